Context: an optimization exercise on an open-source flow, tuned for small area. The choices shown serve that exercise and are no tape-out recipe.
Function was checked by simulation only, so behaviour that the tests miss may differ from the original.
Order is by start time. A run may have started before the one above it ended, and the first run may already hold edits.
The series may have gaps, and a smaller design here may also do less where the tests do not look.
Power figures rest on the tool's default switching activity, not on a simulated workload.

==> flow/run.sh <==
#!/bin/bash
# synth_recipe.tcl (not shown) runs the flow's synth.tcl, then flattens the netlist and writes it again
# the make line also repeats each setting of config.mk as NAME=value (left out here)
make -C /OpenROAD-flow-scripts/flow DESIGN_CONFIG=/design/flow/config.mk WORK_HOME=/design/flow/orfs CLKGATE_MAP_FILE= SYNTH_SCRIPT=/design/flow/synth_recipe.tcl finish
==> flow/config.mk <==
export PLATFORM = sky130hd
export DESIGN_NAME = timeService
export DESIGN_NICKNAME = timeService
export VERILOG_FILES = /design/flow/design.v
export SDC_FILE = /design/flow/constraint.sdc
export NUM_CORES = 4
export LEC_CHECK = 0
export CAP_MARGIN = 20
export CORE_MARGIN = 2
export CORE_UTILIZATION = 40
export SLEW_MARGIN = 20
==> flow/constraint.sdc <==
create_clock -name core_clock -period 5.5 [get_ports {CLK}]
set_input_delay 1.1000 -clock core_clock [delete_from_list [all_inputs] [get_ports {CLK}]]
set_output_delay 1.1000 -clock core_clock [all_outputs]
set_load 0.01 [all_outputs]
==> flow/design.v <==
package timePkg;
  localparam int secWidth = 32;
  localparam int fracWidth = 50;
  localparam int timeWidth = 64;
  localparam int countWidth = 28;
  localparam int edgeWidth = 8;
  localparam int controlWidth = 5;
  localparam int statusWidth = 32;
  localparam int ctlModeLsb = 0;
  localparam int ctlDisablePps = 2;
  localparam int statPpsLostSticky = 31;
  localparam int statGpsSticky = 30;
  localparam int statPpsInSticky = 29;
  localparam int statTimeSetSticky = 28;
  localparam int statPpsOk = 27;
  localparam int statPpsLost = 26;
  localparam int stickyWidth = statPpsLostSticky - statTimeSetSticky + 1;
  typedef enum logic [2:0] {
    opNone,
    opSetTime,
    opSetDelta,
    opSetControl,
    opClear
  } cmdOp;
  typedef enum logic [1:0] {
    modeDrive,
    modeEcho,
    modeToggle,
    modeOff
  } ppsOutMode;
endpackage
module timeCommand (
  input  logic                               CLK,
  input  logic                               rst,
  input  timePkg::cmdOp                      cmd,
  input  logic [timePkg::timeWidth-1:0]      timeIn,
  input  logic [timePkg::timeWidth-1:0]      nowTime,
  input  logic                               ppsOk,
  input  logic                               ppsLost,
  output logic                               setTime,
  output logic [timePkg::controlWidth-1:0]   controlOut,
  output timePkg::ppsOutMode                 outMode,
  output logic                               disablePps,
  output logic [timePkg::stickyWidth-1:0]    stickyBits,
  output logic [timePkg::timeWidth-1:0]      deltaTime
);
  logic ctlWrite;
  logic clearSticky;
  logic captureDelta;
  logic timeSetSticky;
  logic ppsInSticky;
  logic ppsLostSticky;
  always_comb
  begin
    setTime = 1'b0;
    ctlWrite = 1'b0;
    clearSticky = 1'b0;
    captureDelta = 1'b0;
    case (cmd)
      timePkg::opSetTime: setTime = 1'b1;
      timePkg::opSetDelta: captureDelta = 1'b1;
      timePkg::opSetControl: ctlWrite = 1'b1;
      timePkg::opClear:
      begin
        ctlWrite = 1'b1;
        clearSticky = 1'b1;
      end
      default: ;
    endcase
  end
  always_ff @(posedge CLK)
  begin
    if (rst)
    begin
      controlOut <= '0;
      deltaTime <= '0;
      timeSetSticky <= 1'b0;
      ppsInSticky <= 1'b0;
      ppsLostSticky <= 1'b0;
    end
    else
    begin
      if (ctlWrite)
        controlOut <= timeIn[timePkg::controlWidth-1:0];
      if (captureDelta)
        deltaTime <= nowTime - timeIn;
      if (clearSticky)
      begin
        timeSetSticky <= 1'b0;
        ppsInSticky <= 1'b0;
        ppsLostSticky <= 1'b0;
      end
      else
      begin
        if (setTime)
          timeSetSticky <= 1'b1;
        if (ppsOk)
          ppsInSticky <= 1'b1;
        if (ppsLost)
          ppsLostSticky <= 1'b1;
      end
    end
  end
  assign outMode = timePkg::ppsOutMode'(controlOut[timePkg::ctlModeLsb +: $bits(outMode)]);
  assign disablePps = controlOut[timePkg::ctlDisablePps];
  always_comb
  begin
    stickyBits = '0;
    stickyBits[timePkg::statPpsLostSticky - timePkg::statTimeSetSticky] = ppsLostSticky;
    stickyBits[timePkg::statGpsSticky - timePkg::statTimeSetSticky] = 1'b0;
    stickyBits[timePkg::statPpsInSticky - timePkg::statTimeSetSticky] = ppsInSticky;
    stickyBits[timePkg::statTimeSetSticky - timePkg::statTimeSetSticky] = timeSetSticky;
  end
endmodule
module ppsMonitor #(
  parameter int tickCount = 200,
  parameter int windowTol = 2
) (
  input  logic                              CLK,
  input  logic                              rst,
  input  logic                              ppsIn,
  input  logic                              disablePps,
  output logic                              ppsSync,
  output logic                              ppsEdge,
  output logic                              ppsAccept,
  output logic                              ppsOk,
  output logic                              ppsLost,
  output logic [timePkg::edgeWidth-1:0]     edgeCount,
  output logic [timePkg::countWidth-1:0]    ticksPerPps
);
  localparam logic [timePkg::countWidth-1:0] minTicks = timePkg::countWidth'(tickCount - windowTol);
  localparam logic [timePkg::countWidth-1:0] maxTicks = timePkg::countWidth'(tickCount + windowTol);
  logic                  syncMeta;
  logic                  prevLevel;
  logic                  rawEdge;
  logic                  inWindow;
  logic [timePkg::countWidth-1:0] fromRise;
  logic [timePkg::countWidth-1:0] freeCount;
  logic [timePkg::countWidth-1:0] freeSamp;
  assign rawEdge = ppsSync && !prevLevel && !disablePps;
  assign inWindow = (fromRise > minTicks) && (fromRise < maxTicks);
  always_ff @(posedge CLK)
  begin
    if (rst)
    begin
      syncMeta <= 1'b0;
      ppsSync <= 1'b0;
      prevLevel <= 1'b0;
      fromRise <= '0;
      ppsEdge <= 1'b0;
      ppsAccept <= 1'b0;
      ppsOk <= 1'b0;
      ppsLost <= 1'b0;
      edgeCount <= '0;
      freeCount <= '0;
      freeSamp <= '0;
      ticksPerPps <= '0;
    end
    else
    begin
      syncMeta <= ppsIn;
      ppsSync <= syncMeta;
      if (!disablePps)
        prevLevel <= ppsSync;
      fromRise <= rawEdge ? timePkg::countWidth'(1) : fromRise + 1'b1;
      ppsEdge <= rawEdge;
      ppsAccept <= rawEdge && inWindow;
      ppsOk <= ppsAccept || (ppsOk && !ppsLost);
      ppsLost <= ppsOk && ((rawEdge && !inWindow) || (fromRise == maxTicks));
      if (ppsEdge)
        edgeCount <= edgeCount + 1'b1;
      freeCount <= freeCount + 1'b1;
      if (rawEdge && inWindow)
      begin
        freeSamp <= freeCount;
        ticksPerPps <= freeCount - freeSamp;
      end
    end
  end
endmodule
module timeKeeper #(
  parameter int tickCount = 200
) (
  input  logic                             CLK,
  input  logic                             rst,
  input  logic                             setTime,
  input  logic [timePkg::timeWidth-1:0]    timeIn,
  input  logic                             ppsAccept,
  input  logic                             ppsOk,
  output logic                             secWrap,
  output logic [timePkg::timeWidth-1:0]    nowTime
);
  localparam int reportWidth = timePkg::timeWidth - timePkg::secWidth;
  localparam int padWidth = timePkg::fracWidth - 2 - reportWidth;
  localparam logic [timePkg::fracWidth-1:0] fracInc =
    timePkg::fracWidth'((64'd1 << (timePkg::fracWidth - 2)) / 64'(tickCount));
  logic [timePkg::secWidth-1:0]  seconds;
  logic [timePkg::fracWidth-1:0] frac;
  logic [1:0]           prevTop;
  logic                 secStep;
  logic                 ppsStep;
  assign secWrap = prevTop != frac[timePkg::fracWidth-1 -: 2];
  assign ppsStep = ppsOk && ppsAccept;
  assign secStep = ppsOk ? ppsAccept : secWrap;
  always_ff @(posedge CLK)
  begin
    if (rst)
    begin
      seconds <= '0;
      frac <= '0;
      prevTop <= '0;
      nowTime <= '0;
    end
    else
    begin
      prevTop <= frac[timePkg::fracWidth-1 -: 2];
      if (setTime)
      begin
        seconds <= timeIn[timePkg::timeWidth-1 -: timePkg::secWidth];
        frac <= {frac[timePkg::fracWidth-1 -: 2], timeIn[reportWidth-1:0], {padWidth{1'b0}}};
      end
      else
      begin
        if (secStep)
          seconds <= seconds + 1'b1;
        if (ppsStep)
          frac <= {frac[timePkg::fracWidth-1 -: 2], {(timePkg::fracWidth - 2){1'b0}}};
        else
          frac <= frac + fracInc;
      end
      nowTime <= {seconds, frac[timePkg::fracWidth-3 -: reportWidth]};
    end
  end
endmodule
module ppsDriver #(
  parameter int highTicks = 180
) (
  input  logic               CLK,
  input  logic               rst,
  input  timePkg::ppsOutMode outMode,
  input  logic               ppsSync,
  input  logic               ppsAccept,
  input  logic               ppsOk,
  input  logic               secWrap,
  output logic               ppsOut
);
  localparam logic [timePkg::countWidth-1:0] highCount = timePkg::countWidth'(highTicks);
  logic [timePkg::countWidth-1:0] perCount;
  logic                  restart;
  logic                  localPulse;
  logic                  toggle;
  assign restart = ppsOk ? ppsAccept : secWrap;
  always_ff @(posedge CLK)
  begin
    if (rst)
    begin
      perCount <= highCount;
      localPulse <= 1'b0;
      toggle <= 1'b0;
    end
    else
    begin
      perCount <= restart ? '0 : perCount + 1'b1;
      localPulse <= perCount < highCount;
      toggle <= !toggle;
    end
  end
  always_comb
  begin
    case (outMode)
      timePkg::modeDrive: ppsOut = localPulse;
      timePkg::modeEcho: ppsOut = ppsSync;
      timePkg::modeToggle: ppsOut = toggle;
      default: ppsOut = 1'b0;
    endcase
  end
endmodule
module timeService #(
  parameter int tickCount = 200,
  parameter int windowTol = 2,
  parameter int highTicks = 180
) (
  input  logic                              CLK,
  input  logic                              rst,
  input  timePkg::cmdOp                     cmd,
  input  logic [timePkg::timeWidth-1:0]     timeIn,
  input  logic                              ppsIn,
  output logic [timePkg::statusWidth-1:0]   statusOut,
  output logic [timePkg::controlWidth-1:0]  controlOut,
  output logic [timePkg::countWidth-1:0]    ticksPerPps,
  output logic [timePkg::timeWidth-1:0]     nowTime,
  output logic [timePkg::timeWidth-1:0]     deltaTime,
  output logic                              ppsOut
);
  logic                   setTime;
  timePkg::ppsOutMode              outMode;
  logic                   disablePps;
  logic [timePkg::stickyWidth-1:0] stickyBits;
  logic                   ppsSync;
  logic                   ppsAccept;
  logic                   ppsOk;
  logic                   ppsLost;
  logic [timePkg::edgeWidth-1:0]   edgeCount;
  logic                   secWrap;
  timeCommand uCommand (
    .CLK        (CLK),
    .rst        (rst),
    .cmd        (cmd),
    .timeIn     (timeIn),
    .nowTime    (nowTime),
    .ppsOk      (ppsOk),
    .ppsLost    (ppsLost),
    .setTime    (setTime),
    .controlOut (controlOut),
    .outMode    (outMode),
    .disablePps (disablePps),
    .stickyBits (stickyBits),
    .deltaTime  (deltaTime)
  );
  ppsMonitor #(
    .tickCount (tickCount),
    .windowTol (windowTol)
  ) uMonitor (
    .CLK         (CLK),
    .rst         (rst),
    .ppsIn       (ppsIn),
    .disablePps  (disablePps),
    .ppsSync     (ppsSync),
    .ppsEdge     (),
    .ppsAccept   (ppsAccept),
    .ppsOk       (ppsOk),
    .ppsLost     (ppsLost),
    .edgeCount   (edgeCount),
    .ticksPerPps (ticksPerPps)
  );
  timeKeeper #(
    .tickCount (tickCount)
  ) uKeeper (
    .CLK       (CLK),
    .rst       (rst),
    .setTime   (setTime),
    .timeIn    (timeIn),
    .ppsAccept (ppsAccept),
    .ppsOk     (ppsOk),
    .secWrap   (secWrap),
    .nowTime   (nowTime)
  );
  ppsDriver #(
    .highTicks (highTicks)
  ) uDriver (
    .CLK       (CLK),
    .rst       (rst),
    .outMode   (outMode),
    .ppsSync   (ppsSync),
    .ppsAccept (ppsAccept),
    .ppsOk     (ppsOk),
    .secWrap   (secWrap),
    .ppsOut    (ppsOut)
  );
  always_comb
  begin
    statusOut = '0;
    statusOut[timePkg::statPpsLostSticky:timePkg::statTimeSetSticky] = stickyBits;
    statusOut[timePkg::statPpsOk] = ppsOk;
    statusOut[timePkg::statPpsLost] = ppsLost;
    statusOut[timePkg::edgeWidth-1:0] = edgeCount;
  end
endmodule
==> run summary, run 1 <==
The flow ran to the end and the layout has no timing, DRC or antenna violations. The I/O pin count came out at 264. The global-route wire length before repair came out at 94.28 mm. The fmax is 230.2 MHz. The worst register-to-register path ends at uCommand.deltaTime[58]. The via count normalized by instance count came out at roughly 5.3. In this run the worst path has a maximum fanout of 4. Traced cell by cell, the critical path runs through clkdlybuf4s50_1 -> ha_1 -> fa_1 -> nor2b_1 -> o211ai_1 -> a31oi_1 -> a211o_1 -> a31oi_1 -> o41a_1 -> o21ai_1 -> a21oi_1 -> or4_1 -> nand3_1. The switching power summed over all nets came out at 1926 uW. For the final routed database, the setup TNS stands at 0 ns. The CTS clock-pin slew for the worst setup and hold paths is about 0.060 ns. TritonCTS built the clock tree. Of all flip-flops after synthesis, the portion carrying an async set or reset was 0%. The biggest area consumer among synthesized cells is sky130_fd_sc_hd__dfxtp_1. The nature of the critical path endpoint is a flop. The area of the placeable core came out at 49,760 sq um. The power density over the cells came out at around 290 nW/um^2. For this run, the post-layout net count is 2,929. The count of max-cap constraint violations is 0. The reg-to-reg critical path startpoint is uKeeper.nowTime[0]. The critical path startpoint category is a primary input. The number of buffers created by CTS is 43. The minimum period implied by the final worst setup slack is 4.345 ns. The placer congestion estimate came out at 0.9425.

The initial antenna violation count was 0. The most used flip-flop cell after synthesis is sky130_fd_sc_hd__dfxtp_1. The sum of net half-perimeters after detailed placement came out at 43.81 mm. The wire length per cell after detailed routing is around 17 um. The remaining design rule violation count came out at 0. By startpoint and endpoint, the worst setup path is classified as primary input to flop.

The synthesized design contains 0 enable-type register cells. On the worst path, the slowest cell contributes a delay of 0.55 ns. Between clock sinks in the finished design, the worst skew comes to 0.02283 ns. The number of endpoints with negative hold slack in the final report is 0. Summing every instance area after synthesis gives 20,030 sq um. The number of buffers added for setup after CTS is 0.

From synthesis to final layout, the design area changed by 21.41%. By area the synthesized netlist is led by sky130_fd_sc_hd__dfxtp_1 38%, sky130_fd_sc_hd__nand2_1 7.0%, sky130_fd_sc_hd__a21oi_1 6.6%. The number of I/O port buffers came out at 244. Measured along the x axis, the die boundary spans 227.8 um.

The max-slew violation count came out at 0. The count of buffering cells on the critical path with inverters included is 1. The sequential standard cell area is 7547 sq um. The starting utilization of the core area is 40.25%. The source of the critical timing path is timeIn[0]. The proportion of total power due to net switching came out at between 20 and 30%.

The die covers 51,880 sq um. The synthesized area per cell came out at approximately 7.8 sq um. The final routed wirelength across all metal layers came out at 58.97 mm. The share of layout cells above drive strength 1 is 3.766%. The arrival time at the worst endpoint came out at approximately 4.9 ns. The number of violations reported at the end of detailed-routing iteration 0 is 1,249. The critical path crosses 13 cells after its start point. For this block, the via count after detailed routing is 18,420. The total area of multi-input combinational cells is 11,490 sq um. The standard cell with the maximum stage delay on the critical path is sky130_fd_sc_hd__o41a_1. The most numerous cell type found on the critical path is sky130_fd_sc_hd__a31oi_1. The die is 227.8 um tall. The antenna diode instance count came out at 0. The detail route stage leaves a number of antenna-violating nets equal to 0. In the finished design, the share of the clock period the worst path needs comes to 78.99%. The standard-cell row count is slightly above 80. The share of synthesized area in the top cell type comes to between 30% and 40%.

The transition time of the tightest slew-check pin is about 1 ns. The H-tree generated during clock tree synthesis spans 2 levels. The clock latency at the later pin of the worst-skew pair came out at just under 0.6 ns. Among cell families on the critical path, the largest total delay comes from compound AO/OA/AOI/OAI gates.

After clock tree synthesis, the repair step resized 0 gates. By count the netlist is led by 377 x sky130_fd_sc_hd__dfxtp_1, 375 x sky130_fd_sc_hd__nand2_1, 264 x sky130_fd_sc_hd__a21oi_1, 264 x sky130_fd_sc_hd__nor2_1, 136 x sky130_fd_sc_hd__o21ai_0. After global routing the overflow that remains totals 0.

IR analysis of the VDD net gives a maximum drop of 0.2039 mV. The internal power of the cells totals 5028 uW. Setup repair after global routing left no endpoint under its margin. After synthesis the netlist holds a flip-flop and latch count of about 380. In this run, post-CTS hold repair placed 0 buffers. The share of power burned in the clock network is 41.5%. The number of global-route vias before repair was 17,620. The number of cells traversed by the worst hold path came out at 1. The Yosys warning count is 5. The post-route total power is just under 7000 uW. The required time at the endpoint of the critical path came out at 6.02 ns.

Summed over all cells, the static leakage comes to 0.009360 uW. The instance area at placement is 22,910 sq um. The pin count of the biggest net entering global routing is between 100 and 150. The relative slew slack came out at 34.68%.

Yosys mapped the design onto 75 distinct sky130hd cell types. Synthesis produced approximately 2,600 cells. The area of all placed cells without fillers is 24,320 sq um. The worst-case reg-to-reg path depth came out at 13. The share of the Yosys chip area taken by registers is 37.68%. In this run the clock root is driven by a sky130_fd_sc_hd__clkbuf_16.

The number of buffers on the longest clock path is 3. The type of the worst min-delay path is flop to flop. The worst hold path endpoint is uDriver.toggle.

The number of sinks driven by the clock tree is 377. The number of iterations in the first detailed-routing pass is 5. The setup check on the worst reg-to-reg path leaves a slack of 1.81 ns. Registers are responsible for 43.1% of the overall power.

The all-layer global routing usage is 22.05%. The worst hold path begins at uDriver.toggle. The number of setup violations in the final report is 0. Among all cell types in the netlist, the one instantiated most often is sky130_fd_sc_hd__dfxtp_1. The portion of total power attributed to combinational logic is 15.4%. The filler cell count in the final layout is 4,962.
==> worst reg2reg max path: cells and delay by family, from the launching register on <==
family	cells	cell delay, ns
AOI/OAI and AO/OA	7	1.95
adders and majority gates	2	0.60
buffers and inverters	1	0.05
DFF	1	0.34
and+or+nand+nor	3	0.70
==> sequential cells by signal, summed over array words and instances, names as in the netlist <==
register                count
uCommand.deltaTime         64
uKeeper.nowTime            64
uKeeper.frac               50
uKeeper.seconds            32
uDriver.perCount           28
uMonitor.freeCount         28
uMonitor.freeSamp          28
uMonitor.fromRise          28
uMonitor.ticksPerPps       28
uMonitor.edgeCount          8
uCommand.controlOut         5
uKeeper.prevTop             2
uCommand.ppsInSticky        1
uCommand.ppsLostSticky      1
uCommand.timeSetSticky      1
uDriver.localPulse          1
uDriver.toggle              1
uMonitor.ppsAccept          1
uMonitor.ppsEdge            1
uMonitor.ppsLost            1
uMonitor.ppsOk              1
uMonitor.ppsSync            1
uMonitor.prevLevel          1
uMonitor.syncMeta           1
==> layout make-up <==
type                       count  area share, %
multi-input combinational   1955          47.25
sequential                   377          31.04
timing repair buffer         260          10.56
clock buffer                  60          5.058
tap                          672          3.458
inverter                     123          1.899
clock inverter                13         0.7409
==> per-layer routing <==
metal,vias up,wire [um],GRT usage (%)
met1,8643,26210,28.09
met3,101,3153,3.813
met4,0,1745,7.833
met2,476,27860,37.46
li1,9198,-,-
met5,-,0,0
==> power by group through the flow <==
stage               Clock, uW  Sequential, uW  Combinational [uW]
global route             3060            3010                1180
floorplan                   0            3030                 697
detailed placement          0            3050                1060
global placement            0            3050                1060
finish                   2890            3000                1070
CTS                      2960            3000                1070
==> kinds of logic after synthesis <==
kind of cell	after synthesis	synth area share, %
AOI/OAI and AO/OA	616	18.20
xor gates and xnor gates	186	8.133
adders and majority gates	99	6.259
buffers and inverters	264	5.441
DFF	377	37.68
muxes	9	0.4498
other	1	0.01872
and+or+nand+nor	1026	23.82
==> how the worst max path moves through the flow <==
| stage | to | slack, ns |
|---|---|---|
| floorplan | uCommand.deltaTime[51] | 1.70 |
| global placement | uCommand.deltaTime[58] | 0.73 |
| detailed placement | uCommand.deltaTime[56] | 0.63 |
| CTS | uCommand.deltaTime[56] | 1.23 |
| global route | uCommand.deltaTime[56] | 0.86 |
| finish | uCommand.deltaTime[58] | 1.16 |
==> through the flow <==
step | setup slack (ns) | utilization [%] | cells | hold slack, ns
final | 1.156 | 48.87 | 3460 | 0.4122
after global routing | 0.8556 | 48.87 | 3460 | 0.4410
after CTS | 1.233 | 48.87 | 3460 | 0.4131
after detailed placement | 0.6291 | 46.04 | 3387 | 0.4047
after global placement | 0.7257 | 46.04 | 3387 | 0.3993
after floorplan | 1.700 | - | 2596 | 0.3923
==> layout by cell type (no fill, tap or decap), types with 8 or more instances in the layout <==
master and instances:
sky130_fd_sc_hd__nand4_1 56, sky130_fd_sc_hd__xor2_1 93, sky130_fd_sc_hd__and4_1 10, sky130_fd_sc_hd__buf_4 16, sky130_fd_sc_hd__clkbuf_1 8, sky130_fd_sc_hd__a21o_1 33, sky130_fd_sc_hd__a22oi_1 21, sky130_fd_sc_hd__nor4_1 15
sky130_fd_sc_hd__clkbuf_16 43, sky130_fd_sc_hd__xnor2_1 93, sky130_fd_sc_hd__nor2b_1 79, sky130_fd_sc_hd__clkbuf_8 9, sky130_fd_sc_hd__conb_1 19, sky130_fd_sc_hd__and3_1 35, sky130_fd_sc_hd__nor2_1 262, sky130_fd_sc_hd__mux2i_1 9
sky130_fd_sc_hd__o21ai_0 135, sky130_fd_sc_hd__o21a_1 17, sky130_fd_sc_hd__nand3_1 71, sky130_fd_sc_hd__o21ai_1 13, sky130_fd_sc_hd__nand2_1 374, sky130_fd_sc_hd__a21oi_1 264, sky130_fd_sc_hd__inv_1 123, sky130_fd_sc_hd__nand2b_1 17
sky130_fd_sc_hd__o31ai_1 13, sky130_fd_sc_hd__ha_1 97, sky130_fd_sc_hd__or3_1 32, sky130_fd_sc_hd__clkdlybuf4s50_1 243, sky130_fd_sc_hd__a31oi_1 20, sky130_fd_sc_hd__o21bai_1 17, sky130_fd_sc_hd__a211oi_1 16, sky130_fd_sc_hd__dfxtp_1 377
sky130_fd_sc_hd__nor3_1 34
==> inputs of run 2 (changes only) <==
==> flow/design.v (replaced) <==
package timePkg;
  localparam int secWidth = 32;
  localparam int fracWidth = 50;
  localparam int timeWidth = 64;
  localparam int countWidth = 28;
  localparam int edgeWidth = 8;
  localparam int controlWidth = 5;
  localparam int statusWidth = 32;
  localparam int ctlModeLsb = 0;
  localparam int ctlDisablePps = 2;
  localparam int statPpsLostSticky = 31;
  localparam int statGpsSticky = 30;
  localparam int statPpsInSticky = 29;
  localparam int statTimeSetSticky = 28;
  localparam int statPpsOk = 27;
  localparam int statPpsLost = 26;
  localparam int stickyWidth = statPpsLostSticky - statTimeSetSticky + 1;
  typedef enum logic [2:0] {
    opNone,
    opSetTime,
    opSetDelta,
    opSetControl,
    opClear
  } cmdOp;
  typedef enum logic [1:0] {
    modeDrive,
    modeEcho,
    modeToggle,
    modeOff
  } ppsOutMode;
endpackage
module timeService #(
  parameter int tickCount = 200,
  parameter int windowTol = 2,
  parameter int highTicks = 180
) (
  input  logic                              CLK,
  input  logic                              rst,
  input  timePkg::cmdOp                     cmd,
  input  logic [timePkg::timeWidth-1:0]     timeIn,
  input  logic                              ppsIn,
  output logic [timePkg::statusWidth-1:0]   statusOut,
  output logic [timePkg::controlWidth-1:0]  controlOut,
  output logic [timePkg::countWidth-1:0]    ticksPerPps,
  output logic [timePkg::timeWidth-1:0]     nowTime,
  output logic [timePkg::timeWidth-1:0]     deltaTime,
  output logic                              ppsOut
);
  localparam int cw = timePkg::countWidth;
  localparam logic [cw-1:0] minTicks = cw'(tickCount - windowTol);
  localparam logic [cw-1:0] maxTicks = cw'(tickCount + windowTol);
  localparam logic [cw-1:0] highCount = cw'(highTicks);
  localparam logic [47:0] fracInc = 48'((64'd1 << 48) / 64'(tickCount));
  logic setTime, ctlWrite, clearSticky, captureDelta;
  assign setTime = (cmd == timePkg::opSetTime);
  assign captureDelta = (cmd == timePkg::opSetDelta);
  assign ctlWrite = (cmd == timePkg::opSetControl) || (cmd == timePkg::opClear);
  assign clearSticky = (cmd == timePkg::opClear);
  logic timeSetSticky, ppsInSticky, ppsLostSticky;
  logic disablePps;
  assign disablePps = controlOut[timePkg::ctlDisablePps];
  logic syncMeta, ppsSync, prevLevel;
  logic [cw-1:0] fromRise;
  logic [cw-1:0] sinceAccept;
  logic ppsEdge, ppsAccept, ppsOk, ppsLost;
  logic [timePkg::edgeWidth-1:0] edgeCount;
  logic rawEdge, inWindow, acceptNow;
  assign rawEdge = ppsSync && !prevLevel && !disablePps;
  assign inWindow = (fromRise > minTicks) && (fromRise < maxTicks);
  assign acceptNow = rawEdge && inWindow;
  logic [31:0] seconds;
  logic [47:0] frac;
  logic        secWrap;
  logic        secStep, ppsStep;
  logic [48:0] fracNext;
  assign ppsStep = ppsOk && ppsAccept;
  assign secStep = ppsOk ? ppsAccept : secWrap;
  logic [48:0] fc0; logic [47:0] fs0;
  logic [6:0] bc;
  assign bc[0] = 1'b0;
  assign fc0[0] = 1'b0;
  assign fs0[0] = ~(frac[0] ^ fc0[0]); assign fc0[1] = frac[0] | fc0[0];
  assign fs0[1] = frac[1] ^ fc0[1]; assign fc0[2] = frac[1] & fc0[1];
  assign fs0[2] = frac[2] ^ fc0[2]; assign fc0[3] = frac[2] & fc0[2];
  assign fs0[3] = frac[3] ^ fc0[3]; assign fc0[4] = frac[3] & fc0[3];
  assign fs0[4] = frac[4] ^ fc0[4]; assign fc0[5] = frac[4] & fc0[4];
  assign fs0[5] = ~(frac[5] ^ fc0[5]); assign fc0[6] = frac[5] | fc0[5];
  assign fs0[6] = ~(frac[6] ^ fc0[6]); assign fc0[7] = frac[6] | fc0[6];
  assign fs0[7] = ~(frac[7] ^ fc0[7]); assign fc0[8] = frac[7] | fc0[7];
  logic [8:0] t0;
  assign t0[0] = bc[0];
  assign fracNext[0] = fs0[0] ^ t0[0]; assign t0[1] = fs0[0] & t0[0];
  assign fracNext[1] = fs0[1] ^ t0[1]; assign t0[2] = fs0[1] & t0[1];
  assign fracNext[2] = fs0[2] ^ t0[2]; assign t0[3] = fs0[2] & t0[2];
  assign fracNext[3] = fs0[3] ^ t0[3]; assign t0[4] = fs0[3] & t0[3];
  assign fracNext[4] = fs0[4] ^ t0[4]; assign t0[5] = fs0[4] & t0[4];
  assign fracNext[5] = fs0[5] ^ t0[5]; assign t0[6] = fs0[5] & t0[5];
  assign fracNext[6] = fs0[6] ^ t0[6]; assign t0[7] = fs0[6] & t0[6];
  assign fracNext[7] = fs0[7] ^ t0[7]; assign t0[8] = fs0[7] & t0[7];
  assign bc[1] = fc0[8] | (bc[0] & (&fs0[7:0]));
  assign fs0[8] = frac[8]; assign fc0[9] = 1'b0;
  assign fs0[9] = ~(frac[9] ^ fc0[9]); assign fc0[10] = frac[9] | fc0[9];
  assign fs0[10] = frac[10] ^ fc0[10]; assign fc0[11] = frac[10] & fc0[10];
  assign fs0[11] = ~(frac[11] ^ fc0[11]); assign fc0[12] = frac[11] | fc0[11];
  assign fs0[12] = ~(frac[12] ^ fc0[12]); assign fc0[13] = frac[12] | fc0[12];
  assign fs0[13] = ~(frac[13] ^ fc0[13]); assign fc0[14] = frac[13] | fc0[13];
  assign fs0[14] = ~(frac[14] ^ fc0[14]); assign fc0[15] = frac[14] | fc0[14];
  assign fs0[15] = frac[15] ^ fc0[15]; assign fc0[16] = frac[15] & fc0[15];
  logic [8:0] t1;
  assign t1[0] = bc[1];
  assign fracNext[8] = fs0[8] ^ t1[0]; assign t1[1] = fs0[8] & t1[0];
  assign fracNext[9] = fs0[9] ^ t1[1]; assign t1[2] = fs0[9] & t1[1];
  assign fracNext[10] = fs0[10] ^ t1[2]; assign t1[3] = fs0[10] & t1[2];
  assign fracNext[11] = fs0[11] ^ t1[3]; assign t1[4] = fs0[11] & t1[3];
  assign fracNext[12] = fs0[12] ^ t1[4]; assign t1[5] = fs0[12] & t1[4];
  assign fracNext[13] = fs0[13] ^ t1[5]; assign t1[6] = fs0[13] & t1[5];
  assign fracNext[14] = fs0[14] ^ t1[6]; assign t1[7] = fs0[14] & t1[6];
  assign fracNext[15] = fs0[15] ^ t1[7]; assign t1[8] = fs0[15] & t1[7];
  assign bc[2] = fc0[16] | (bc[1] & (&fs0[15:8]));
  assign fs0[16] = frac[16]; assign fc0[17] = 1'b0;
  assign fs0[17] = frac[17] ^ fc0[17]; assign fc0[18] = frac[17] & fc0[17];
  assign fs0[18] = ~(frac[18] ^ fc0[18]); assign fc0[19] = frac[18] | fc0[18];
  assign fs0[19] = frac[19] ^ fc0[19]; assign fc0[20] = frac[19] & fc0[19];
  assign fs0[20] = ~(frac[20] ^ fc0[20]); assign fc0[21] = frac[20] | fc0[20];
  assign fs0[21] = frac[21] ^ fc0[21]; assign fc0[22] = frac[21] & fc0[21];
  assign fs0[22] = frac[22] ^ fc0[22]; assign fc0[23] = frac[22] & fc0[22];
  assign fs0[23] = frac[23] ^ fc0[23]; assign fc0[24] = frac[23] & fc0[23];
  logic [8:0] t2;
  assign t2[0] = bc[2];
  assign fracNext[16] = fs0[16] ^ t2[0]; assign t2[1] = fs0[16] & t2[0];
  assign fracNext[17] = fs0[17] ^ t2[1]; assign t2[2] = fs0[17] & t2[1];
  assign fracNext[18] = fs0[18] ^ t2[2]; assign t2[3] = fs0[18] & t2[2];
  assign fracNext[19] = fs0[19] ^ t2[3]; assign t2[4] = fs0[19] & t2[3];
  assign fracNext[20] = fs0[20] ^ t2[4]; assign t2[5] = fs0[20] & t2[4];
  assign fracNext[21] = fs0[21] ^ t2[5]; assign t2[6] = fs0[21] & t2[5];
  assign fracNext[22] = fs0[22] ^ t2[6]; assign t2[7] = fs0[22] & t2[6];
  assign fracNext[23] = fs0[23] ^ t2[7]; assign t2[8] = fs0[23] & t2[7];
  assign bc[3] = fc0[24] | (bc[2] & (&fs0[23:16]));
  assign fs0[24] = frac[24]; assign fc0[25] = 1'b0;
  assign fs0[25] = ~(frac[25] ^ fc0[25]); assign fc0[26] = frac[25] | fc0[25];
  assign fs0[26] = ~(frac[26] ^ fc0[26]); assign fc0[27] = frac[26] | fc0[26];
  assign fs0[27] = ~(frac[27] ^ fc0[27]); assign fc0[28] = frac[27] | fc0[27];
  assign fs0[28] = frac[28] ^ fc0[28]; assign fc0[29] = frac[28] & fc0[28];
  assign fs0[29] = ~(frac[29] ^ fc0[29]); assign fc0[30] = frac[29] | fc0[29];
  assign fs0[30] = frac[30] ^ fc0[30]; assign fc0[31] = frac[30] & fc0[30];
  assign fs0[31] = ~(frac[31] ^ fc0[31]); assign fc0[32] = frac[31] | fc0[31];
  logic [8:0] t3;
  assign t3[0] = bc[3];
  assign fracNext[24] = fs0[24] ^ t3[0]; assign t3[1] = fs0[24] & t3[0];
  assign fracNext[25] = fs0[25] ^ t3[1]; assign t3[2] = fs0[25] & t3[1];
  assign fracNext[26] = fs0[26] ^ t3[2]; assign t3[3] = fs0[26] & t3[2];
  assign fracNext[27] = fs0[27] ^ t3[3]; assign t3[4] = fs0[27] & t3[3];
  assign fracNext[28] = fs0[28] ^ t3[4]; assign t3[5] = fs0[28] & t3[4];
  assign fracNext[29] = fs0[29] ^ t3[5]; assign t3[6] = fs0[29] & t3[5];
  assign fracNext[30] = fs0[30] ^ t3[6]; assign t3[7] = fs0[30] & t3[6];
  assign fracNext[31] = fs0[31] ^ t3[7]; assign t3[8] = fs0[31] & t3[7];
  assign bc[4] = fc0[32] | (bc[3] & (&fs0[31:24]));
  assign fs0[32] = ~frac[32]; assign fc0[33] = frac[32];
  assign fs0[33] = ~(frac[33] ^ fc0[33]); assign fc0[34] = frac[33] | fc0[33];
  assign fs0[34] = ~(frac[34] ^ fc0[34]); assign fc0[35] = frac[34] | fc0[34];
  assign fs0[35] = frac[35] ^ fc0[35]; assign fc0[36] = frac[35] & fc0[35];
  assign fs0[36] = frac[36] ^ fc0[36]; assign fc0[37] = frac[36] & fc0[36];
  assign fs0[37] = frac[37] ^ fc0[37]; assign fc0[38] = frac[37] & fc0[37];
  assign fs0[38] = ~(frac[38] ^ fc0[38]); assign fc0[39] = frac[38] | fc0[38];
  assign fs0[39] = frac[39] ^ fc0[39]; assign fc0[40] = frac[39] & fc0[39];
  logic [8:0] t4;
  assign t4[0] = bc[4];
  assign fracNext[32] = fs0[32] ^ t4[0]; assign t4[1] = fs0[32] & t4[0];
  assign fracNext[33] = fs0[33] ^ t4[1]; assign t4[2] = fs0[33] & t4[1];
  assign fracNext[34] = fs0[34] ^ t4[2]; assign t4[3] = fs0[34] & t4[2];
  assign fracNext[35] = fs0[35] ^ t4[3]; assign t4[4] = fs0[35] & t4[3];
  assign fracNext[36] = fs0[36] ^ t4[4]; assign t4[5] = fs0[36] & t4[4];
  assign fracNext[37] = fs0[37] ^ t4[5]; assign t4[6] = fs0[37] & t4[5];
  assign fracNext[38] = fs0[38] ^ t4[6]; assign t4[7] = fs0[38] & t4[6];
  assign fracNext[39] = fs0[39] ^ t4[7]; assign t4[8] = fs0[39] & t4[7];
  assign bc[5] = fc0[40] | (bc[4] & (&fs0[39:32]));
  assign fs0[40] = ~frac[40]; assign fc0[41] = frac[40];
  assign fs0[41] = frac[41] ^ fc0[41]; assign fc0[42] = frac[41] & fc0[41];
  assign fs0[42] = frac[42] ^ fc0[42]; assign fc0[43] = frac[42] & fc0[42];
  assign fs0[43] = frac[43] ^ fc0[43]; assign fc0[44] = frac[43] & fc0[43];
  assign fs0[44] = frac[44] ^ fc0[44]; assign fc0[45] = frac[44] & fc0[44];
  assign fs0[45] = frac[45] ^ fc0[45]; assign fc0[46] = frac[45] & fc0[45];
  assign fs0[46] = frac[46] ^ fc0[46]; assign fc0[47] = frac[46] & fc0[46];
  assign fs0[47] = frac[47] ^ fc0[47]; assign fc0[48] = frac[47] & fc0[47];
  logic [8:0] t5;
  assign t5[0] = bc[5];
  assign fracNext[40] = fs0[40] ^ t5[0]; assign t5[1] = fs0[40] & t5[0];
  assign fracNext[41] = fs0[41] ^ t5[1]; assign t5[2] = fs0[41] & t5[1];
  assign fracNext[42] = fs0[42] ^ t5[2]; assign t5[3] = fs0[42] & t5[2];
  assign fracNext[43] = fs0[43] ^ t5[3]; assign t5[4] = fs0[43] & t5[3];
  assign fracNext[44] = fs0[44] ^ t5[4]; assign t5[5] = fs0[44] & t5[4];
  assign fracNext[45] = fs0[45] ^ t5[5]; assign t5[6] = fs0[45] & t5[5];
  assign fracNext[46] = fs0[46] ^ t5[6]; assign t5[7] = fs0[46] & t5[6];
  assign fracNext[47] = fs0[47] ^ t5[7]; assign t5[8] = fs0[47] & t5[7];
  assign bc[6] = fc0[48] | (bc[5] & (&fs0[47:40]));
  assign fracNext[48] = bc[6];
  logic [63:0] deltaNext;
  logic [64:0] dsc0; logic [63:0] dss0; logic [63:0] dsp, dsg;
  assign dsp = nowTime ^ ~timeIn; assign dsg = nowTime & ~timeIn;
  logic [16:0] dsbc, dsbg, dsbp;
  assign dsbc[0] = 1'b1;
  assign dsc0[0] = 1'b0;
  assign dss0[0] = dsp[0] ^ dsc0[0]; assign dsc0[1] = dsg[0] | (dsp[0] & dsc0[0]);
  assign dss0[1] = dsp[1] ^ dsc0[1]; assign dsc0[2] = dsg[1] | (dsp[1] & dsc0[1]);
  assign dss0[2] = dsp[2] ^ dsc0[2]; assign dsc0[3] = dsg[2] | (dsp[2] & dsc0[2]);
  assign dss0[3] = dsp[3] ^ dsc0[3]; assign dsc0[4] = dsg[3] | (dsp[3] & dsc0[3]);
  assign dsbg[0] = dsc0[4]; assign dsbp[0] = &dss0[3:0];
  logic [4:0] dst0;
  assign dst0[0] = dsbc[0];
  assign deltaNext[0] = dss0[0] ^ dst0[0]; assign dst0[1] = dss0[0] & dst0[0];
  assign deltaNext[1] = dss0[1] ^ dst0[1]; assign dst0[2] = dss0[1] & dst0[1];
  assign deltaNext[2] = dss0[2] ^ dst0[2]; assign dst0[3] = dss0[2] & dst0[2];
  assign deltaNext[3] = dss0[3] ^ dst0[3]; assign dst0[4] = dss0[3] & dst0[3];
  assign dss0[4] = dsp[4]; assign dsc0[5] = dsg[4];
  assign dss0[5] = dsp[5] ^ dsc0[5]; assign dsc0[6] = dsg[5] | (dsp[5] & dsc0[5]);
  assign dss0[6] = dsp[6] ^ dsc0[6]; assign dsc0[7] = dsg[6] | (dsp[6] & dsc0[6]);
  assign dss0[7] = dsp[7] ^ dsc0[7]; assign dsc0[8] = dsg[7] | (dsp[7] & dsc0[7]);
  assign dsbg[1] = dsc0[8]; assign dsbp[1] = &dss0[7:4];
  logic [4:0] dst1;
  assign dst1[0] = dsbc[1];
  assign deltaNext[4] = dss0[4] ^ dst1[0]; assign dst1[1] = dss0[4] & dst1[0];
  assign deltaNext[5] = dss0[5] ^ dst1[1]; assign dst1[2] = dss0[5] & dst1[1];
  assign deltaNext[6] = dss0[6] ^ dst1[2]; assign dst1[3] = dss0[6] & dst1[2];
  assign deltaNext[7] = dss0[7] ^ dst1[3]; assign dst1[4] = dss0[7] & dst1[3];
  assign dss0[8] = dsp[8]; assign dsc0[9] = dsg[8];
  assign dss0[9] = dsp[9] ^ dsc0[9]; assign dsc0[10] = dsg[9] | (dsp[9] & dsc0[9]);
  assign dss0[10] = dsp[10] ^ dsc0[10]; assign dsc0[11] = dsg[10] | (dsp[10] & dsc0[10]);
  assign dss0[11] = dsp[11] ^ dsc0[11]; assign dsc0[12] = dsg[11] | (dsp[11] & dsc0[11]);
  assign dsbg[2] = dsc0[12]; assign dsbp[2] = &dss0[11:8];
  logic [4:0] dst2;
  assign dst2[0] = dsbc[2];
  assign deltaNext[8] = dss0[8] ^ dst2[0]; assign dst2[1] = dss0[8] & dst2[0];
  assign deltaNext[9] = dss0[9] ^ dst2[1]; assign dst2[2] = dss0[9] & dst2[1];
  assign deltaNext[10] = dss0[10] ^ dst2[2]; assign dst2[3] = dss0[10] & dst2[2];
  assign deltaNext[11] = dss0[11] ^ dst2[3]; assign dst2[4] = dss0[11] & dst2[3];
  assign dss0[12] = dsp[12]; assign dsc0[13] = dsg[12];
  assign dss0[13] = dsp[13] ^ dsc0[13]; assign dsc0[14] = dsg[13] | (dsp[13] & dsc0[13]);
  assign dss0[14] = dsp[14] ^ dsc0[14]; assign dsc0[15] = dsg[14] | (dsp[14] & dsc0[14]);
  assign dss0[15] = dsp[15] ^ dsc0[15]; assign dsc0[16] = dsg[15] | (dsp[15] & dsc0[15]);
  assign dsbg[3] = dsc0[16]; assign dsbp[3] = &dss0[15:12];
  logic [4:0] dst3;
  assign dst3[0] = dsbc[3];
  assign deltaNext[12] = dss0[12] ^ dst3[0]; assign dst3[1] = dss0[12] & dst3[0];
  assign deltaNext[13] = dss0[13] ^ dst3[1]; assign dst3[2] = dss0[13] & dst3[1];
  assign deltaNext[14] = dss0[14] ^ dst3[2]; assign dst3[3] = dss0[14] & dst3[2];
  assign deltaNext[15] = dss0[15] ^ dst3[3]; assign dst3[4] = dss0[15] & dst3[3];
  assign dss0[16] = dsp[16]; assign dsc0[17] = dsg[16];
  assign dss0[17] = dsp[17] ^ dsc0[17]; assign dsc0[18] = dsg[17] | (dsp[17] & dsc0[17]);
  assign dss0[18] = dsp[18] ^ dsc0[18]; assign dsc0[19] = dsg[18] | (dsp[18] & dsc0[18]);
  assign dss0[19] = dsp[19] ^ dsc0[19]; assign dsc0[20] = dsg[19] | (dsp[19] & dsc0[19]);
  assign dsbg[4] = dsc0[20]; assign dsbp[4] = &dss0[19:16];
  logic [4:0] dst4;
  assign dst4[0] = dsbc[4];
  assign deltaNext[16] = dss0[16] ^ dst4[0]; assign dst4[1] = dss0[16] & dst4[0];
  assign deltaNext[17] = dss0[17] ^ dst4[1]; assign dst4[2] = dss0[17] & dst4[1];
  assign deltaNext[18] = dss0[18] ^ dst4[2]; assign dst4[3] = dss0[18] & dst4[2];
  assign deltaNext[19] = dss0[19] ^ dst4[3]; assign dst4[4] = dss0[19] & dst4[3];
  assign dss0[20] = dsp[20]; assign dsc0[21] = dsg[20];
  assign dss0[21] = dsp[21] ^ dsc0[21]; assign dsc0[22] = dsg[21] | (dsp[21] & dsc0[21]);
  assign dss0[22] = dsp[22] ^ dsc0[22]; assign dsc0[23] = dsg[22] | (dsp[22] & dsc0[22]);
  assign dss0[23] = dsp[23] ^ dsc0[23]; assign dsc0[24] = dsg[23] | (dsp[23] & dsc0[23]);
  assign dsbg[5] = dsc0[24]; assign dsbp[5] = &dss0[23:20];
  logic [4:0] dst5;
  assign dst5[0] = dsbc[5];
  assign deltaNext[20] = dss0[20] ^ dst5[0]; assign dst5[1] = dss0[20] & dst5[0];
  assign deltaNext[21] = dss0[21] ^ dst5[1]; assign dst5[2] = dss0[21] & dst5[1];
  assign deltaNext[22] = dss0[22] ^ dst5[2]; assign dst5[3] = dss0[22] & dst5[2];
  assign deltaNext[23] = dss0[23] ^ dst5[3]; assign dst5[4] = dss0[23] & dst5[3];
  assign dss0[24] = dsp[24]; assign dsc0[25] = dsg[24];
  assign dss0[25] = dsp[25] ^ dsc0[25]; assign dsc0[26] = dsg[25] | (dsp[25] & dsc0[25]);
  assign dss0[26] = dsp[26] ^ dsc0[26]; assign dsc0[27] = dsg[26] | (dsp[26] & dsc0[26]);
  assign dss0[27] = dsp[27] ^ dsc0[27]; assign dsc0[28] = dsg[27] | (dsp[27] & dsc0[27]);
  assign dsbg[6] = dsc0[28]; assign dsbp[6] = &dss0[27:24];
  logic [4:0] dst6;
  assign dst6[0] = dsbc[6];
  assign deltaNext[24] = dss0[24] ^ dst6[0]; assign dst6[1] = dss0[24] & dst6[0];
  assign deltaNext[25] = dss0[25] ^ dst6[1]; assign dst6[2] = dss0[25] & dst6[1];
  assign deltaNext[26] = dss0[26] ^ dst6[2]; assign dst6[3] = dss0[26] & dst6[2];
  assign deltaNext[27] = dss0[27] ^ dst6[3]; assign dst6[4] = dss0[27] & dst6[3];
  assign dss0[28] = dsp[28]; assign dsc0[29] = dsg[28];
  assign dss0[29] = dsp[29] ^ dsc0[29]; assign dsc0[30] = dsg[29] | (dsp[29] & dsc0[29]);
  assign dss0[30] = dsp[30] ^ dsc0[30]; assign dsc0[31] = dsg[30] | (dsp[30] & dsc0[30]);
  assign dss0[31] = dsp[31] ^ dsc0[31]; assign dsc0[32] = dsg[31] | (dsp[31] & dsc0[31]);
  assign dsbg[7] = dsc0[32]; assign dsbp[7] = &dss0[31:28];
  logic [4:0] dst7;
  assign dst7[0] = dsbc[7];
  assign deltaNext[28] = dss0[28] ^ dst7[0]; assign dst7[1] = dss0[28] & dst7[0];
  assign deltaNext[29] = dss0[29] ^ dst7[1]; assign dst7[2] = dss0[29] & dst7[1];
  assign deltaNext[30] = dss0[30] ^ dst7[2]; assign dst7[3] = dss0[30] & dst7[2];
  assign deltaNext[31] = dss0[31] ^ dst7[3]; assign dst7[4] = dss0[31] & dst7[3];
  assign dss0[32] = dsp[32]; assign dsc0[33] = dsg[32];
  assign dss0[33] = dsp[33] ^ dsc0[33]; assign dsc0[34] = dsg[33] | (dsp[33] & dsc0[33]);
  assign dss0[34] = dsp[34] ^ dsc0[34]; assign dsc0[35] = dsg[34] | (dsp[34] & dsc0[34]);
  assign dss0[35] = dsp[35] ^ dsc0[35]; assign dsc0[36] = dsg[35] | (dsp[35] & dsc0[35]);
  assign dsbg[8] = dsc0[36]; assign dsbp[8] = &dss0[35:32];
  logic [4:0] dst8;
  assign dst8[0] = dsbc[8];
  assign deltaNext[32] = dss0[32] ^ dst8[0]; assign dst8[1] = dss0[32] & dst8[0];
  assign deltaNext[33] = dss0[33] ^ dst8[1]; assign dst8[2] = dss0[33] & dst8[1];
  assign deltaNext[34] = dss0[34] ^ dst8[2]; assign dst8[3] = dss0[34] & dst8[2];
  assign deltaNext[35] = dss0[35] ^ dst8[3]; assign dst8[4] = dss0[35] & dst8[3];
  assign dss0[36] = dsp[36]; assign dsc0[37] = dsg[36];
  assign dss0[37] = dsp[37] ^ dsc0[37]; assign dsc0[38] = dsg[37] | (dsp[37] & dsc0[37]);
  assign dss0[38] = dsp[38] ^ dsc0[38]; assign dsc0[39] = dsg[38] | (dsp[38] & dsc0[38]);
  assign dss0[39] = dsp[39] ^ dsc0[39]; assign dsc0[40] = dsg[39] | (dsp[39] & dsc0[39]);
  assign dsbg[9] = dsc0[40]; assign dsbp[9] = &dss0[39:36];
  logic [4:0] dst9;
  assign dst9[0] = dsbc[9];
  assign deltaNext[36] = dss0[36] ^ dst9[0]; assign dst9[1] = dss0[36] & dst9[0];
  assign deltaNext[37] = dss0[37] ^ dst9[1]; assign dst9[2] = dss0[37] & dst9[1];
  assign deltaNext[38] = dss0[38] ^ dst9[2]; assign dst9[3] = dss0[38] & dst9[2];
  assign deltaNext[39] = dss0[39] ^ dst9[3]; assign dst9[4] = dss0[39] & dst9[3];
  assign dss0[40] = dsp[40]; assign dsc0[41] = dsg[40];
  assign dss0[41] = dsp[41] ^ dsc0[41]; assign dsc0[42] = dsg[41] | (dsp[41] & dsc0[41]);
  assign dss0[42] = dsp[42] ^ dsc0[42]; assign dsc0[43] = dsg[42] | (dsp[42] & dsc0[42]);
  assign dss0[43] = dsp[43] ^ dsc0[43]; assign dsc0[44] = dsg[43] | (dsp[43] & dsc0[43]);
  assign dsbg[10] = dsc0[44]; assign dsbp[10] = &dss0[43:40];
  logic [4:0] dst10;
  assign dst10[0] = dsbc[10];
  assign deltaNext[40] = dss0[40] ^ dst10[0]; assign dst10[1] = dss0[40] & dst10[0];
  assign deltaNext[41] = dss0[41] ^ dst10[1]; assign dst10[2] = dss0[41] & dst10[1];
  assign deltaNext[42] = dss0[42] ^ dst10[2]; assign dst10[3] = dss0[42] & dst10[2];
  assign deltaNext[43] = dss0[43] ^ dst10[3]; assign dst10[4] = dss0[43] & dst10[3];
  assign dss0[44] = dsp[44]; assign dsc0[45] = dsg[44];
  assign dss0[45] = dsp[45] ^ dsc0[45]; assign dsc0[46] = dsg[45] | (dsp[45] & dsc0[45]);
  assign dss0[46] = dsp[46] ^ dsc0[46]; assign dsc0[47] = dsg[46] | (dsp[46] & dsc0[46]);
  assign dss0[47] = dsp[47] ^ dsc0[47]; assign dsc0[48] = dsg[47] | (dsp[47] & dsc0[47]);
  assign dsbg[11] = dsc0[48]; assign dsbp[11] = &dss0[47:44];
  logic [4:0] dst11;
  assign dst11[0] = dsbc[11];
  assign deltaNext[44] = dss0[44] ^ dst11[0]; assign dst11[1] = dss0[44] & dst11[0];
  assign deltaNext[45] = dss0[45] ^ dst11[1]; assign dst11[2] = dss0[45] & dst11[1];
  assign deltaNext[46] = dss0[46] ^ dst11[2]; assign dst11[3] = dss0[46] & dst11[2];
  assign deltaNext[47] = dss0[47] ^ dst11[3]; assign dst11[4] = dss0[47] & dst11[3];
  assign dss0[48] = dsp[48]; assign dsc0[49] = dsg[48];
  assign dss0[49] = dsp[49] ^ dsc0[49]; assign dsc0[50] = dsg[49] | (dsp[49] & dsc0[49]);
  assign dss0[50] = dsp[50] ^ dsc0[50]; assign dsc0[51] = dsg[50] | (dsp[50] & dsc0[50]);
  assign dss0[51] = dsp[51] ^ dsc0[51]; assign dsc0[52] = dsg[51] | (dsp[51] & dsc0[51]);
  assign dsbg[12] = dsc0[52]; assign dsbp[12] = &dss0[51:48];
  logic [4:0] dst12;
  assign dst12[0] = dsbc[12];
  assign deltaNext[48] = dss0[48] ^ dst12[0]; assign dst12[1] = dss0[48] & dst12[0];
  assign deltaNext[49] = dss0[49] ^ dst12[1]; assign dst12[2] = dss0[49] & dst12[1];
  assign deltaNext[50] = dss0[50] ^ dst12[2]; assign dst12[3] = dss0[50] & dst12[2];
  assign deltaNext[51] = dss0[51] ^ dst12[3]; assign dst12[4] = dss0[51] & dst12[3];
  assign dss0[52] = dsp[52]; assign dsc0[53] = dsg[52];
  assign dss0[53] = dsp[53] ^ dsc0[53]; assign dsc0[54] = dsg[53] | (dsp[53] & dsc0[53]);
  assign dss0[54] = dsp[54] ^ dsc0[54]; assign dsc0[55] = dsg[54] | (dsp[54] & dsc0[54]);
  assign dss0[55] = dsp[55] ^ dsc0[55]; assign dsc0[56] = dsg[55] | (dsp[55] & dsc0[55]);
  assign dsbg[13] = dsc0[56]; assign dsbp[13] = &dss0[55:52];
  logic [4:0] dst13;
  assign dst13[0] = dsbc[13];
  assign deltaNext[52] = dss0[52] ^ dst13[0]; assign dst13[1] = dss0[52] & dst13[0];
  assign deltaNext[53] = dss0[53] ^ dst13[1]; assign dst13[2] = dss0[53] & dst13[1];
  assign deltaNext[54] = dss0[54] ^ dst13[2]; assign dst13[3] = dss0[54] & dst13[2];
  assign deltaNext[55] = dss0[55] ^ dst13[3]; assign dst13[4] = dss0[55] & dst13[3];
  assign dss0[56] = dsp[56]; assign dsc0[57] = dsg[56];
  assign dss0[57] = dsp[57] ^ dsc0[57]; assign dsc0[58] = dsg[57] | (dsp[57] & dsc0[57]);
  assign dss0[58] = dsp[58] ^ dsc0[58]; assign dsc0[59] = dsg[58] | (dsp[58] & dsc0[58]);
  assign dss0[59] = dsp[59] ^ dsc0[59]; assign dsc0[60] = dsg[59] | (dsp[59] & dsc0[59]);
  assign dsbg[14] = dsc0[60]; assign dsbp[14] = &dss0[59:56];
  logic [4:0] dst14;
  assign dst14[0] = dsbc[14];
  assign deltaNext[56] = dss0[56] ^ dst14[0]; assign dst14[1] = dss0[56] & dst14[0];
  assign deltaNext[57] = dss0[57] ^ dst14[1]; assign dst14[2] = dss0[57] & dst14[1];
  assign deltaNext[58] = dss0[58] ^ dst14[2]; assign dst14[3] = dss0[58] & dst14[2];
  assign deltaNext[59] = dss0[59] ^ dst14[3]; assign dst14[4] = dss0[59] & dst14[3];
  assign dss0[60] = dsp[60]; assign dsc0[61] = dsg[60];
  assign dss0[61] = dsp[61] ^ dsc0[61]; assign dsc0[62] = dsg[61] | (dsp[61] & dsc0[61]);
  assign dss0[62] = dsp[62] ^ dsc0[62]; assign dsc0[63] = dsg[62] | (dsp[62] & dsc0[62]);
  assign dss0[63] = dsp[63] ^ dsc0[63]; assign dsc0[64] = dsg[63] | (dsp[63] & dsc0[63]);
  assign dsbg[15] = dsc0[64]; assign dsbp[15] = &dss0[63:60];
  logic [4:0] dst15;
  assign dst15[0] = dsbc[15];
  assign deltaNext[60] = dss0[60] ^ dst15[0]; assign dst15[1] = dss0[60] & dst15[0];
  assign deltaNext[61] = dss0[61] ^ dst15[1]; assign dst15[2] = dss0[61] & dst15[1];
  assign deltaNext[62] = dss0[62] ^ dst15[2]; assign dst15[3] = dss0[62] & dst15[2];
  assign deltaNext[63] = dss0[63] ^ dst15[3]; assign dst15[4] = dss0[63] & dst15[3];
  logic [4:0] dsgc;
  assign dsgc[0] = dsbc[0];
  logic dsGG0, dsGP0;
  assign dsGG0 = (dsbg[3] | (dsbp[3] & (dsbg[2] | (dsbp[2] & (dsbg[1] | (dsbp[1] & dsbg[0])))))); assign dsGP0 = (dsbp[3] & (dsbp[2] & (dsbp[1] & dsbp[0])));
  assign dsgc[1] = dsGG0 | (dsGP0 & dsgc[0]);
  assign dsbc[1] = dsbg[0] | (dsbp[0] & dsbc[0]);
  assign dsbc[2] = dsbg[1] | (dsbp[1] & dsbc[1]);
  assign dsbc[3] = dsbg[2] | (dsbp[2] & dsbc[2]);
  logic dsGG1, dsGP1;
  assign dsGG1 = (dsbg[7] | (dsbp[7] & (dsbg[6] | (dsbp[6] & (dsbg[5] | (dsbp[5] & dsbg[4])))))); assign dsGP1 = (dsbp[7] & (dsbp[6] & (dsbp[5] & dsbp[4])));
  assign dsgc[2] = dsGG1 | (dsGP1 & dsgc[1]);
  assign dsbc[4] = dsgc[1];
  assign dsbc[5] = dsbg[4] | (dsbp[4] & dsbc[4]);
  assign dsbc[6] = dsbg[5] | (dsbp[5] & dsbc[5]);
  assign dsbc[7] = dsbg[6] | (dsbp[6] & dsbc[6]);
  logic dsGG2, dsGP2;
  assign dsGG2 = (dsbg[11] | (dsbp[11] & (dsbg[10] | (dsbp[10] & (dsbg[9] | (dsbp[9] & dsbg[8])))))); assign dsGP2 = (dsbp[11] & (dsbp[10] & (dsbp[9] & dsbp[8])));
  assign dsgc[3] = dsGG2 | (dsGP2 & dsgc[2]);
  assign dsbc[8] = dsgc[2];
  assign dsbc[9] = dsbg[8] | (dsbp[8] & dsbc[8]);
  assign dsbc[10] = dsbg[9] | (dsbp[9] & dsbc[9]);
  assign dsbc[11] = dsbg[10] | (dsbp[10] & dsbc[10]);
  logic dsGG3, dsGP3;
  assign dsGG3 = (dsbg[15] | (dsbp[15] & (dsbg[14] | (dsbp[14] & (dsbg[13] | (dsbp[13] & dsbg[12])))))); assign dsGP3 = (dsbp[15] & (dsbp[14] & (dsbp[13] & dsbp[12])));
  assign dsgc[4] = dsGG3 | (dsGP3 & dsgc[3]);
  assign dsbc[12] = dsgc[3];
  assign dsbc[13] = dsbg[12] | (dsbp[12] & dsbc[12]);
  assign dsbc[14] = dsbg[13] | (dsbp[13] & dsbc[13]);
  assign dsbc[15] = dsbg[14] | (dsbp[14] & dsbc[14]);
  assign dsbc[16] = dsgc[4];
  logic [cw-1:0] perCount;
  logic localPulse, toggle;
  always_ff @(posedge CLK)
  begin
    if (rst)
    begin
      controlOut <= '0;
      deltaTime <= '0;
      timeSetSticky <= 1'b0;
      ppsInSticky <= 1'b0;
      ppsLostSticky <= 1'b0;
      syncMeta <= 1'b0;
      ppsSync <= 1'b0;
      prevLevel <= 1'b0;
      fromRise <= '0;
      sinceAccept <= '0;
      ppsEdge <= 1'b0;
      ppsAccept <= 1'b0;
      ppsOk <= 1'b0;
      ppsLost <= 1'b0;
      edgeCount <= '0;
      ticksPerPps <= '0;
      seconds <= '0;
      frac <= '0;
      secWrap <= 1'b0;
      nowTime <= '0;
      perCount <= highCount;
      localPulse <= 1'b0;
      toggle <= 1'b0;
    end
    else
    begin
      if (ctlWrite)
        controlOut <= timeIn[timePkg::controlWidth-1:0];
      if (captureDelta)
        deltaTime <= deltaNext;
      if (clearSticky)
      begin
        timeSetSticky <= 1'b0;
        ppsInSticky <= 1'b0;
        ppsLostSticky <= 1'b0;
      end
      else
      begin
        if (setTime)
          timeSetSticky <= 1'b1;
        if (ppsOk)
          ppsInSticky <= 1'b1;
        if (ppsLost)
          ppsLostSticky <= 1'b1;
      end
      syncMeta <= ppsIn;
      ppsSync <= syncMeta;
      if (!disablePps)
        prevLevel <= ppsSync;
      fromRise <= rawEdge ? cw'(1) : fromRise + 1'b1;
      ppsEdge <= rawEdge;
      ppsAccept <= acceptNow;
      ppsOk <= ppsAccept || (ppsOk && !ppsLost);
      ppsLost <= ppsOk && ((rawEdge && !inWindow) || (fromRise == maxTicks));
      if (ppsEdge)
        edgeCount <= edgeCount + 1'b1;
      sinceAccept <= acceptNow ? cw'(1) : sinceAccept + 1'b1;
      if (acceptNow)
        ticksPerPps <= sinceAccept;
      secWrap <= 1'b0;
      if (setTime)
      begin
        seconds <= timeIn[63:32];
        frac <= {timeIn[31:0], 16'b0};
      end
      else
      begin
        if (secStep)
          seconds <= seconds + 1'b1;
        if (ppsStep)
          frac <= '0;
        else
        begin
          frac <= fracNext[47:0];
          secWrap <= fracNext[48];
        end
      end
      nowTime <= {seconds, frac[47:16]};
      perCount <= secStep ? '0 : perCount + 1'b1;
      localPulse <= perCount < highCount;
      toggle <= !toggle;
    end
  end
  always_comb
  begin
    case (controlOut[1:0])
      timePkg::modeDrive: ppsOut = localPulse;
      timePkg::modeEcho: ppsOut = ppsSync;
      timePkg::modeToggle: ppsOut = toggle;
      default: ppsOut = 1'b0;
    endcase
  end
  always_comb
  begin
    statusOut = '0;
    statusOut[timePkg::statPpsLostSticky] = ppsLostSticky;
    statusOut[timePkg::statPpsInSticky] = ppsInSticky;
    statusOut[timePkg::statTimeSetSticky] = timeSetSticky;
    statusOut[timePkg::statPpsOk] = ppsOk;
    statusOut[timePkg::statPpsLost] = ppsLost;
    statusOut[timePkg::edgeWidth-1:0] = edgeCount;
  end
endmodule
==> flow/flow/run.sh (new file) <==
#!/bin/bash
# The standard layout (standard.sh: standard synthesis and ORFS to finish) with two changes:
#  - each port buffer is the smallest buffer cell instead of the flow's default pick;
#  - the clock tree uses clkbuf_4 cells in clusters of at most 10 sinks, without dummy loads.
set -euo pipefail
export BUFFER_PORTS_ARGS="-buffer_cell sky130_fd_sc_hd__buf_1"
export CTS_ARGS="-sink_clustering_enable -repair_clock_nets -dont_use_dummy_load -buf_list sky130_fd_sc_hd__clkbuf_4 -sink_clustering_size 10 -sink_clustering_max_diameter 40"
bash standard.sh finish > standard.log 2>&1
==> flow/standard.sh (new file) <==
#!/bin/bash
# synth_recipe.tcl (not shown) runs the flow's synth.tcl, then flattens the netlist and writes it again
# the make line also repeats each setting of config.mk as NAME=value (left out here)
make -C /OpenROAD-flow-scripts/flow DESIGN_CONFIG=/design/flow/config.mk WORK_HOME=/design/flow/orfs CLKGATE_MAP_FILE= SYNTH_SCRIPT=/design/flow/synth_recipe.tcl "${@:-finish}"
removed: flow/run.sh
==> run summary, run 2 <==
The flow ran to the end and the layout has no timing, DRC or antenna violations. The area growth from synthesis to layout came out at 10.86%. The starting utilization of the core area is between 40% and 50%.

The multiplexer fraction of the synthesized cell area came out at under 10%. sky130_fd_sc_hd__dfxtp_1 takes more of the synthesized area than any other cell. The largest registers in the layout are deltaTime: 64 flops, nowTime: 64 flops, frac: 48 flops.

The portion of total power attributed to combinational logic came out at 18.1%. The min-delay analysis places its worst path in the category flop to flop. For this design, the CTS-stage hold fixing added 0 buffers. The final routed wirelength across all metal layers came out at 39.12 mm. The minimum period implied by the final worst setup slack came out at 4.755 ns.

The post-route clock period utilization is 86.46%. The number of vias in the routed layout came out at 12,640. After the first detailed-routing iteration, the DRC count stood at 590. The synthesized area per cell is 9.324 sq um. The largest fanout of any net on the critical path came out at 3.

On the final layout, the worst hold slack is 0.3995 ns. The count of unique library cells instantiated by Yosys is slightly below 70. In this run the power density over the cells is about 270 nW/um^2. The number of buffers created by CTS came out at slightly below 60. In this run the cell area of the synthesized design comes to 16,620 sq um. The largest stage delay on the critical path came out at ~0.42 ns. The number of gates resized after cts is 0. The count of max-cap constraint violations came out at 0. TritonCTS built the clock tree. The share of layout cells above drive strength 1 came out at between 5 and 6%. The worst-case vdd ir drop came out at about 0.14 mV. The number of setup violations in the final report is 0. The total global routing overflow is 0. The number of endpoints with negative hold slack in the final report came out at 0. Traced cell by cell, the critical path runs through buf_1 -> inv_1 -> ha_1 -> fa_1 -> fa_1 -> inv_1 -> fa_1 -> nand4b_1 -> a2111oi_2 -> buf_4 -> o21ai_1 -> o31ai_4 -> a31oi_1 -> buf_4 -> o31ai_1 -> ha_1 -> ha_1 -> ha_1 -> xnor2_1 -> a211oi_1.

The share of synthesized flip-flops with an asynchronous set or reset is 0%. The initial antenna violation count came out at 5. The total area of multi-input combinational cells came out at 8725 sq um. The chip height came out at slightly above 200 um.

The clock net in this run drives a total of 346 sinks. By instance count, the leading cell after synthesis is sky130_fd_sc_hd__dfxtp_1. Leaving out fill and tap cells, the most frequent cell in the layout is sky130_fd_sc_hd__dfxtp_1.

The fmax came out at 210.3 MHz. STA puts the critical path data arrival time at 5.41 ns. The relative slew slack is 30.67%. The number of buffers added for setup after CTS is 0.

For this run, the number of Yosys warnings is 1. The accumulated negative setup slack came out at 0 ns. The number of instances in the synthesized netlist is 1,783. The most frequent cell on the critical path is sky130_fd_sc_hd__ha_1.

The static leakage came out at about 0.0076 uW. The H-tree level count is 2. After synthesis, flip-flops and latches occupy 41.66% of the total area. STA classifies the critical path endpoint as a flop.

The number of cells in the design after placement is 2,504. The internal power came out at 3522 uW. Global routing used 17.99% of the available tracks across all layers. The number of cells traversed by the worst hold path is 1.

The I/O pin count came out at 264. The instance area at placement came out at 17,980 sq um. The adder and majority gate portion of the synthesized area came out at 16.57%.

Routability-driven placement finished with a final weighted congestion of 0.8608. The switching power summed over all nets came out at about 1500 uW. The antenna violation net count after detailed routing came out at 0. The proportion of total power due to net switching came out at 29.32%. The critical path is of the primary input to flop type. The count of flip-flops with a built-in enable after synthesis is 0.

The total of flip-flops plus latches after synthesis came out at 346. Summed over all nets, the half-perimeter wirelength after detailed placement is between 20 and 30 mm. The via count normalized by instance count came out at between 4 and 5. The design draws 4983 uW.

The number of global-route vias before repair is 12,280. The number of iterations in the first detailed-routing pass came out at 5. Clock latency on the worst-skew pair, taken at its later pin, is 0.79 ns. Port buffering added 244 buffers.

The compound-cell area share of the yosys netlist came out at 8.023%. The die area is around 43,000 sq um. Of the total synthesized cell area, the portion taken by AND, OR, NAND and NOR gates is a little under a fifth. The required time at the endpoint of the critical path is 6.15 ns. Ranked by total cell area, the synthesized netlist is headed by sky130_fd_sc_hd__dfxtp_1 42%, sky130_fd_sc_hd__ha_1 11%, sky130_fd_sc_hd__fa_1 5.7%. The area of the placeable core came out at 40,920 sq um. On the critical path, the stage with the largest delay is an instance of sky130_fd_sc_hd__fa_1. The remaining design rule violation count is 0. The top cell types in the final layout, fill and taps aside, are 346 x sky130_fd_sc_hd__dfxtp_1, 243 x sky130_fd_sc_hd__buf_1, 212 x sky130_fd_sc_hd__nor2_1. The transition time of the tightest slew-check pin came out at 1.040 ns. The filler cell count in the final layout is roughly 4,100. Setup repair after global routing left no endpoint under its margin. Entering global routing, the biggest net connects 66 pins.

The first global-routing pass estimated 63.76 mm of wire. The wire length per cell after detailed routing is ~15 um. The initialized floorplan defines 74 standard-cell rows. The share of power burned in the clock network came out at a little over a quarter. The finished layout holds 2,565 standard cells, fillers aside.

The floorplan step set the die width to between 200 and 250 um. The final-stage net count is 2,294. After routing the design area is 18,430 sq um. The root buffer cell chosen for the clock tree is sky130_fd_sc_hd__clkbuf_4. No sink is reached through more buffers than the 3 on the longest clock path.

The critical path startpoint category is a primary input. For this run, the leading register cell type out of synthesis is sky130_fd_sc_hd__dfxtp_1. By area, the combinational part of the netlist is dominated by simple AND/OR/NAND/NOR gates. The worst reg-to-reg setup slack is 0.90 ns. Ranked by instance count, the synthesized netlist is headed by 346 x sky130_fd_sc_hd__dfxtp_1, 213 x sky130_fd_sc_hd__nor2_1, 163 x sky130_fd_sc_hd__nand2_1. The sequential standard cell area is slightly below 7000 sq um. The share of Yosys cell area claimed by the top area cell type came out at a little over two fifths.

Between clock sinks in the finished design, the worst skew comes to 0.1040 ns. After Yosys synthesis, XOR and XNOR cells account for 6.585% of the synthesized area. The CTS clock-pin slew for the worst setup and hold paths is roughly 0.09 ns. The sequential power share is 55.1%. The worst-case reg-to-reg path depth came out at 18. The max-slew violation count is 0.
run 2: changes by cell type after synthesis, sizes merged, moves of 45 or more:
cell / change
o21ai: -125
ha: +48
clkbuf: -48
nand2: -213
fa: +45
nor2: -52
a21oi: -193
run 2: final cells by class:
cell class | count | area share, %
Inverter | 158 | 3.218
Multi-Input combinational cell | 1203 | 47.34
Antenna cell | 3 | 0.04073
Tap cell | 532 | 3.612
Clock buffer | 58 | 2.363
Sequential cell | 346 | 37.58
Timing Repair Buffer | 265 | 5.845
run 2: cell families after synthesis:
kind of cell / Yosys count
compound gates: 198
xor+xnor: 125
fa+ha+maj: 192
buf+inv: 252
flops: 346
mux: 37
other cells: 1
simple gates: 632
run 2: path summary, 6_finish.rpt:
| check | from | endpoint |
|---|---|---|
| worst max-delay path | timeIn[0] | deltaTime[59] |
| worst max register to register | nowTime[0] | deltaTime[59] |
| worst min register to register | frac[46] | nowTime[30] |
| worst min-delay path | frac[46] | nowTime[30] |
run 2: power groups by stage:
stage / Clock [uW] / Combinational, uW / Sequential, uW
floorplan: 0 / 613 / 2810
global placement: 0 / 883 / 2800
detailed placement: 0 / 902 / 2810
CTS: 1420 / 913 / 2750
global route: 1510 / 1040 / 2770
finish: 1330 / 902 / 2750
run 2: critical path: cells and delay by family:
kind	cells	cell delay, ns
AO/OA/AOI/OAI	6	1.46
XOR/XNOR	1	0.07
adder cells (fa/ha/maj)	7	1.86
buffers and inverters	5	0.63
AND/OR/NAND/NOR	1	0.26
run 2: metrics by stage:
stage | setup slack, ns | utilization (%)
2_1_floorplan | 0.6675 | -
3_3_place_gp | 0.01962 | 43.94
3_5_place_dp | -0.06502 | 43.94
4_1_cts | 0.7707 | 45.00
5_1_grt | 0.4157 | 45.03
6_report | 0.7448 | 45.03
run 2: layer usage:
layer  vias to the layer above  wire [um]  track usage [%]
li1                       6376          -                -
met1                      5885      18190            23.97
met2                       272      17050            27.57
met3                       101       2355            4.463
met4                         4       1501            7.997
met5                         -         26                0
==> inputs of run 3 (changes only) <==
--- a/flow/design.v
+++ b/flow/design.v
@@ -406,6 +406,14 @@
   assign dsbc[14] = dsbg[13] | (dsbp[13] & dsbc[13]);
   assign dsbc[15] = dsbg[14] | (dsbp[14] & dsbc[14]);
   assign dsbc[16] = dsgc[4];
+  function automatic logic [27:0] inc28(input logic [27:0] q);
+    logic [28:0] t;
+    t[0] = 1'b1;
+    for (int i = 0; i < 28; i++) begin
+      inc28[i] = q[i] ^ t[i];
+      t[i+1] = (i == 13) ? &q[13:0] : q[i] & t[i];
+    end
+  endfunction
   logic [cw-1:0] perCount;
   logic localPulse, toggle;
   always_ff @(posedge CLK)
@@ -461,14 +469,14 @@
       ppsSync <= syncMeta;
       if (!disablePps)
         prevLevel <= ppsSync;
-      fromRise <= rawEdge ? cw'(1) : fromRise + 1'b1;
+      fromRise <= rawEdge ? cw'(1) : inc28(fromRise);
       ppsEdge <= rawEdge;
       ppsAccept <= acceptNow;
       ppsOk <= ppsAccept || (ppsOk && !ppsLost);
       ppsLost <= ppsOk && ((rawEdge && !inWindow) || (fromRise == maxTicks));
       if (ppsEdge)
         edgeCount <= edgeCount + 1'b1;
-      sinceAccept <= acceptNow ? cw'(1) : sinceAccept + 1'b1;
+      sinceAccept <= acceptNow ? cw'(1) : inc28(sinceAccept);
       if (acceptNow)
         ticksPerPps <= sinceAccept;
       secWrap <= 1'b0;
@@ -490,7 +498,7 @@
         end
       end
       nowTime <= {seconds, frac[47:16]};
-      perCount <= secStep ? '0 : perCount + 1'b1;
+      perCount <= secStep ? '0 : inc28(perCount);
       localPulse <= perCount < highCount;
       toggle <= !toggle;
     end
==> run summary, run 3 <==
The largest fanout of any net on the critical path is 3. The chip height came out at 207.0 um. The biggest area consumer among synthesized cells is sky130_fd_sc_hd__dfxtp_1.

The starting utilization of the core area came out at 40.44%. The library cell used most frequently in the layout, excluding fill and tap cells, is sky130_fd_sc_hd__dfxtp_1. The global-route wire length before repair is 61.09 mm. Clock tree synthesis inserted a total of 61 buffers. The hold buffer count at cts is 0. The routed length on met2 came out at 18.15 mm.

The number of I/O port buffers came out at 244. The met3 wirelength from detailed routing is 2.611 mm. The instance area at placement came out at 17,840 sq um. The power density over the cells is around 280 nW/um^2. STA classifies the critical path startpoint as a primary input. Before CTS, the worst setup slack after placement is -0.1782 ns. The tree is rooted in a sky130_fd_sc_hd__clkbuf_4. The worst-case vdd ir drop is 0.1457 mV.

STA classifies the critical path endpoint as a flop. After routing the design area is 18,310 sq um. The H-tree level count is 2. For this run, the top clock speed supported by timing is 206.8 MHz. STA puts the critical path data required time at 6.20 ns.

The smallest setup slack after layout is ~0.66 ns. The Yosys warning count is 1. In this run, post-CTS repair resized a total of 0 instances. In the final layout, the registers with the most flip-flops are deltaTime: 64 flops, nowTime: 64 flops, frac: 48 flops. The worst reg-to-reg setup slack is roughly 0.78 ns. The share of synthesized flip-flops with an asynchronous set or reset is 0%.

The most used flip-flop cell after synthesis is sky130_fd_sc_hd__dfxtp_1. Sequential elements use 42.04% of the synthesized area. The detailed router put a total of 17.28 mm of wire on met1.

The CTS tree is done. The initial antenna violation count is 3. After clock tree synthesis, the clock-pin slew on the worst setup and hold paths is 0.08 ns. The critical path is of the primary input to flop type.

The max-slew violation count is 0. The minimum period implied by the final worst setup slack is 4.836 ns. The layout has 4,009 filler cells. The placer congestion estimate is around 0.9.

Using the TritonRoute via totals, the vias-per-cell ratio works out to around 4.9. The final routed wirelength across all metal layers is between 30 and 40 mm. Of the cells placed in the final design, the portion with a size suffix greater than 1 is 5.544%.

Setup repair after global routing left no endpoint under its margin. The transition time of the tightest slew-check pin came out at 0.8496 ns. The I/O pin count came out at 264. Across every metal layer, demand over resource in global routing totals 18.25%.

The flow ran to the end and the layout has no timing, DRC or antenna violations. In the layout the commonest cells are 346 x sky130_fd_sc_hd__dfxtp_1, 243 x sky130_fd_sc_hd__buf_1, 217 x sky130_fd_sc_hd__ha_1. The highest metal layer with signal wires is met4.

By area the synthesized netlist is led by sky130_fd_sc_hd__dfxtp_1 42%, sky130_fd_sc_hd__ha_1 16%, sky130_fd_sc_hd__fa_1 5.7%. For this run, design rule violations remaining after detail routing come to 0. The static leakage came out at slightly above 0.008 uW. The post-route clock period utilization came out at 87.93%. In the synthesized netlist, the cells that appear most often are 346 x sky130_fd_sc_hd__dfxtp_1, 217 x sky130_fd_sc_hd__ha_1, 150 x sky130_fd_sc_hd__inv_1. The wire length per cell after detailed routing is 16.04 um. The final-stage net count came out at between 2,000 and 2,500. The number of iterations in the first detailed-routing pass is 4. No sink is reached through more buffers than the 3 on the longest clock path. The relative slew slack is between 40% and 50%. Across the routed clock network, the largest skew measured is 0.09659 ns.

The tightest min-delay check is of the flop to flop type. The number of buffers added for setup after CTS is 0. The number of vias in the routed layout came out at 11,950. Once detail routing completed, the nets flagged for antenna violations numbered 0.

The standard-cell row count is 74. The area of the placeable core is 40,740 sq um. The number of instances in the synthesized netlist came out at 1,660. The die area is 42,830 sq um.

The number of setup violations in the final report is 0. The count of flip-flops with a built-in enable after synthesis came out at 0. The netlist uses 63 different library cells. The total of flip-flops plus latches after synthesis came out at 346.

Data arrives at the worst endpoint at 5.53 ns. Cells fill 44.95% of the core in the end. The number of endpoints with negative hold slack in the final report is 0. The area growth from synthesis to layout is 11.14%. The final-layout worst hold slack is 0.4204 ns. At the later pin of the worst-skew pair, clock insertion delay measures 0.82 ns.

Among all cell types in the netlist, the one instantiated most often is sky130_fd_sc_hd__dfxtp_1. Dividing the synthesized area by the synthesized cell count gives 9.925 sq um. The count of max-cap constraint violations is 0. The number of global-route vias before repair is 11,740. The pin count of the biggest net entering global routing came out at 79.

The mapped netlist covers 16,480 sq um. The total global routing overflow is 0. The width of the die is 207.0 um. The clock drives 346 sinks.

The number of violations reported at the end of detailed-routing iteration 0 is ~500. The post-route total power is 5041 uW. The sum of net half-perimeters after detailed placement came out at around 29 mm.

The share of Yosys cell area claimed by the top area cell type is about 42%.
## run 3: worst max-delay path: stages
cell and delay [ns]:
sky130_fd_sc_hd__buf_1 0.11, sky130_fd_sc_hd__inv_1 0.06, sky130_fd_sc_hd__ha_1 0.21, sky130_fd_sc_hd__fa_1 0.44, sky130_fd_sc_hd__fa_1 0.38, sky130_fd_sc_hd__inv_1 0.08
sky130_fd_sc_hd__fa_1 0.41, sky130_fd_sc_hd__nand4b_1 0.28, sky130_fd_sc_hd__a2111oi_2 0.48, sky130_fd_sc_hd__o21ai_1 0.23, sky130_fd_sc_hd__o31ai_4 0.32, sky130_fd_sc_hd__a41oi_1 0.26
sky130_fd_sc_hd__a21oi_1 0.21, sky130_fd_sc_hd__ha_1 0.17, sky130_fd_sc_hd__ha_1 0.15, sky130_fd_sc_hd__ha_1 0.16, sky130_fd_sc_hd__xor2_1 0.17, sky130_fd_sc_hd__xnor2_1 0.08
sky130_fd_sc_hd__a211oi_1 0.25
## run 3: final timing paths
| kind | cells after the start | endpoint | from |
|---|---|---|---|
| worst max-delay path | 19 | deltaTime[63] | timeIn[0] |
| worst min-delay path | 1 | perCount[0] | perCount[0] |
| worst max register to register | 17 | deltaTime[63] | nowTime[0] |
| worst min register to register | 1 | perCount[0] | perCount[0] |
## run 3: logic make-up after synthesis
| family | share of synthesized area, % |
|---|---|
| simple gates | 16.51 |
| compound gates | 7.503 |
| xor+xnor | 3.190 |
| fa+ha+maj | 22.19 |
| other cells | 0.02276 |
| flops | 42.04 |
| buf+inv | 6.204 |
| mux | 2.339 |
## run 3: power breakdown
group | switching, uW | internal [uW] | total, uW
Clock | 876 | 502 | 1380
Combinational | 522 | 395 | 916
Sequential | 89.9 | 2660 | 2750
## run 3: final cells by class
cell class / instances / area, sq um / area share, %
multi-input cells: 1091 / 8621 / 47.08
clock buffers: 61 / 457.9 / 2.501
diodes: 3 / 7.507 / 0.04100
repair buffers: 264 / 1070 / 5.842
inverters: 150 / 563.0 / 3.075
flip-flops and latches: 346 / 6927 / 37.83
well taps: 532 / 665.6 / 3.635
## run 3: metal layers
metal | vias to the layer above | track usage [%]
li1 | 5995 | -
met1 | 5617 | 22.60
met2 | 268 | 29.94
met3 | 72 | 5.557
met4 | 0 | 6.687
met5 | - | 0
## run 3: stage by stage
step,setup TNS (ns),std cells
floorplan,0,1678
global placement,-0.09032,2383
detailed placement,-0.1782,2383
CTS,0,2444
global route,0,2447
finish,0,2447
==> inputs of run 4 (changes only) <==
--- a/flow/design.v
+++ b/flow/design.v
@@ -199,18 +199,16 @@
   assign dsp = nowTime ^ ~timeIn; assign dsg = nowTime & ~timeIn;
   logic [16:0] dsbc, dsbg, dsbp;
   assign dsbc[0] = 1'b1;
-  assign dsc0[0] = 1'b0;
-  assign dss0[0] = dsp[0] ^ dsc0[0]; assign dsc0[1] = dsg[0] | (dsp[0] & dsc0[0]);
-  assign dss0[1] = dsp[1] ^ dsc0[1]; assign dsc0[2] = dsg[1] | (dsp[1] & dsc0[1]);
-  assign dss0[2] = dsp[2] ^ dsc0[2]; assign dsc0[3] = dsg[2] | (dsp[2] & dsc0[2]);
-  assign dss0[3] = dsp[3] ^ dsc0[3]; assign dsc0[4] = dsg[3] | (dsp[3] & dsc0[3]);
-  assign dsbg[0] = dsc0[4]; assign dsbp[0] = &dss0[3:0];
-  logic [4:0] dst0;
-  assign dst0[0] = dsbc[0];
-  assign deltaNext[0] = dss0[0] ^ dst0[0]; assign dst0[1] = dss0[0] & dst0[0];
-  assign deltaNext[1] = dss0[1] ^ dst0[1]; assign dst0[2] = dss0[1] & dst0[1];
-  assign deltaNext[2] = dss0[2] ^ dst0[2]; assign dst0[3] = dss0[2] & dst0[2];
-  assign deltaNext[3] = dss0[3] ^ dst0[3]; assign dst0[4] = dss0[3] & dst0[3];
+  assign dsc0[0] = 1'b1;
+  assign deltaNext[0] = dsp[0] ^ dsc0[0]; assign dsc0[1] = dsg[0] | (dsp[0] & dsc0[0]);
+  assign dss0[0] = 1'b0;
+  assign deltaNext[1] = dsp[1] ^ dsc0[1]; assign dsc0[2] = dsg[1] | (dsp[1] & dsc0[1]);
+  assign dss0[1] = 1'b0;
+  assign deltaNext[2] = dsp[2] ^ dsc0[2]; assign dsc0[3] = dsg[2] | (dsp[2] & dsc0[2]);
+  assign dss0[2] = 1'b0;
+  assign deltaNext[3] = dsp[3] ^ dsc0[3]; assign dsc0[4] = dsg[3] | (dsp[3] & dsc0[3]);
+  assign dss0[3] = 1'b0;
+  assign dsbg[0] = dsc0[4]; assign dsbp[0] = 1'b0;
   assign dss0[4] = dsp[4]; assign dsc0[5] = dsg[4];
   assign dss0[5] = dsp[5] ^ dsc0[5]; assign dsc0[6] = dsg[5] | (dsp[5] & dsc0[5]);
   assign dss0[6] = dsp[6] ^ dsc0[6]; assign dsc0[7] = dsg[6] | (dsp[6] & dsc0[6]);
==> flow/flow/run.sh (replaced) <==
#!/bin/bash
# The standard layout (standard.sh: standard synthesis and ORFS to finish) with two changes:
#  - each port buffer is the smallest buffer cell instead of the flow's default pick;
#  - the clock tree uses clkbuf_4 cells in clusters of at most 10 sinks within 60 um, without dummy loads.
set -euo pipefail
export BUFFER_PORTS_ARGS="-buffer_cell sky130_fd_sc_hd__buf_1"
export CTS_ARGS="-sink_clustering_enable -repair_clock_nets -dont_use_dummy_load -buf_list sky130_fd_sc_hd__clkbuf_4 -sink_clustering_size 10 -sink_clustering_max_diameter 60"
bash standard.sh finish > standard.log 2>&1
==> run summary, run 4 <==
The area of all placed cells without fillers is 17,970 sq um. By instance count, the leading cell after synthesis is sky130_fd_sc_hd__dfxtp_1. The total of flip-flops plus latches after synthesis came out at 346. CTS saw roughly 350 sinks. The number of global-route vias before repair came to 11,600. For this design the static power due to leakage is 0.007942 uW. The initial antenna violation count is 9. The share of Yosys cell area claimed by the top area cell type came out at 42.46%. The final-stage net count came out at 2,239. Ranked by total cell area, the synthesized netlist is headed by sky130_fd_sc_hd__dfxtp_1 42%, sky130_fd_sc_hd__ha_1 16%, sky130_fd_sc_hd__fa_1 5.8%. The adder and majority gate portion of the synthesized area is 22.26%. In the final layout, the registers with the most flip-flops are deltaTime: 64 flops, nowTime: 64 flops, frac: 48 flops. The power density over the cells is 267.5 nW/um^2.

Measured along the y axis, the die boundary spans 206.0 um. The worst register-to-register path begins at nowTime[16]. Using the TritonRoute via totals, the vias-per-cell ratio works out to 4.866. The die area came out at between 40,000 and 50,000 sq um. In this run the worst setup path begins at timeIn[16]. Cells fill 44.91% of the core in the end. The minimum period implied by the final worst setup slack is around 4.6 ns.

The sum of net half-perimeters after detailed placement came out at 30.68 mm. The number of instances in the synthesized netlist is between 1,500 and 2,000. The worst-case vdd ir drop is 0.1354 mV. The multiplexer fraction of the synthesized cell area came out at less than 1%.

For the worst setup path, the data required time is around 6.2 ns. The count of unique library cells instantiated by Yosys came out at 58. The wire length per cell after detailed routing is 16.53 um. The arrival time at the worst endpoint is 5.21 ns. The I/O pin count came out at 264.

The number of buffers added for setup after CTS came out at 0. The remaining design rule violation count is 0. Setup repair after global routing left no endpoint under its margin.

In this run the horizontal extent of the chip is 206.0 um. Cells with a size suffix above 1 make up 3.727% of the layout. The compound-cell area share of the yosys netlist is 8.214%. The fmax is 219.6 MHz. The max-slew violation count is 0. Entering global routing, the biggest net connects 77 pins. The clock latency at the later pin of the worst-skew pair is 0.77 ns. The number of gates resized after CTS was 0.

The synthesized design spends more area on one cell type than any other, namely sky130_fd_sc_hd__dfxtp_1. The starting utilization of the core area came out at between 40% and 50%. The top cell types in the final layout, fill and taps aside, are 346 x sky130_fd_sc_hd__dfxtp_1, 243 x sky130_fd_sc_hd__buf_1, 215 x sky130_fd_sc_hd__ha_1. The area of the placeable core came out at around 40,000 sq um. The count of flip-flops with a built-in enable after synthesis is 0. The CTS clock-pin slew for the worst setup and hold paths came out at 0.11 ns. For this run, the detailed router's first-pass iteration total came to 4. Along the worst path, the maximum fanout reaches 3.

By count the netlist is led by 346 x sky130_fd_sc_hd__dfxtp_1, 215 x sky130_fd_sc_hd__ha_1, 188 x sky130_fd_sc_hd__nand2_1. The clock tree synthesis step divided the H-tree into 2 levels. Headroom to the max-slew limit came out at 32.00%. The standard-cell row count is 73.

The library cell used most frequently in the layout, excluding fill and tap cells, is sky130_fd_sc_hd__dfxtp_1. After synthesis, the largest family of logic cells by area is adder cells. The instance area at placement is ~18,000 sq um.

The nature of the critical path endpoint is a flop. The transition time of the tightest slew-check pin is 1.018 ns. The startpoint of the worst hold path is sinceAccept[1]. Registers take between 6000 and 7000 sq um.

Fill cells in the final layout number 3,966. The start-to-end type of the worst setup path is primary input to flop. The average instance in the mapped netlist occupies 9.682 sq um. The number of violations reported at the end of detailed-routing iteration 0 came out at 499. The tool flagged a number of max-cap violations equal to 0. The antenna violation net count after detailed routing came out at 0.

The xor and xnor area share after synthesis came out at ~3.2%. Across every metal layer, demand over resource in global routing totals 19.01%. Summed over all layers, the global routing overflow is 0. The synthesized netlist devotes 17.14% of its cell area to simple gates. The first global-routing pass estimated 63.05 mm of wire. The run finished with no timing, DRC or antenna violations. The number of I/O port buffers is 244. The Yosys warning count is 1.

The share of the yosys chip area belonging to registers is 42.46%. STA classifies the critical path startpoint as a primary input. The number of endpoints with negative hold slack in the final report is 0. The type of the worst min-delay path is flop to flop. The synthesized cell area came out at 16,310 sq um. The most used flip-flop cell after synthesis is sky130_fd_sc_hd__dfxtp_1. The final routed wirelength across all metal layers is a little over 40 mm. The number of buffers created by CTS is 42.

The multi-input combinational cells in the finished layout cover a total of ~8500 sq um. The final setup skew is roughly 0.071 ns. For this design, the CTS-stage hold fixing added 0 buffers.

Counting flops with an async set or reset pin after synthesis yields a share of 0%. The root buffer cell is sky130_fd_sc_hd__clkbuf_4. The area growth from synthesis to layout came out at 10.14%. Setup violations remaining at the end of the flow were counted as 0.

TritonCTS built the clock tree. The number of buffers on the longest clock path came out at 3. At the end of routability-driven placement, the weighted congestion stood at 0.8903.

The accumulated negative setup slack is 0 ns. The post-route clock period utilization is 82.80%. The number of vias in the routed layout came out at between 10,000 and 15,000.
## run 4: cell count changes after synthesis, sizes merged, moves of 5 or more
cell	change
buf	-6
clkbuf	+9
o31ai	-5
nand3	+10
nand2	+51
nor2	-30
inv	-8
a21oi	+29
mux2i	-28
## run 4: cell type report
cell class                      instances  area share (%)
Clock buffer                           42           1.755
Timing Repair Buffer                  254           5.647
Multi-Input combinational cell       1121           47.34
Inverter                              142           2.966
Tap cell                              525           3.656
Antenna cell                            6         0.08356
Sequential cell                       346           38.55
## run 4: critical path: stages
cell	delay, ns
sky130_fd_sc_hd__buf_1	0.10
sky130_fd_sc_hd__inv_1	0.05
sky130_fd_sc_hd__ha_1	0.20
sky130_fd_sc_hd__fa_1	0.41
sky130_fd_sc_hd__fa_1	0.37
sky130_fd_sc_hd__inv_1	0.07
sky130_fd_sc_hd__fa_1	0.43
sky130_fd_sc_hd__nand4b_1	0.27
sky130_fd_sc_hd__nor4_1	0.41
sky130_fd_sc_hd__nand3_1	0.19
sky130_fd_sc_hd__a211oi_1	0.34
sky130_fd_sc_hd__o21ai_0	0.12
sky130_fd_sc_hd__a21boi_0	0.18
sky130_fd_sc_hd__ha_1	0.18
sky130_fd_sc_hd__ha_1	0.15
sky130_fd_sc_hd__ha_1	0.15
sky130_fd_sc_hd__xor2_1	0.18
sky130_fd_sc_hd__xnor2_1	0.08
sky130_fd_sc_hd__a211oi_1	0.22
## run 4: layer usage
layer  global-route usage [%]  routed length [um]  up-vias
li1                         -                   -     5997
met1                    23.69               17870     5544
met2                    32.02               18850      239
met3                    5.377                2556       64
met4                    5.332                 910       10
met5                        0                  74        -
## run 4: worst paths after layout
| kind | to | slack (ns) | depth (start not counted) |
|---|---|---|---|
| worst max-delay path | deltaTime[63] | 0.95 | 19 |
| worst min-delay path | ticksPerPps[1] | 0.42 | 2 |
| worst max register to register | deltaTime[63] | 1.13 | 17 |
| worst min register to register | ticksPerPps[1] | 0.42 | 2 |
## run 4: logic make-up (layout without fill, tap and decap cells)
family,count (synthesis),in the layout
xor+xnor,60,60
buf+inv,236,438
mux,10,10
simple gates,561,561
flops,346,346
other cells,1,25
compound gates,209,209
fa+ha+maj,262,262
## run 4: through the flow
step / setup slack (ns) / power (uW) / hold slack [ns] / std cells
finish: 0.9461 / 4807 / 0.4186 / 2436
global route: 0.7293 / 5138 / 0.4389 / 2433
CTS: 1.016 / 4889 / 0.4239 / 2430
detailed placement: 0.1995 / 3679 / 0.4084 / 2388
global placement: 0.3367 / 3659 / 0.4008 / 2387
floorplan: 0.9247 / 3395 / 0.3923 / 1703
## run 4: where the power goes
part	internal (uW)	switching, uW	total (uW)	leakage [uW]
logic	373	506	879	0.00493
clock network	352	835	1190	0.000193
registers	2650	88.1	2740	0.00282
==> inputs of run 5 (changes only) <==
--- a/flow/design.v
+++ b/flow/design.v
@@ -76,124 +76,142 @@
   assign ppsStep = ppsOk && ppsAccept;
   assign secStep = ppsOk ? ppsAccept : secWrap;
   logic [48:0] fc0; logic [47:0] fs0;
-  logic [6:0] bc;
+  logic [12:0] bc;
   assign bc[0] = 1'b0;
   assign fc0[0] = 1'b0;
   assign fs0[0] = ~(frac[0] ^ fc0[0]); assign fc0[1] = frac[0] | fc0[0];
   assign fs0[1] = frac[1] ^ fc0[1]; assign fc0[2] = frac[1] & fc0[1];
   assign fs0[2] = frac[2] ^ fc0[2]; assign fc0[3] = frac[2] & fc0[2];
   assign fs0[3] = frac[3] ^ fc0[3]; assign fc0[4] = frac[3] & fc0[3];
-  assign fs0[4] = frac[4] ^ fc0[4]; assign fc0[5] = frac[4] & fc0[4];
-  assign fs0[5] = ~(frac[5] ^ fc0[5]); assign fc0[6] = frac[5] | fc0[5];
-  assign fs0[6] = ~(frac[6] ^ fc0[6]); assign fc0[7] = frac[6] | fc0[6];
-  assign fs0[7] = ~(frac[7] ^ fc0[7]); assign fc0[8] = frac[7] | fc0[7];
-  logic [8:0] t0;
+  logic [4:0] t0;
   assign t0[0] = bc[0];
   assign fracNext[0] = fs0[0] ^ t0[0]; assign t0[1] = fs0[0] & t0[0];
   assign fracNext[1] = fs0[1] ^ t0[1]; assign t0[2] = fs0[1] & t0[1];
   assign fracNext[2] = fs0[2] ^ t0[2]; assign t0[3] = fs0[2] & t0[2];
   assign fracNext[3] = fs0[3] ^ t0[3]; assign t0[4] = fs0[3] & t0[3];
-  assign fracNext[4] = fs0[4] ^ t0[4]; assign t0[5] = fs0[4] & t0[4];
-  assign fracNext[5] = fs0[5] ^ t0[5]; assign t0[6] = fs0[5] & t0[5];
-  assign fracNext[6] = fs0[6] ^ t0[6]; assign t0[7] = fs0[6] & t0[6];
-  assign fracNext[7] = fs0[7] ^ t0[7]; assign t0[8] = fs0[7] & t0[7];
-  assign bc[1] = fc0[8] | (bc[0] & (&fs0[7:0]));
+  assign bc[1] = fc0[4] | (bc[0] & (&fs0[3:0]));
+  assign fs0[4] = frac[4]; assign fc0[5] = 1'b0;
+  assign fs0[5] = ~(frac[5] ^ fc0[5]); assign fc0[6] = frac[5] | fc0[5];
+  assign fs0[6] = ~(frac[6] ^ fc0[6]); assign fc0[7] = frac[6] | fc0[6];
+  assign fs0[7] = ~(frac[7] ^ fc0[7]); assign fc0[8] = frac[7] | fc0[7];
+  logic [4:0] t1;
+  assign t1[0] = bc[1];
+  assign fracNext[4] = fs0[4] ^ t1[0]; assign t1[1] = fs0[4] & t1[0];
+  assign fracNext[5] = fs0[5] ^ t1[1]; assign t1[2] = fs0[5] & t1[1];
+  assign fracNext[6] = fs0[6] ^ t1[2]; assign t1[3] = fs0[6] & t1[2];
+  assign fracNext[7] = fs0[7] ^ t1[3]; assign t1[4] = fs0[7] & t1[3];
+  assign bc[2] = fc0[8] | (bc[1] & (&fs0[7:4]));
   assign fs0[8] = frac[8]; assign fc0[9] = 1'b0;
   assign fs0[9] = ~(frac[9] ^ fc0[9]); assign fc0[10] = frac[9] | fc0[9];
   assign fs0[10] = frac[10] ^ fc0[10]; assign fc0[11] = frac[10] & fc0[10];
   assign fs0[11] = ~(frac[11] ^ fc0[11]); assign fc0[12] = frac[11] | fc0[11];
-  assign fs0[12] = ~(frac[12] ^ fc0[12]); assign fc0[13] = frac[12] | fc0[12];
+  logic [4:0] t2;
+  assign t2[0] = bc[2];
+  assign fracNext[8] = fs0[8] ^ t2[0]; assign t2[1] = fs0[8] & t2[0];
+  assign fracNext[9] = fs0[9] ^ t2[1]; assign t2[2] = fs0[9] & t2[1];
+  assign fracNext[10] = fs0[10] ^ t2[2]; assign t2[3] = fs0[10] & t2[2];
+  assign fracNext[11] = fs0[11] ^ t2[3]; assign t2[4] = fs0[11] & t2[3];
+  assign bc[3] = fc0[12] | (bc[2] & (&fs0[11:8]));
+  assign fs0[12] = ~frac[12]; assign fc0[13] = frac[12];
   assign fs0[13] = ~(frac[13] ^ fc0[13]); assign fc0[14] = frac[13] | fc0[13];
   assign fs0[14] = ~(frac[14] ^ fc0[14]); assign fc0[15] = frac[14] | fc0[14];
   assign fs0[15] = frac[15] ^ fc0[15]; assign fc0[16] = frac[15] & fc0[15];
-  logic [8:0] t1;
-  assign t1[0] = bc[1];
-  assign fracNext[8] = fs0[8] ^ t1[0]; assign t1[1] = fs0[8] & t1[0];
-  assign fracNext[9] = fs0[9] ^ t1[1]; assign t1[2] = fs0[9] & t1[1];
-  assign fracNext[10] = fs0[10] ^ t1[2]; assign t1[3] = fs0[10] & t1[2];
-  assign fracNext[11] = fs0[11] ^ t1[3]; assign t1[4] = fs0[11] & t1[3];
-  assign fracNext[12] = fs0[12] ^ t1[4]; assign t1[5] = fs0[12] & t1[4];
-  assign fracNext[13] = fs0[13] ^ t1[5]; assign t1[6] = fs0[13] & t1[5];
-  assign fracNext[14] = fs0[14] ^ t1[6]; assign t1[7] = fs0[14] & t1[6];
-  assign fracNext[15] = fs0[15] ^ t1[7]; assign t1[8] = fs0[15] & t1[7];
-  assign bc[2] = fc0[16] | (bc[1] & (&fs0[15:8]));
+  logic [4:0] t3;
+  assign t3[0] = bc[3];
+  assign fracNext[12] = fs0[12] ^ t3[0]; assign t3[1] = fs0[12] & t3[0];
+  assign fracNext[13] = fs0[13] ^ t3[1]; assign t3[2] = fs0[13] & t3[1];
+  assign fracNext[14] = fs0[14] ^ t3[2]; assign t3[3] = fs0[14] & t3[2];
+  assign fracNext[15] = fs0[15] ^ t3[3]; assign t3[4] = fs0[15] & t3[3];
+  assign bc[4] = fc0[16] | (bc[3] & (&fs0[15:12]));
   assign fs0[16] = frac[16]; assign fc0[17] = 1'b0;
   assign fs0[17] = frac[17] ^ fc0[17]; assign fc0[18] = frac[17] & fc0[17];
   assign fs0[18] = ~(frac[18] ^ fc0[18]); assign fc0[19] = frac[18] | fc0[18];
   assign fs0[19] = frac[19] ^ fc0[19]; assign fc0[20] = frac[19] & fc0[19];
-  assign fs0[20] = ~(frac[20] ^ fc0[20]); assign fc0[21] = frac[20] | fc0[20];
+  logic [4:0] t4;
+  assign t4[0] = bc[4];
+  assign fracNext[16] = fs0[16] ^ t4[0]; assign t4[1] = fs0[16] & t4[0];
+  assign fracNext[17] = fs0[17] ^ t4[1]; assign t4[2] = fs0[17] & t4[1];
+  assign fracNext[18] = fs0[18] ^ t4[2]; assign t4[3] = fs0[18] & t4[2];
+  assign fracNext[19] = fs0[19] ^ t4[3]; assign t4[4] = fs0[19] & t4[3];
+  assign bc[5] = fc0[20] | (bc[4] & (&fs0[19:16]));
+  assign fs0[20] = ~frac[20]; assign fc0[21] = frac[20];
   assign fs0[21] = frac[21] ^ fc0[21]; assign fc0[22] = frac[21] & fc0[21];
   assign fs0[22] = frac[22] ^ fc0[22]; assign fc0[23] = frac[22] & fc0[22];
   assign fs0[23] = frac[23] ^ fc0[23]; assign fc0[24] = frac[23] & fc0[23];
-  logic [8:0] t2;
-  assign t2[0] = bc[2];
-  assign fracNext[16] = fs0[16] ^ t2[0]; assign t2[1] = fs0[16] & t2[0];
-  assign fracNext[17] = fs0[17] ^ t2[1]; assign t2[2] = fs0[17] & t2[1];
-  assign fracNext[18] = fs0[18] ^ t2[2]; assign t2[3] = fs0[18] & t2[2];
-  assign fracNext[19] = fs0[19] ^ t2[3]; assign t2[4] = fs0[19] & t2[3];
-  assign fracNext[20] = fs0[20] ^ t2[4]; assign t2[5] = fs0[20] & t2[4];
-  assign fracNext[21] = fs0[21] ^ t2[5]; assign t2[6] = fs0[21] & t2[5];
-  assign fracNext[22] = fs0[22] ^ t2[6]; assign t2[7] = fs0[22] & t2[6];
-  assign fracNext[23] = fs0[23] ^ t2[7]; assign t2[8] = fs0[23] & t2[7];
-  assign bc[3] = fc0[24] | (bc[2] & (&fs0[23:16]));
+  logic [4:0] t5;
+  assign t5[0] = bc[5];
+  assign fracNext[20] = fs0[20] ^ t5[0]; assign t5[1] = fs0[20] & t5[0];
+  assign fracNext[21] = fs0[21] ^ t5[1]; assign t5[2] = fs0[21] & t5[1];
+  assign fracNext[22] = fs0[22] ^ t5[2]; assign t5[3] = fs0[22] & t5[2];
+  assign fracNext[23] = fs0[23] ^ t5[3]; assign t5[4] = fs0[23] & t5[3];
+  assign bc[6] = fc0[24] | (bc[5] & (&fs0[23:20]));
   assign fs0[24] = frac[24]; assign fc0[25] = 1'b0;
   assign fs0[25] = ~(frac[25] ^ fc0[25]); assign fc0[26] = frac[25] | fc0[25];
   assign fs0[26] = ~(frac[26] ^ fc0[26]); assign fc0[27] = frac[26] | fc0[26];
   assign fs0[27] = ~(frac[27] ^ fc0[27]); assign fc0[28] = frac[27] | fc0[27];
-  assign fs0[28] = frac[28] ^ fc0[28]; assign fc0[29] = frac[28] & fc0[28];
+  logic [4:0] t6;
+  assign t6[0] = bc[6];
+  assign fracNext[24] = fs0[24] ^ t6[0]; assign t6[1] = fs0[24] & t6[0];
+  assign fracNext[25] = fs0[25] ^ t6[1]; assign t6[2] = fs0[25] & t6[1];
+  assign fracNext[26] = fs0[26] ^ t6[2]; assign t6[3] = fs0[26] & t6[2];
+  assign fracNext[27] = fs0[27] ^ t6[3]; assign t6[4] = fs0[27] & t6[3];
+  assign bc[7] = fc0[28] | (bc[6] & (&fs0[27:24]));
+  assign fs0[28] = frac[28]; assign fc0[29] = 1'b0;
   assign fs0[29] = ~(frac[29] ^ fc0[29]); assign fc0[30] = frac[29] | fc0[29];
   assign fs0[30] = frac[30] ^ fc0[30]; assign fc0[31] = frac[30] & fc0[30];
   assign fs0[31] = ~(frac[31] ^ fc0[31]); assign fc0[32] = frac[31] | fc0[31];
-  logic [8:0] t3;
-  assign t3[0] = bc[3];
-  assign fracNext[24] = fs0[24] ^ t3[0]; assign t3[1] = fs0[24] & t3[0];
-  assign fracNext[25] = fs0[25] ^ t3[1]; assign t3[2] = fs0[25] & t3[1];
-  assign fracNext[26] = fs0[26] ^ t3[2]; assign t3[3] = fs0[26] & t3[2];
-  assign fracNext[27] = fs0[27] ^ t3[3]; assign t3[4] = fs0[27] & t3[3];
-  assign fracNext[28] = fs0[28] ^ t3[4]; assign t3[5] = fs0[28] & t3[4];
-  assign fracNext[29] = fs0[29] ^ t3[5]; assign t3[6] = fs0[29] & t3[5];
-  assign fracNext[30] = fs0[30] ^ t3[6]; assign t3[7] = fs0[30] & t3[6];
-  assign fracNext[31] = fs0[31] ^ t3[7]; assign t3[8] = fs0[31] & t3[7];
-  assign bc[4] = fc0[32] | (bc[3] & (&fs0[31:24]));
+  logic [4:0] t7;
+  assign t7[0] = bc[7];
+  assign fracNext[28] = fs0[28] ^ t7[0]; assign t7[1] = fs0[28] & t7[0];
+  assign fracNext[29] = fs0[29] ^ t7[1]; assign t7[2] = fs0[29] & t7[1];
+  assign fracNext[30] = fs0[30] ^ t7[2]; assign t7[3] = fs0[30] & t7[2];
+  assign fracNext[31] = fs0[31] ^ t7[3]; assign t7[4] = fs0[31] & t7[3];
+  assign bc[8] = fc0[32] | (bc[7] & (&fs0[31:28]));
   assign fs0[32] = ~frac[32]; assign fc0[33] = frac[32];
   assign fs0[33] = ~(frac[33] ^ fc0[33]); assign fc0[34] = frac[33] | fc0[33];
   assign fs0[34] = ~(frac[34] ^ fc0[34]); assign fc0[35] = frac[34] | fc0[34];
   assign fs0[35] = frac[35] ^ fc0[35]; assign fc0[36] = frac[35] & fc0[35];
-  assign fs0[36] = frac[36] ^ fc0[36]; assign fc0[37] = frac[36] & fc0[36];
+  logic [4:0] t8;
+  assign t8[0] = bc[8];
+  assign fracNext[32] = fs0[32] ^ t8[0]; assign t8[1] = fs0[32] & t8[0];
+  assign fracNext[33] = fs0[33] ^ t8[1]; assign t8[2] = fs0[33] & t8[1];
+  assign fracNext[34] = fs0[34] ^ t8[2]; assign t8[3] = fs0[34] & t8[2];
+  assign fracNext[35] = fs0[35] ^ t8[3]; assign t8[4] = fs0[35] & t8[3];
+  assign bc[9] = fc0[36] | (bc[8] & (&fs0[35:32]));
+  assign fs0[36] = frac[36]; assign fc0[37] = 1'b0;
   assign fs0[37] = frac[37] ^ fc0[37]; assign fc0[38] = frac[37] & fc0[37];
   assign fs0[38] = ~(frac[38] ^ fc0[38]); assign fc0[39] = frac[38] | fc0[38];
   assign fs0[39] = frac[39] ^ fc0[39]; assign fc0[40] = frac[39] & fc0[39];
-  logic [8:0] t4;
-  assign t4[0] = bc[4];
-  assign fracNext[32] = fs0[32] ^ t4[0]; assign t4[1] = fs0[32] & t4[0];
-  assign fracNext[33] = fs0[33] ^ t4[1]; assign t4[2] = fs0[33] & t4[1];
-  assign fracNext[34] = fs0[34] ^ t4[2]; assign t4[3] = fs0[34] & t4[2];
-  assign fracNext[35] = fs0[35] ^ t4[3]; assign t4[4] = fs0[35] & t4[3];
-  assign fracNext[36] = fs0[36] ^ t4[4]; assign t4[5] = fs0[36] & t4[4];
-  assign fracNext[37] = fs0[37] ^ t4[5]; assign t4[6] = fs0[37] & t4[5];
-  assign fracNext[38] = fs0[38] ^ t4[6]; assign t4[7] = fs0[38] & t4[6];
-  assign fracNext[39] = fs0[39] ^ t4[7]; assign t4[8] = fs0[39] & t4[7];
-  assign bc[5] = fc0[40] | (bc[4] & (&fs0[39:32]));
+  logic [4:0] t9;
+  assign t9[0] = bc[9];
+  assign fracNext[36] = fs0[36] ^ t9[0]; assign t9[1] = fs0[36] & t9[0];
+  assign fracNext[37] = fs0[37] ^ t9[1]; assign t9[2] = fs0[37] & t9[1];
+  assign fracNext[38] = fs0[38] ^ t9[2]; assign t9[3] = fs0[38] & t9[2];
+  assign fracNext[39] = fs0[39] ^ t9[3]; assign t9[4] = fs0[39] & t9[3];
+  assign bc[10] = fc0[40] | (bc[9] & (&fs0[39:36]));
   assign fs0[40] = ~frac[40]; assign fc0[41] = frac[40];
   assign fs0[41] = frac[41] ^ fc0[41]; assign fc0[42] = frac[41] & fc0[41];
   assign fs0[42] = frac[42] ^ fc0[42]; assign fc0[43] = frac[42] & fc0[42];
   assign fs0[43] = frac[43] ^ fc0[43]; assign fc0[44] = frac[43] & fc0[43];
-  assign fs0[44] = frac[44] ^ fc0[44]; assign fc0[45] = frac[44] & fc0[44];
+  logic [4:0] t10;
+  assign t10[0] = bc[10];
+  assign fracNext[40] = fs0[40] ^ t10[0]; assign t10[1] = fs0[40] & t10[0];
+  assign fracNext[41] = fs0[41] ^ t10[1]; assign t10[2] = fs0[41] & t10[1];
+  assign fracNext[42] = fs0[42] ^ t10[2]; assign t10[3] = fs0[42] & t10[2];
+  assign fracNext[43] = fs0[43] ^ t10[3]; assign t10[4] = fs0[43] & t10[3];
+  assign bc[11] = fc0[44] | (bc[10] & (&fs0[43:40]));
+  assign fs0[44] = frac[44]; assign fc0[45] = 1'b0;
   assign fs0[45] = frac[45] ^ fc0[45]; assign fc0[46] = frac[45] & fc0[45];
   assign fs0[46] = frac[46] ^ fc0[46]; assign fc0[47] = frac[46] & fc0[46];
   assign fs0[47] = frac[47] ^ fc0[47]; assign fc0[48] = frac[47] & fc0[47];
-  logic [8:0] t5;
-  assign t5[0] = bc[5];
-  assign fracNext[40] = fs0[40] ^ t5[0]; assign t5[1] = fs0[40] & t5[0];
-  assign fracNext[41] = fs0[41] ^ t5[1]; assign t5[2] = fs0[41] & t5[1];
-  assign fracNext[42] = fs0[42] ^ t5[2]; assign t5[3] = fs0[42] & t5[2];
-  assign fracNext[43] = fs0[43] ^ t5[3]; assign t5[4] = fs0[43] & t5[3];
-  assign fracNext[44] = fs0[44] ^ t5[4]; assign t5[5] = fs0[44] & t5[4];
-  assign fracNext[45] = fs0[45] ^ t5[5]; assign t5[6] = fs0[45] & t5[5];
-  assign fracNext[46] = fs0[46] ^ t5[6]; assign t5[7] = fs0[46] & t5[6];
-  assign fracNext[47] = fs0[47] ^ t5[7]; assign t5[8] = fs0[47] & t5[7];
-  assign bc[6] = fc0[48] | (bc[5] & (&fs0[47:40]));
-  assign fracNext[48] = bc[6];
+  logic [4:0] t11;
+  assign t11[0] = bc[11];
+  assign fracNext[44] = fs0[44] ^ t11[0]; assign t11[1] = fs0[44] & t11[0];
+  assign fracNext[45] = fs0[45] ^ t11[1]; assign t11[2] = fs0[45] & t11[1];
+  assign fracNext[46] = fs0[46] ^ t11[2]; assign t11[3] = fs0[46] & t11[2];
+  assign fracNext[47] = fs0[47] ^ t11[3]; assign t11[4] = fs0[47] & t11[3];
+  assign bc[12] = fc0[48] | (bc[11] & (&fs0[47:44]));
+  assign fracNext[48] = bc[12];
   logic [63:0] deltaNext;
   logic [64:0] dsc0; logic [63:0] dss0; logic [63:0] dsp, dsg;
   assign dsp = nowTime ^ ~timeIn; assign dsg = nowTime & ~timeIn;
@@ -374,36 +392,48 @@
   assign deltaNext[61] = dss0[61] ^ dst15[1]; assign dst15[2] = dss0[61] & dst15[1];
   assign deltaNext[62] = dss0[62] ^ dst15[2]; assign dst15[3] = dss0[62] & dst15[2];
   assign deltaNext[63] = dss0[63] ^ dst15[3]; assign dst15[4] = dss0[63] & dst15[3];
-  logic [4:0] dsgc;
+  logic [8:0] dsgc;
   assign dsgc[0] = dsbc[0];
   logic dsGG0, dsGP0;
-  assign dsGG0 = (dsbg[3] | (dsbp[3] & (dsbg[2] | (dsbp[2] & (dsbg[1] | (dsbp[1] & dsbg[0])))))); assign dsGP0 = (dsbp[3] & (dsbp[2] & (dsbp[1] & dsbp[0])));
+  assign dsGG0 = (dsbg[1] | (dsbp[1] & dsbg[0])); assign dsGP0 = (dsbp[1] & dsbp[0]);
   assign dsgc[1] = dsGG0 | (dsGP0 & dsgc[0]);
   assign dsbc[1] = dsbg[0] | (dsbp[0] & dsbc[0]);
-  assign dsbc[2] = dsbg[1] | (dsbp[1] & dsbc[1]);
-  assign dsbc[3] = dsbg[2] | (dsbp[2] & dsbc[2]);
   logic dsGG1, dsGP1;
-  assign dsGG1 = (dsbg[7] | (dsbp[7] & (dsbg[6] | (dsbp[6] & (dsbg[5] | (dsbp[5] & dsbg[4])))))); assign dsGP1 = (dsbp[7] & (dsbp[6] & (dsbp[5] & dsbp[4])));
+  assign dsGG1 = (dsbg[3] | (dsbp[3] & dsbg[2])); assign dsGP1 = (dsbp[3] & dsbp[2]);
   assign dsgc[2] = dsGG1 | (dsGP1 & dsgc[1]);
-  assign dsbc[4] = dsgc[1];
-  assign dsbc[5] = dsbg[4] | (dsbp[4] & dsbc[4]);
-  assign dsbc[6] = dsbg[5] | (dsbp[5] & dsbc[5]);
-  assign dsbc[7] = dsbg[6] | (dsbp[6] & dsbc[6]);
+  assign dsbc[2] = dsgc[1];
+  assign dsbc[3] = dsbg[2] | (dsbp[2] & dsbc[2]);
   logic dsGG2, dsGP2;
-  assign dsGG2 = (dsbg[11] | (dsbp[11] & (dsbg[10] | (dsbp[10] & (dsbg[9] | (dsbp[9] & dsbg[8])))))); assign dsGP2 = (dsbp[11] & (dsbp[10] & (dsbp[9] & dsbp[8])));
+  assign dsGG2 = (dsbg[5] | (dsbp[5] & dsbg[4])); assign dsGP2 = (dsbp[5] & dsbp[4]);
   assign dsgc[3] = dsGG2 | (dsGP2 & dsgc[2]);
-  assign dsbc[8] = dsgc[2];
-  assign dsbc[9] = dsbg[8] | (dsbp[8] & dsbc[8]);
-  assign dsbc[10] = dsbg[9] | (dsbp[9] & dsbc[9]);
-  assign dsbc[11] = dsbg[10] | (dsbp[10] & dsbc[10]);
+  assign dsbc[4] = dsgc[2];
+  assign dsbc[5] = dsbg[4] | (dsbp[4] & dsbc[4]);
   logic dsGG3, dsGP3;
-  assign dsGG3 = (dsbg[15] | (dsbp[15] & (dsbg[14] | (dsbp[14] & (dsbg[13] | (dsbp[13] & dsbg[12])))))); assign dsGP3 = (dsbp[15] & (dsbp[14] & (dsbp[13] & dsbp[12])));
+  assign dsGG3 = (dsbg[7] | (dsbp[7] & dsbg[6])); assign dsGP3 = (dsbp[7] & dsbp[6]);
   assign dsgc[4] = dsGG3 | (dsGP3 & dsgc[3]);
-  assign dsbc[12] = dsgc[3];
+  assign dsbc[6] = dsgc[3];
+  assign dsbc[7] = dsbg[6] | (dsbp[6] & dsbc[6]);
+  logic dsGG4, dsGP4;
+  assign dsGG4 = (dsbg[9] | (dsbp[9] & dsbg[8])); assign dsGP4 = (dsbp[9] & dsbp[8]);
+  assign dsgc[5] = dsGG4 | (dsGP4 & dsgc[4]);
+  assign dsbc[8] = dsgc[4];
+  assign dsbc[9] = dsbg[8] | (dsbp[8] & dsbc[8]);
+  logic dsGG5, dsGP5;
+  assign dsGG5 = (dsbg[11] | (dsbp[11] & dsbg[10])); assign dsGP5 = (dsbp[11] & dsbp[10]);
+  assign dsgc[6] = dsGG5 | (dsGP5 & dsgc[5]);
+  assign dsbc[10] = dsgc[5];
+  assign dsbc[11] = dsbg[10] | (dsbp[10] & dsbc[10]);
+  logic dsGG6, dsGP6;
+  assign dsGG6 = (dsbg[13] | (dsbp[13] & dsbg[12])); assign dsGP6 = (dsbp[13] & dsbp[12]);
+  assign dsgc[7] = dsGG6 | (dsGP6 & dsgc[6]);
+  assign dsbc[12] = dsgc[6];
   assign dsbc[13] = dsbg[12] | (dsbp[12] & dsbc[12]);
-  assign dsbc[14] = dsbg[13] | (dsbp[13] & dsbc[13]);
+  logic dsGG7, dsGP7;
+  assign dsGG7 = (dsbg[15] | (dsbp[15] & dsbg[14])); assign dsGP7 = (dsbp[15] & dsbp[14]);
+  assign dsgc[8] = dsGG7 | (dsGP7 & dsgc[7]);
+  assign dsbc[14] = dsgc[7];
   assign dsbc[15] = dsbg[14] | (dsbp[14] & dsbc[14]);
-  assign dsbc[16] = dsgc[4];
+  assign dsbc[16] = dsgc[8];
   function automatic logic [27:0] inc28(input logic [27:0] q);
     logic [28:0] t;
     t[0] = 1'b1;
==> run summary, run 5 <==
The synthesized design spends more area on one cell type than any other, namely sky130_fd_sc_hd__dfxtp_1. The nature of the critical path endpoint is a flop. The number of buffers created by CTS is 43.

The first global-routing pass estimated just over 60 mm of wire. The starting utilization of the core area came out at about two fifths. The remaining design rule violation count is 0. The post-route clock period utilization is between 80% and 90%. The share of Yosys cell area claimed by the top area cell type came out at 42.57%. The synthesized area per cell came out at 9.691 sq um. Post-CTS repair changed the size of 0 cells.

The arrival time at the worst endpoint came out at 5.51 ns. The number of endpoints with negative hold slack in the final report is 0. The count of buffering cells on the critical path with inverters included is 3. The flow ran to the end and the layout has no timing, DRC or antenna violations. The Yosys warning count is 1. The chip height is 205.7 um. The static leakage came out at 0.008021 uW. For this run, the leading register cell type out of synthesis is sky130_fd_sc_hd__dfxtp_1. The reg-to-reg critical path startpoint is nowTime[4]. Setup repair after global routing left no endpoint under its margin. After floorplanning, the core was divided into 73 placement rows. The pin count of the biggest net entering global routing is 83. During placement, the flow inserted port buffers numbering 244. The CTS tree is done.

By instance count, the cell type seen most on the critical path is sky130_fd_sc_hd__ha_1. The largest stage delay on the critical path came out at 0.46 ns. The largest registers in the layout are deltaTime: 64 flops, nowTime: 64 flops, frac: 48 flops.

The number of instances in the synthesized netlist came out at 1,679. The required time at the endpoint of the critical path came out at 6.17 ns. In the global route stage, overall resource usage came out at between 15 and 20%. The CTS clock-pin slew for the worst setup and hold paths came out at 0.11 ns. Across the run, the number of max-cap violations was 0. The area of the placeable core is about 40,000 sq um. Summed over all layers, the global routing overflow is 0. The minimum period implied by the final worst setup slack is between 4 and 5 ns. The number of global-route vias before repair came out at 11,760. The worst register-to-register path has a depth of 18. The tree built by TritonCTS fans out to approximately 350 sinks. The endpoint identified for the worst register-to-register timing path is deltaTime[63]. The initial antenna violation count came out at 1. The leading cell type in the layout, fill and taps excluded is sky130_fd_sc_hd__dfxtp_1. Routability-driven placement finished with a final weighted congestion of 0.8442. In this design, the largest share of critical-path delay is due to adder cells. The I/O pin count is 264.

The worst reg-to-reg setup slack is approximately 0.94 ns. Setup violations remaining at the end of the flow were counted as 0. The detailed router finished its first iteration with roughly 480 violations.

The smallest setup slack after layout is 0.6608 ns. The via count normalized by instance count came out at 4.828. The standard cell with the maximum stage delay on the critical path is sky130_fd_sc_hd__fa_1. Cells fill 45.08% of the core in the end. The share of the yosys chip area belonging to registers is 42.57%. The accumulated negative setup slack is 0 ns. The largest fanout of any net on the critical path is 3.

The path class of the tightest hold or removal check is flop to flop. The worst setup path is launched from a primary input. The max-slew violation count came to 0.

The routed design has 38.00 mm of wire. The number of iterations in the first detailed-routing pass came out at 6. The antenna violation net count after detailed routing came out at 0. Traced cell by cell, the critical path runs through buf_1 -> inv_1 -> ha_1 -> fa_1 -> fa_1 -> fa_1 -> nand4_1 -> nor2_1 -> o311a_1 -> nor2_1 -> o311ai_0 -> buf_4 -> a31o_2 -> a41o_1 -> ha_1 -> ha_1 -> ha_1 -> xor2_1 -> xnor2_1 -> a211oi_1. The cell area that synthesis handed to floorplanning was 16,270 sq um. The post-placement setup slack came out at -0.1540 ns.

The area growth from synthesis to layout came out at 10.58%. The share of synthesized flip-flops with an asynchronous set or reset is 0%. The hold buffer count at cts came out at 0.

The worst-case vdd ir drop came out at 0.1708 mV. The post-route netlist has 4.541% of its cells at a drive strength greater than 1. Sorting the synthesized cells by area gives the leading types as sky130_fd_sc_hd__dfxtp_1 43%, sky130_fd_sc_hd__ha_1 16%, sky130_fd_sc_hd__fa_1 5.8%. The H-tree level count came out at 2. The start-to-end type of the worst setup path is primary input to flop. In this run, synthesis produced a sequential element count of 346. In the post-synthesis netlist, the cell with the most instances is sky130_fd_sc_hd__dfxtp_1. For this design the ratio of total power to cell area is between 200 and 300 nW/um^2. The critical path ends at deltaTime[63]. Clock latency on the worst-skew pair, taken at its later pin, is 0.73 ns. The final-stage net count came out at about 2,200. Yosys mapped a number of flops with a built-in enable equal to 0.

The sum of net half-perimeters after detailed placement came out at 28.36 mm. Counting instances in the post-synthesis netlist gives the leading cell types as 346 x sky130_fd_sc_hd__dfxtp_1, 203 x sky130_fd_sc_hd__ha_1, 179 x sky130_fd_sc_hd__nand2_1. The wire length per cell after detailed routing came out at 15.56 um. The number of buffers added for setup after CTS came out at 0. The tree is rooted in a sky130_fd_sc_hd__clkbuf_4. The count of unique library cells instantiated by Yosys is 63. The width of the die is 205.7 um. Summing over every cut layer, the via total after detailed routing is 11,790.

Tracing the worst setup path back leads to its startpoint at timeIn[4]. The clock arrives with 0.06240 ns of skew. The number of buffers on the longest clock path came out at 3.

The library cells used most frequently in the layout, excluding fill and tap cells, are 346 x sky130_fd_sc_hd__dfxtp_1, 243 x sky130_fd_sc_hd__buf_1, 203 x sky130_fd_sc_hd__ha_1. The die area came out at 42,310 sq um. The relative slew slack came out at 30.24%.

The transition time of the tightest slew-check pin came out at slightly above 1 ns. Final hold analysis gives a worst-case slack of roughly 0.42 ns. The fmax came out at about 210 MHz. In this run the number of cells on the critical path is 20.
-- run 5: stage by stage --
stage	total power [uW]	std cells	instance area, sq um
4_1_cts	4946	2441	17980
3_5_place_dp	3726	2398	17660
2_1_floorplan	3435	1697	16340
3_3_place_gp	3700	2397	17650
5_1_grt	5197	2442	17990
6_report	4856	2442	17990
-- run 5: where the power goes --
| part | switching [uW] | internal (uW) |
|---|---|---|
| clock network | 836 | 360 |
| logic | 514 | 402 |
| registers | 90.8 | 2650 |
-- run 5: kinds of logic (layout without fill, tap and decap cells) --
| logic type | after synthesis | after routing | synth area share, % |
|---|---|---|---|
| AO/OA/AOI/OAI | 212 | 212 | 8.635 |
| XOR/XNOR | 67 | 67 | 3.606 |
| adder cells (fa/ha/maj) | 250 | 250 | 21.39 |
| buffers and inverters | 245 | 464 | 6.305 |
| flip-flops | 346 | 346 | 42.57 |
| multiplexers | 10 | 10 | 0.6459 |
| other | 1 | 20 | 0.02305 |
| AND/OR/NAND/NOR | 548 | 548 | 16.82 |
-- run 5: worst reg2reg max path: cells and delay by family, from the launching register on --
| family | cells | cell delay, ns |
|---|---|---|
| simple gates | 3 | 0.45 |
| buf+inv | 1 | 0.17 |
| xor+xnor | 2 | 0.29 |
| fa+ha+maj | 7 | 1.98 |
| flops | 1 | 0.33 |
| compound gates | 5 | 1.29 |
-- run 5: worst min-delay path by stage --
stage / startpoint / end / slack [ns] / cells past startpoint
CTS: toggle / toggle / 0.42 / 1
global route: syncMeta / ppsSync / 0.43 / 1
global placement: toggle / toggle / 0.40 / 1
detailed placement: toggle / toggle / 0.41 / 1
floorplan: toggle / toggle / 0.39 / 1
finish: toggle / toggle / 0.42 / 1
-- run 5: final cells by class --
cell class / count / area, sq um
inverters: 152 / 570.5
well taps: 525 / 656.9
flip-flops and latches: 346 / 6927
diodes: 1 / 2.502
repair buffers: 269 / 1107
multi-input cells: 1106 / 8407
fillers: 3919 / 21920
clock buffers: 43 / 322.8
-- run 5: per-layer routing --
| layer | wire, um | GRT usage, % | part of all wire, % | vias up |
|---|---|---|---|---|
| met1 | 16880 | 22.81 | 44 | 5477 |
| li1 | - | - | - | 6005 |
| met5 | 0 | 0 | 0 | - |
| met3 | 2536 | 4.878 | 6.7 | 71 |
| met4 | 990 | 5.524 | 2.6 | 0 |
| met2 | 17590 | 30.19 | 46 | 237 |
==> inputs of run 6 (changes only) <==
==> flow/design.v: back to that of run 4 <==
--- a/flow/config.mk
+++ b/flow/config.mk
@@ -5,7 +5,7 @@
 export SDC_FILE = /design/flow/constraint.sdc
 export NUM_CORES = 4
 export LEC_CHECK = 0
-export CAP_MARGIN = 20
+export CAP_MARGIN = 0
 export CORE_MARGIN = 2
 export CORE_UTILIZATION = 40
-export SLEW_MARGIN = 20
+export SLEW_MARGIN = 0
==> run summary, run 6 <==
The count of max-cap constraint violations came out at 0. The worst hold path begins at frac[20]. The standard-cell row count came out at 73. The number of endpoints with negative hold slack in the final report came to 0.

The post-route total power is about 4800 uW. The arrival time at the worst endpoint came out at 5.18 ns. The transition time of the tightest slew-check pin came out at between 1 and 1.5 ns.

The worst path in the final design needs a cycle of 4.549 ns, including I/O delays and setup. By instance count, the cell type seen most on the critical path is sky130_fd_sc_hd__ha_1. The Yosys warning count is 1. The sum of net half-perimeters after detailed placement came out at ~30 mm. The I/O pin count came out at 264. Traced cell by cell, the critical path runs through buf_1 -> inv_1 -> ha_1 -> fa_1 -> fa_1 -> inv_1 -> fa_1 -> nand4b_1 -> nor4_1 -> nand3_1 -> a211oi_1 -> o21ai_0 -> a21boi_0 -> ha_1 -> ha_1 -> ha_1 -> xor2_1 -> xnor2_1 -> a211oi_1. Setup repair after global routing left no endpoint under its margin. Global routing used 19.08% of the available tracks. The worst setup path is of the primary input to flop kind. The analysis attributes to cell leakage a power of between 0.007 and 0.008 uW. The post-route clock period utilization is roughly 83%. After routing, the total negative slack on setup checks comes to 0 ns. The H-tree level count is 2. The share of the Yosys chip area taken by registers is around 42%.

The width of the die came out at 206.0 um. The final-layout worst hold slack came out at a little over 0.4 ns. The power density over the cells came out at 267.6 nW/um^2. The number of buffers created by CTS came out at 42. TritonCTS built the clock tree.

The area growth from synthesis to layout is 9.862%. The most critical setup path has its startpoint at timeIn[16]. The starting utilization of the core area is approximately 40%. The number of different library cells used by synthesis comes to 58. The global-route wire length before repair came out at 63.16 mm.

The flow ran to the end and the layout has no timing, DRC or antenna violations. Data on the critical path is required at its endpoint by 6.13 ns. After the first detailed-routing iteration, the DRC count stood at 510. The clock latency at the later pin of the worst-skew pair is 0.77 ns. The placer congestion estimate came out at ~0.9. The area of the placeable core is between 40,000 and 50,000 sq um. Across the routed clock network, the largest skew measured is just under 0.09 ns. After synthesis, the cell types taking the most area are sky130_fd_sc_hd__dfxtp_1 42%, sky130_fd_sc_hd__ha_1 16%, sky130_fd_sc_hd__fa_1 5.8%. The min-delay analysis places its worst path in the category flop to flop. The library cell used most frequently in the layout, excluding fill and tap cells, is sky130_fd_sc_hd__dfxtp_1. After synthesis, the share of flip-flops with an asynchronous set or reset is 0%.

The CTS clock-pin slew for the worst setup and hold paths came out at between 0.1 and 0.15 ns. In the synthesized netlist, the number of instances is roughly 1,700. The number of buffers on the longest clock path is 3.

The number of buffers added for setup after CTS is 0. The number of global-route vias before repair came to 11,690. The total of flip-flops plus latches after synthesis is 346.

In the final layout, the registers with the most flip-flops are deltaTime: 64 flops, nowTime: 64 flops, frac: 48 flops. VDD sags by at most 0.1424 mV. Static timing analysis puts the maximum clock frequency at 219.8 MHz. The final routed wirelength across all metal layers is 40.19 mm. The number of sinks driven by the clock tree is 346. For this run, the post-layout net count is 2,238. The synthesized design contains 0 enable-type register cells. The worst pin sits at a relative slew slack of about 19%.

The number of setup violations in the final report is 0. From bottom edge to top edge, the die measures just over 200 um. The largest stage delay on the critical path came out at 0.43 ns. The remaining design rule violation count came out at 0. The max-slew violation count came to 0. The hold buffer count at cts is 0. The reg-to-reg critical path startpoint is frac[1]. Among all flip-flop cells after synthesis, the most frequent one is sky130_fd_sc_hd__dfxtp_1. Of all cell types, the one taking the most synthesized area is sky130_fd_sc_hd__dfxtp_1. By count the netlist is led by 346 x sky130_fd_sc_hd__dfxtp_1, 215 x sky130_fd_sc_hd__ha_1, 188 x sky130_fd_sc_hd__nand2_1.

The count of buffering cells on the critical path with inverters included is 3. In the layout the commonest cells are 346 x sky130_fd_sc_hd__dfxtp_1, 243 x sky130_fd_sc_hd__buf_1, 215 x sky130_fd_sc_hd__ha_1. The worst setup path is launched from a primary input. The most common cell in the synthesized netlist is sky130_fd_sc_hd__dfxtp_1. The number of gates resized after cts is 0. The standard cell with the maximum stage delay on the critical path is sky130_fd_sc_hd__fa_1. The largest fanout of any net on the critical path came out at 3.

The wire length per cell after detailed routing came out at 16.51 um. The detail route stage leaves a number of antenna-violating nets equal to 0. The share of layout cells above drive strength 1 is 3.466%. The nature of the critical path endpoint is a flop. The synthesized area per cell came out at 9.682 sq um.

Input and output buffers added on the ports amount to 244. The mapped netlist covers 16,310 sq um. The share of Yosys cell area claimed by the top area cell type came out at 42.46%. The die covers roughly 42,000 sq um. Detailed routing inserted a total of 11,810 vias.

The total global routing overflow is 0. The initial antenna violation count is 9. The kind of cell with the highest combined delay along the critical path is adder cells. The number of iterations in the first detailed-routing pass came out at 5. The via count normalized by instance count came out at roughly 4.9. Entering global routing, the biggest net connects 77 pins. Clock tree synthesis selected as its root buffer the cell sky130_fd_sc_hd__clkbuf_4.
[run 6: kinds of logic (layout without fill, tap and decap cells)]
family	count (synthesis)	count (layout)	share of synthesized area (%)
AND/OR/NAND/NOR	561	561	17.14
AO/OA/AOI/OAI	209	209	8.214
adder cells (fa/ha/maj)	262	262	22.26
other	1	24	0.02299
XOR/XNOR	60	60	3.221
flip-flops	346	346	42.46
multiplexers	10	10	0.6212
buffers and inverters	236	437	6.066
[run 6: final cells by class]
class,count,area (sq um)
Antenna cell,5,12.51
Clock buffer,42,315.3
Fill cell,4019,22080
Inverter,142,533.0
Multi-Input combinational cell,1121,8492
Sequential cell,346,6927
Tap cell,525,656.9
Timing Repair Buffer,253,987.2
[run 6: routing by layer]
layer,GRT usage [%],vias up,wire length (um)
met4,6.531,8,1184
met5,0,-,57
li1,-,6002,-
met2,31.75,255,18600
met1,23.91,5465,17710
met3,5.014,78,2640
[run 6: worst register-to-register path: cells and delay by family, from the launching register on]
kind / cells / cell delay [ns]
compound gates: 3 / 0.73
xor+xnor: 1 / 0.17
fa+ha+maj: 14 / 2.51
buf+inv: 1 / 0.05
flops: 1 / 0.32
simple gates: 3 / 0.48
[run 6: power breakdown]
| group | switching (uW) | internal [uW] | total, uW |
|---|---|---|---|
| Sequential | 87.7 | 2650 | 2740 |
| Clock | 831 | 352 | 1180 |
| Combinational | 502 | 370 | 872 |
[run 6: path summary, 6_finish.rpt]
path                         to  slack, ns  cells past startpoint
hold reg to reg      nowTime[4]       0.42                      2
hold / removal       nowTime[4]       0.42                      2
setup reg to reg       frac[47]       1.19                     22
setup / recovery  deltaTime[63]       0.95                     19
[run 6: per-stage QoR]
step / setup slack, ns / cells / instance area [sq um] / utilization (%)
after floorplan: 0.9247 / 1703 / 16380 / -
after global placement: 0.3367 / 2387 / 17600 / 43.98
after detailed placement: 0.1606 / 2387 / 17600 / 43.98
after CTS: 0.9528 / 2429 / 17910 / 44.77
after global routing: 0.6808 / 2431 / 17920 / 44.78
final: 0.9510 / 2434 / 17920 / 44.80
==> inputs of run 7 (changes only) <==
--- a/flow/config.mk
+++ b/flow/config.mk
@@ -7,5 +7,5 @@
 export LEC_CHECK = 0
 export CAP_MARGIN = 0
 export CORE_MARGIN = 2
-export CORE_UTILIZATION = 40
+export CORE_UTILIZATION = 60
 export SLEW_MARGIN = 0
==> run summary, run 7 <==
The flow ran to the end and the layout has no timing, DRC or antenna violations. The average instance in the mapped netlist occupies 9.682 sq um. The largest fanout of any net on the critical path is 3. The global-route wire length before repair is between 50 and 60 mm. The critical path is of the primary input to flop type. The area growth from synthesis to layout came out at 8.344%. Gates resized during post-CTS repair numbered 0.

The met2 track demand over resource is 41.59%. The worst reg-to-reg setup slack is 1.14 ns. The count of max-cap constraint violations came out at 0. In the layout the commonest cells are 346 x sky130_fd_sc_hd__dfxtp_1, 243 x sky130_fd_sc_hd__buf_1, 215 x sky130_fd_sc_hd__ha_1.

The initial antenna violation count came out at 4. The startpoint identified for the worst hold timing path is toggle. The area of the placeable core came out at about 27,000 sq um. The share of layout cells above drive strength 1 came out at 3.416%. The share of Yosys cell area claimed by the top area cell type came out at 42.46%. The critical path contains buffers and inverters numbering 2 combined. The die area is 28,530 sq um. Setup repair after global routing left no endpoint under its margin. Yosys instantiated no cell more often than sky130_fd_sc_hd__dfxtp_1. The wire length per cell after detailed routing came out at roughly 16 um. The later pin in the worst-skew pair is clocked with a latency of between 0.6 and 0.7 ns. The most used flip-flop cell after synthesis is sky130_fd_sc_hd__dfxtp_1.

The count of flip-flops with a built-in enable after synthesis came out at 0. The filler cell count in the final layout came out at between 2,000 and 2,500. The starting utilization of the core area is 60.87%. The instance area at placement is 17,370 sq um. The all-layer global routing usage came out at between 20% and 30%.

The post-route clock period utilization came out at 85.43%. The number of different library cells used by synthesis comes to 58. The number of violations reported at the end of detailed-routing iteration 0 came out at 600. The number of global-route vias before repair is 11,610.

After routing, the total negative slack on setup checks comes to 0 ns. The hold buffer count at cts is 0. The largest total area in the synthesized netlist belongs to sky130_fd_sc_hd__dfxtp_1. The root buffer cell is sky130_fd_sc_hd__clkbuf_4. The layer flagged by global routing as most heavily used is met2. The share of synthesized flip-flops with an asynchronous set or reset is 0%. The CTS tree is done. The total of flip-flops plus latches after synthesis came out at between 300 and 400. By count the netlist is led by 346 x sky130_fd_sc_hd__dfxtp_1, 215 x sky130_fd_sc_hd__ha_1, 188 x sky130_fd_sc_hd__nand2_1. The sum of net half-perimeters after detailed placement is 26.92 mm. The number of iterations in the first detailed-routing pass is 7. The worst register-to-register path has a depth of 16. The number of endpoints with negative hold slack in the final report came out at 0. The CTS clock-pin slew for the worst setup and hold paths came out at 0.11 ns. Leaving out fill and tap cells, the most frequent cell in the layout is sky130_fd_sc_hd__dfxtp_1. The family of cells with the greatest summed delay on the critical path is adder cells.

The detailed router placed 11,930 vias in this run. The transition time of the tightest slew-check pin came out at 1.199 ns. The static leakage came out at around 0.0079 uW. The number of sinks driven by the clock tree is 346. The number of buffers created by CTS came out at 40. The nature of the critical path endpoint is a flop. The standard cell with the maximum stage delay on the critical path is sky130_fd_sc_hd__fa_1. The I/O pin count came out at about 260.

The minimum period implied by the final worst setup slack came out at 4.698 ns. The chip height came out at about 170 um. The worst-case vdd ir drop came out at 0.1897 mV. The share of the yosys chip area belonging to registers came out at about 42%. The number of I/O port buffers is between 200 and 250. On the worst path, the slowest cell contributes a delay of 0.53 ns. At the worst endpoint, the arrival time is 5.23 ns. The fmax is 212.8 MHz. The worst hold path endpoint is toggle. The standard-cell row count is 60. For this run, the number of Yosys warnings is 1. Using the TritonRoute via totals, the vias-per-cell ratio works out to around 5.3. The capture point of the worst reg-to-reg path is deltaTime[63]. The met3 usage is slightly below 5%. The antenna violation net count after detailed routing is 0. The number of cells traversed by the worst hold path is 1. The width of the die is 168.9 um. In this design, the critical path's most frequently occurring cell is sky130_fd_sc_hd__ha_1.

The path class of the tightest hold or removal check is flop to flop. The number of instances in the synthesized netlist is roughly 1,700. The placer congestion estimate is ~0.94. The number of setup violations in the final report came out at 0. The pin count of the biggest net entering global routing is 88. The final-stage net count is ~2,200. The remaining design rule violation count is 0. On the final layout, the worst clock skew is 0.04749 ns. The synthesized cell area came out at about 16,000 sq um.

The reg-to-reg critical path startpoint is nowTime[4]. The met1 capacity usage during global routing came out at 33.41%. The number of buffers added for setup after CTS came out at 0. The required time at the endpoint of the critical path is around 6 ns.

The critical path goes through buf_1 -> inv_1 -> ha_1 -> fa_1 -> fa_1 -> fa_1 -> nand4_1 -> o21ai_0 -> nand3_1 -> a211oi_1 -> o21ai_0 -> a21boi_0 -> ha_1 -> ha_1 -> ha_1 -> xor2_1 -> xnor2_1 -> a211oi_1. The final routed wirelength across all metal layers is 35.79 mm. The area of all placed cells without fillers is 17,680 sq um. By area the synthesized netlist is led by sky130_fd_sc_hd__dfxtp_1 42%, sky130_fd_sc_hd__ha_1 16%, sky130_fd_sc_hd__fa_1 5.8%.

The max-slew violation count came out at 0. The relative slew slack is 19.78%. The H-tree level count came out at 2. The total global routing overflow came out at 0. The number of buffers on the longest clock path came out at 3.

The largest registers in the layout are deltaTime: 64 flops, nowTime: 64 flops, frac: 48 flops. The worst setup path is launched from a primary input. The power density over the cells came out at ~270 nW/um^2.
run 7: cell counts after synthesis:
No cell type changed its count.
run 7: report_power, final:
group | internal (uW) | total, uW | switching, uW
Combinational | 370 | 871 | 501
Sequential | 2650 | 2740 | 85.4
Clock | 337 | 1120 | 785
run 7: area by class of cell:
cell class | count | area (sq um) | area share [%]
diodes | 3 | 7.507 | 0.04247
multi-input cells | 1121 | 8487 | 48.01
clock buffers | 40 | 300.3 | 1.699
inverters | 142 | 533.0 | 3.016
flip-flops and latches | 346 | 6927 | 39.19
well taps | 341 | 426.7 | 2.414
repair buffers | 254 | 994.7 | 5.628
run 7: logic make-up after synthesis:
group                      synth area share [%]
other                                   0.02299
adders and majority gates                 22.26
and+or+nand+nor                           17.14
muxes                                    0.6212
xor gates and xnor gates                  3.221
buffers and inverters                     6.066
DFF                                       42.46
AOI/OAI and AO/OA                         8.214
run 7: per-stage QoR:
step | utilization (%) | instances | hold WS (ns) | worst slack, ns | total power [uW]
final | 65.95 | 2247 | 0.4180 | 0.8015 | 4731
after global routing | 65.95 | 2247 | 0.4306 | 0.3567 | 5031
after detailed placement | 64.80 | 2204 | 0.4044 | 0.1358 | 3671
after global placement | 64.80 | 2204 | 0.3997 | 0.3026 | 3652
after CTS | 65.92 | 2244 | 0.4207 | 0.8051 | 4801
after floorplan | - | 1703 | 0.3923 | 0.9247 | 3395
run 7: how the worst max path moves through the flow:
stage,start,endpoint,slack (ns),cells after the start
3_3_place_gp,timeIn[4],deltaTime[63],0.30,18
5_1_grt,timeIn[4],deltaTime[63],0.36,18
6_report,timeIn[4],deltaTime[63],0.80,18
2_1_floorplan,timeIn[16],deltaTime[63],0.92,18
3_5_place_dp,timeIn[4],deltaTime[63],0.14,18
4_1_cts,timeIn[4],deltaTime[63],0.81,18
run 7: routing by layer:
layer,vias to the layer above,share of wire (%),routed length (um)
li1,6011,-,-
met1,5578,45,16130
met2,276,46,16580
met3,66,5.8,2059
met4,2,2.8,996
met5,-,0.042,15

==> static timing again, ports no longer ideal <==
The flow's constraints put no driver on any port. The routed layouts listed below were extracted and timed again, unchanged, in two steps.
Step 1 (the two cells are an assumption about what drives the block):
set clk [get_ports {CLK}]
set_driving_cell -lib_cell sky130_fd_sc_hd__clkbuf_16 $clk
set_driving_cell -lib_cell sky130_fd_sc_hd__buf_2 [delete_from_list [all_inputs] $clk]
Step 2 moves the port delays by t, midway between the first and last clock arrival at a register: inputs arrive t later, outputs are due t later. That takes back most of the time a late clock gives input paths.
Slacks: no drivers / after step 1 / after step 2; pairs: no drivers / after step 1.
run | t (ns) | setup slack, ns | worst setup path after step 2 | clock arrival spread, ns | slew at the worst register clock pin (ns)
run 1 | 0.629 | 1.155 / 1.184 / 0.554 | input to register | 0.023 / 0.023 | 0.06 / 0.06
run 2 | 0.790 | 0.745 / 0.711 / -0.079 | input to register | 0.104 / 0.104 | 0.11 / 0.11
run 3 | 0.813 | 0.664 / 0.685 / -0.128 | input to register | 0.099 / 0.098 | 0.10 / 0.10
run 4 | 0.782 | 0.946 / 0.966 / 0.184 | input to register | 0.078 / 0.078 | 0.12 / 0.12
run 5 | 0.758 | 0.661 / 0.649 / -0.109 | input to register | 0.090 / 0.090 | 0.12 / 0.12
run 6 | 0.774 | 0.951 / 0.979 / 0.205 | input to register | 0.098 / 0.097 | 0.12 / 0.12
run 7 | 0.679 | 0.802 / 0.827 / 0.148 | input to register | 0.052 / 0.051 | 0.12 / 0.12
Met with ideal ports but missed after step 2: setup timing in run 2, run 3 and run 5. The setup slack of run 2, which loses most, moves by -0.034 ns with the drivers and by -0.824 ns with both steps.
